This is an optimization exercise on Yosys and OpenROAD, whose aim is small area, not a production implementation.
Only simulation tests tie the RTL to the original design; equivalence was not proved.
Order is by start time. A run may have started before the one above it ended, and the first run may already hold edits.
Some runs may be left out. An edit can pass the tests and still lose a function that they never use.
Power figures rest on the tool's default switching activity, not on a simulated workload.

==> flow/design.v <==
`default_nettype none
package wavhp_pkg;
    localparam int unsigned HEADER_LEN       = 44;
    localparam int unsigned MAX_SAMPLE_BYTES = 4;
    localparam int unsigned POS_RIFF_SIZE = 4;
    localparam int unsigned POS_FMT_LO    = 20;
    localparam int unsigned POS_FMT_HI    = 21;
    localparam int unsigned POS_CHAN      = 22;
    localparam int unsigned POS_RATE      = 24;
    localparam int unsigned POS_BYTE_RATE = 28;
    localparam int unsigned POS_ALIGN     = 32;
    localparam int unsigned POS_BITS      = 34;
    localparam int unsigned POS_DATA_SIZE = 40;
    localparam logic [31:0] RIFF_MAGIC = 32'h4646_4952;
    localparam int unsigned OUT_TDATA_W = 216;
    typedef enum logic [1:0] {
        PH_IDLE   = 2'd0,
        PH_HEADER = 2'd1,
        PH_DATA   = 2'd2,
        PH_DONE   = 2'd3
    } t_phase;
    typedef enum logic [1:0] {
        KIND_HEADER = 2'd0,
        KIND_SAMPLE = 2'd1,
        KIND_ERROR  = 2'd2
    } t_kind;
    typedef enum logic [2:0] {
        ERR_NONE      = 3'd0,
        ERR_NOT_RIFF  = 3'd1,
        ERR_NOT_PCM   = 3'd2,
        ERR_BAD_CHAN  = 3'd3,
        ERR_BAD_WIDTH = 3'd4
    } t_err;
    typedef struct packed {
        logic        valid;
        t_kind       kind;
        t_err        code;
        logic [31:0] riff_size;
        logic [15:0] channel_count;
        logic [31:0] sample_rate;
        logic [31:0] byte_rate;
        logic [15:0] block_align;
        logic [15:0] sample_bits;
        logic [31:0] payload_size;
        logic [31:0] sample_value;
        logic        sample_channel;
    } t_result;
endpackage
`default_nettype wire
`default_nettype none
module wavhp_core (
    input  wire logic    i_clk,
    input  wire logic    i_rst_n,
    input  wire logic    i_step,
    input  wire logic    [7:0] i_byte,
    input  wire logic    i_sof,
    output wavhp_pkg::t_result o_res
);
    wavhp_pkg::t_phase      r_phase, n_phase, cur_phase;
    logic [5:0]  r_pos, n_pos, cur_pos;
    logic [23:0] r_shift, n_shift, cur_shift;
    logic [31:0] r_riff, n_riff, cur_riff;
    logic [15:0] r_chan, n_chan, cur_chan;
    logic [31:0] r_rate, n_rate, cur_rate;
    logic [31:0] r_brate, n_brate, cur_brate;
    logic [15:0] r_align, n_align, cur_align;
    logic [15:0] r_bits, n_bits, cur_bits;
    logic [31:0] r_left, n_left, cur_left;
    logic [1:0]  r_idx, n_idx, cur_idx;
    logic        r_tog, n_tog, cur_tog;
    wavhp_pkg::t_err        err;
    logic [31:0] sample;
    logic [2:0]  idx_inc;
    logic [12:0] width;
    always_comb begin
        if (i_sof) begin
            cur_phase = wavhp_pkg::PH_HEADER;
            cur_pos   = '0;
            cur_shift = '0;
            cur_riff  = '0;
            cur_chan  = '0;
            cur_rate  = '0;
            cur_brate = '0;
            cur_align = '0;
            cur_bits  = '0;
            cur_left  = '0;
            cur_idx   = '0;
            cur_tog   = 1'b0;
        end else begin
            cur_phase = r_phase;
            cur_pos   = r_pos;
            cur_shift = r_shift;
            cur_riff  = r_riff;
            cur_chan  = r_chan;
            cur_rate  = r_rate;
            cur_brate = r_brate;
            cur_align = r_align;
            cur_bits  = r_bits;
            cur_left  = r_left;
            cur_idx   = r_idx;
            cur_tog   = r_tog;
        end
        n_phase = cur_phase;
        n_pos   = cur_pos;
        n_shift = cur_shift;
        n_riff  = cur_riff;
        n_chan  = cur_chan;
        n_rate  = cur_rate;
        n_brate = cur_brate;
        n_align = cur_align;
        n_bits  = cur_bits;
        n_left  = cur_left;
        n_idx   = cur_idx;
        n_tog   = cur_tog;
        err     = wavhp_pkg::ERR_NONE;
        width   = '0;
        sample  = {8'h00, cur_shift} | (32'(i_byte) << {cur_idx, 3'b000});
        idx_inc = {1'b0, cur_idx} + 3'd1;
        o_res   = '0;
        case (cur_phase)
            wavhp_pkg::PH_HEADER: begin
                n_pos = cur_pos + 6'd1;
                case (cur_pos)
                    6'd0, 6'd1, 6'd2, 6'd3: begin
                        if (i_byte != wavhp_pkg::RIFF_MAGIC[{cur_pos[1:0], 3'b000} +: 8]) begin
                            err = wavhp_pkg::ERR_NOT_RIFF;
                        end
                    end
                    6'd4, 6'd5, 6'd6, 6'd7: begin
                        n_riff[{cur_pos[1:0], 3'b000} +: 8] = i_byte;
                    end
                    6'd20: begin
                        n_shift = {16'h0000, i_byte};
                    end
                    6'd21: begin
                        if (cur_shift != 24'd1 || i_byte != 8'd0) begin
                            err = wavhp_pkg::ERR_NOT_PCM;
                        end
                        n_shift = '0;
                    end
                    6'd22, 6'd23: begin
                        n_chan[{cur_pos[0], 3'b000} +: 8] = i_byte;
                        if (cur_pos == 6'(wavhp_pkg::POS_CHAN + 1) && n_chan != 16'd1
                                && n_chan != 16'd2) begin
                            err = wavhp_pkg::ERR_BAD_CHAN;
                        end
                    end
                    6'd24, 6'd25, 6'd26, 6'd27: begin
                        n_rate[{cur_pos[1:0], 3'b000} +: 8] = i_byte;
                    end
                    6'd28, 6'd29, 6'd30, 6'd31: begin
                        n_brate[{cur_pos[1:0], 3'b000} +: 8] = i_byte;
                    end
                    6'd32, 6'd33: begin
                        n_align[{cur_pos[0], 3'b000} +: 8] = i_byte;
                    end
                    6'd34, 6'd35: begin
                        n_bits[{cur_pos[0], 3'b000} +: 8] = i_byte;
                        width = n_bits[15:3];
                        if (cur_pos == 6'(wavhp_pkg::POS_BITS + 1) && (width == 13'd0
                                || width > 13'(wavhp_pkg::MAX_SAMPLE_BYTES))) begin
                            err = wavhp_pkg::ERR_BAD_WIDTH;
                        end
                    end
                    6'd40, 6'd41, 6'd42, 6'd43: begin
                        n_left[{cur_pos[1:0], 3'b000} +: 8] = i_byte;
                    end
                    default: ;
                endcase
                if (err != wavhp_pkg::ERR_NONE) begin
                    o_res.valid = 1'b1;
                    o_res.kind  = wavhp_pkg::KIND_ERROR;
                    o_res.code  = err;
                    n_phase     = wavhp_pkg::PH_DONE;
                    n_pos       = cur_pos;
                end else if (cur_pos == 6'(wavhp_pkg::HEADER_LEN - 1)) begin
                    o_res.valid         = 1'b1;
                    o_res.kind          = wavhp_pkg::KIND_HEADER;
                    o_res.riff_size     = n_riff;
                    o_res.channel_count = n_chan;
                    o_res.sample_rate   = n_rate;
                    o_res.byte_rate     = n_brate;
                    o_res.block_align   = n_align;
                    o_res.sample_bits   = n_bits;
                    o_res.payload_size  = n_left;
                    n_shift             = '0;
                    n_idx               = '0;
                    n_tog               = 1'b0;
                    n_phase             = (n_left != 32'd0) ? wavhp_pkg::PH_DATA : wavhp_pkg::PH_DONE;
                end
            end
            wavhp_pkg::PH_DATA: begin
                n_left = cur_left - 32'd1;
                if (idx_inc == cur_bits[5:3]) begin
                    o_res.valid          = 1'b1;
                    o_res.kind           = wavhp_pkg::KIND_SAMPLE;
                    o_res.sample_value   = sample;
                    o_res.sample_channel = cur_tog;
                    n_shift              = '0;
                    n_idx                = '0;
                    if (cur_chan == 16'd2) begin
                        n_tog = ~cur_tog;
                    end
                end else begin
                    n_shift = sample[23:0];
                    n_idx   = idx_inc[1:0];
                end
                if (n_left == 32'd0) begin
                    n_phase = wavhp_pkg::PH_DONE;
                end
            end
            default: ;
        endcase
        if (!i_step) begin
            o_res.valid = 1'b0;
        end
    end
    always_ff @(posedge i_clk) begin
        if (!i_rst_n) begin
            r_phase <= wavhp_pkg::PH_IDLE;
            r_pos   <= '0;
            r_idx   <= '0;
            r_tog   <= 1'b0;
        end else if (i_step) begin
            r_phase <= n_phase;
            r_pos   <= n_pos;
            r_idx   <= n_idx;
            r_tog   <= n_tog;
        end
    end
    always_ff @(posedge i_clk) begin
        if (i_step) begin
            r_shift <= n_shift;
            r_riff  <= n_riff;
            r_chan  <= n_chan;
            r_rate  <= n_rate;
            r_brate <= n_brate;
            r_align <= n_align;
            r_bits  <= n_bits;
            r_left  <= n_left;
        end
    end
endmodule
`default_nettype wire
`default_nettype none
module wav_header_parse_sample_unpack_unit (
    input  wire logic                   i_clk,
    input  wire logic                   i_rst_n,
    input  wire logic                   s_axis_tvalid,
    output logic                        s_axis_tready,
    input  wire logic [7:0]             s_axis_tdata,    
    input  wire logic [0:0]             s_axis_tuser,    
    output logic                        m_axis_tvalid,
    input  wire logic                   m_axis_tready,
    output logic [wavhp_pkg::OUT_TDATA_W-1:0] m_axis_tdata,
    output logic [1:0]                  m_axis_tuser     
);
    logic       r_in_valid;
    logic [7:0] r_in_byte;
    logic       r_in_sof;
    wavhp_pkg::t_result    r_out;
    wavhp_pkg::t_result    core_res;
    logic       advance;
    assign advance       = r_in_valid && (!r_out.valid || m_axis_tready);
    assign s_axis_tready = !r_in_valid || advance;
    always_ff @(posedge i_clk) begin
        if (!i_rst_n) begin
            r_in_valid <= 1'b0;
        end else if (s_axis_tvalid && s_axis_tready) begin
            r_in_valid <= 1'b1;
        end else if (advance) begin
            r_in_valid <= 1'b0;
        end
    end
    always_ff @(posedge i_clk) begin
        if (s_axis_tvalid && s_axis_tready) begin
            r_in_byte <= s_axis_tdata;
            r_in_sof  <= s_axis_tuser[0];
        end
    end
    wavhp_core u_core (
        .i_clk   (i_clk),
        .i_rst_n (i_rst_n),
        .i_step  (advance),
        .i_byte  (r_in_byte),
        .i_sof   (r_in_sof),
        .o_res   (core_res)
    );
    always_ff @(posedge i_clk) begin
        if (!i_rst_n) begin
            r_out.valid <= 1'b0;
        end else if (advance) begin
            r_out <= core_res;
        end else if (m_axis_tready) begin
            r_out.valid <= 1'b0;
        end
    end
    assign m_axis_tvalid = r_out.valid;
    assign m_axis_tuser  = r_out.kind;
    assign m_axis_tdata  = {4'h0, r_out.sample_channel, r_out.sample_value,
                            r_out.payload_size, r_out.sample_bits, r_out.block_align,
                            r_out.byte_rate, r_out.sample_rate, r_out.channel_count,
                            r_out.riff_size, r_out.code};
endmodule
`default_nettype wire
==> flow/run.sh <==
#!/bin/bash
# synth_recipe.tcl (not shown) runs the flow's synth.tcl, then flattens the netlist and writes it again
# the make line also repeats each setting of config.mk as NAME=value (left out here)
make -C /OpenROAD-flow-scripts/flow DESIGN_CONFIG=/design/flow/config.mk WORK_HOME=/design/flow/orfs CLKGATE_MAP_FILE= SYNTH_SCRIPT=/design/flow/synth_recipe.tcl finish
==> flow/config.mk <==
export PLATFORM = sky130hd
export DESIGN_NAME = wav_header_parse_sample_unpack_unit
export DESIGN_NICKNAME = wav_header_parse_sample_unpack_unit
export VERILOG_FILES = /design/flow/design.v
export SDC_FILE = /design/flow/constraint.sdc
export NUM_CORES = 4
export LEC_CHECK = 0
export CAP_MARGIN = 20
export CORE_MARGIN = 2
export CORE_UTILIZATION = 40
export SLEW_MARGIN = 20
==> flow/constraint.sdc <==
create_clock -name core_clock -period 6.0 [get_ports {i_clk}]
set_input_delay 1.2000 -clock core_clock [delete_from_list [all_inputs] [get_ports {i_clk}]]
set_output_delay 1.2000 -clock core_clock [all_outputs]
set_load 0.01 [all_outputs]
==> impl_metrics.ini, run 1 <==
[run_status]
status = no timing/DRC/antenna violations

[grt]
track_usage_pct = 25.01
grt_pass1_vias = 17560
grt_max_degree = 188
grt_pass1_wl_um = 110000
grt-ovfl-total = 0
antenna_found_initial = 0

[drt]
ant_nets = 0
wl_um = 73820
first_pass_iters = 6
post_drt_wl_per_cell_um = 24.13
drc = 0
vias = 18480
drt_iter0_drc = 2248
vias_per_cell = 6.041

[power]
p_leak_nw = 9.292
fin_total_pwr_mw = 7.287
powerDensity_mw_per_mm2 = 270.2
ir_drop_v = 0.0002061

[worst_setup_path]
path_common_cell = nand3_1
end_kind = register
worst-path-buf-inv = 1
r2r-start = r_in_sof
start_kind = register
critPathRequiredTime_ps = 6510
crit_chain = inv_4, nand2_1, ha_1, or4_1, nand3_1, o22ai_1, nor4_1, nand3_1, nor4_2, nor3_1, o221ai_1
crit_fanout = 57
cp_top_family = simple AND/OR/NAND/NOR gates
path_class = register to register
max_stage_delay_ps = 680
crit_arrival_ps = 5130
crit_start = r_in_sof
worst_path_max_delay_cell = nand3_1

[synthesis]
ys.flop_type = edfxtp_1
netlist_instances = 2146
synthArstFlopShare_pct = 0
synth_area_leaders = edfxtp_1 57%, a21oi_1 4.3%, nand3_1 4.2%, o32ai_1 4.2%, nand2_1 3.6%
synthDistinctLibCells = 81
synthesis.area_mm2 = 0.02244
synth_seq_cells = 436
ys_warn_count = 2
synth_top_area_share_pct = 56.60
avgSynthCellArea_um2 = 10.46
ys_seq_area_share_pct = 57.76
synth_top_cell_by_area = edfxtp_1
synth_enable_flop_cells = 423

[timing]
post-route-period-util_pct = 76.93
fmax_mhz = 216.7
whs_ps = 475.6
worst_slack_ps = 1385
finalHoldViolCount = 0
fin_crit_ps = 4616
max_slew.worst_pin.slew_ps = 1015
fin_tns_setup_ps = 0
fin_skew_ps = 16.77
rsz0062_at_grt = false
relSlewSlack_pct = 32.09
slew_violations = 0
finalSetupViolCount = 0

[layout]
drive_above_1_share_pct = 7.399
antenna_cells = 0
layout_commonest_cell = edfxtp_1
syn2layout_area_growth_pct = 20.20
final_cells = 3059
layout.nets = 2297
final_cell_mix = 423 x edfxtp_1, 228 x clkdlybuf4s50_1, 217 x nand2_1

[place]
place_inst = 2968
io_buffer_count = 228
gp_congestion = 0.9034
place_ws_ps = 1521
place_hpwl_um = 48160

[clocking]
clock_latency_ps = 590
post_cts_resized = 0
clk_pin_slew_ps = 60
clockBufferDepth = 3
cts_tree = built
cts_root_buffer = clkbuf_16
htree_levels = 2
cts_setup_buffers = 0
numCtsBuffers = 48
cts_num_sinks = 436
cts_hold_buf = 0

[min_path]
hp-start = u_core.r_pos[1]
hold_class = register to register

[floorplanning]
die_x_um = 240.9
die_height_um = 240.9
start_util_pct = 40.57
ios = 233
dieArea_mm2 = 0.05801
core_area_mm2 = 0.05531
row_count = 86

[flow_run]
drv_cap = 0
## synthesized netlist by cell type (15+ instances only)
cell	number
a21oi_1	195
nor4_1	31
edfxtp_1	423
a22oi_1	18
o22ai_1	27
o32ai_1	107
nor2b_1	28
nor2_1	159
a32oi_1	40
a22o_1	17
nand2_1	218
and2_1	50
mux2i_1	23
inv_1	121
buf_2	17
nor3_1	31
clkbuf_1	151
nand3_1	189
o21ai_0	54
mux2_2	18
buf_1	17
and3_1	15
## power breakdown
group	total, mW	internal, mW	leakage [nW]	switching [mW]
Clock	3.16	1.91	0.818	1.25
Sequential	3.52	3.45	4.43	0.0766
Combinational	0.605	0.192	4.04	0.414
## per-stage QoR
step | area, um2 | util (%)
after floorplan | 22450 | -
after global placement | 25280 | 45.71
after detailed placement | 25280 | 45.71
after CTS | 26960 | 48.75
after global routing | 26970 | 48.77
final | 26970 | 48.77
## cell type report
type,instances,area (um2)
inverter,123,469.2
fill,5042,28340
sequential,436,12960
tap,748,935.9
clock inverter,32,397.9
clock buffer,58,1281
multi-input combinational,1396,8298
timing repair buffer,266,2628
## flip-flops by register name, summed over array words and instances, names as in the netlist
signal and cells:
u_core.r_phase 2, u_core.r_riff 32, u_core.r_pos 6, u_core.r_idx 2
r_out 215, u_core.r_bits 16, r_in_valid 1, u_core.r_chan 16
u_core.r_rate 32, r_in_byte 8, u_core.r_shift 24, u_core.r_tog 1
u_core.r_align 16, u_core.r_brate 32, u_core.r_left 32, r_in_sof 1
## cell families after synthesis
family / count (synthesis) / share of synthesized area [%]
AO/OA/AOI/OAI: 538 / 16.16
XOR/XNOR: 14 / 0.5464
adder cells (fa/ha/maj): 13 / 0.7249
buffers and inverters: 317 / 5.615
flip-flops: 436 / 57.76
multiplexers: 41 / 1.929
other: 1 / 0.01671
AND/OR/NAND/NOR: 786 / 17.24
## worst paths after layout
path,end,slack (ps),cells past startpoint
setup / recovery,u_core.r_phase[0],1380,11
hold / removal,u_core.r_pos[1],480,2
setup reg to reg,u_core.r_phase[0],1380,11
hold reg to reg,u_core.r_pos[1],480,2
## worst register-to-register path, stage by stage (launching register included)
cell and delay, ps:
edfxtp_1 480, inv_4 510, nand2_1 320, ha_1 460, or4_1 640, nand3_1 680, o22ai_1 270, nor4_1 430
nand3_1 200, nor4_2 310, nor3_1 70, o221ai_1 190
## layer usage
layer,vias up,part of all wire (%),GRT usage [%]
li1,8306,-,-
met1,9072,42,35.11
met2,945,46,38.25
met3,156,9.1,5.364
met4,0,3.5,9.053
met5,-,0,0
==> run 2: changes to the inputs <==
==> flow/design.v (replaced) <==
`default_nettype none
package wavhp_pkg;
    localparam int unsigned OUT_TDATA_W = 216;
    localparam logic [1:0] KIND_HEADER = 2'd0;
    localparam logic [1:0] KIND_SAMPLE = 2'd1;
    localparam logic [1:0] KIND_ERROR  = 2'd2;
    localparam logic [5:0] POS_LAST_HDR = 6'd43;
    localparam logic [5:0] POS_DATA0    = 6'd44;
endpackage
`default_nettype wire
`default_nettype none
module wavhp_core (
    input  wire logic        i_clk,
    input  wire logic        i_rst_n,
    input  wire logic        s_axis_tvalid,
    output logic             s_axis_tready,
    input  wire logic [7:0]  s_axis_tdata,
    input  wire logic        s_axis_tuser,
    output logic             m_axis_tvalid,
    input  wire logic        m_axis_tready,
    output logic [215:0]     m_axis_tdata,
    output logic [1:0]       m_axis_tuser
);
    logic [5:0]  r_pos;      
    logic        r_ov;       
    logic        r_khdr;     
    logic        r_tog;      
    logic        r_c1;       
    logic        r_c2;       
    logic [31:0] r_rs;       
    logic [31:0] r_rate;
    logic [31:0] r_brate;
    logic [15:0] r_align;
    logic [5:0]  r_bits;     
    logic [31:0] r_left;     
    logic       take;
    logic [7:0] x;
    logic [5:0] p;           
    logic       in_hdr, in_data, left_nz;
    logic [2:0] err;
    logic [2:0] w;
    logic       smp_done;
    logic [3:0] lane_we;
    assign s_axis_tready = !r_ov || m_axis_tready;
    assign take          = s_axis_tvalid && s_axis_tready;
    assign x             = s_axis_tdata;
    assign p        = s_axis_tuser ? 6'd0 : r_pos;
    assign in_hdr   = s_axis_tuser || (r_pos <= wavhp_pkg::POS_LAST_HDR);
    assign in_data  = !s_axis_tuser && (r_pos[5:2] == 4'b1011);
    assign left_nz  = (r_left != 32'd0);
    assign w        = r_bits[5:3];
    assign smp_done = ({1'b0, r_pos[1:0]} + 3'd1) == w;
    always_comb begin
        err = 3'd0;
        if (in_hdr) begin
            case (p)
                6'd0:  if (x != 8'h52) err = 3'd1;
                6'd1:  if (x != 8'h49) err = 3'd1;
                6'd2:  if (x != 8'h46) err = 3'd1;
                6'd3:  if (x != 8'h46) err = 3'd1;
                6'd21: if (!r_c1 || x != 8'd0) err = 3'd2;
                6'd23: if (!(r_c1 || r_c2) || x != 8'd0) err = 3'd3;
                6'd35: if (x != 8'd0 || w == 3'd0 || w > 3'd4) err = 3'd4;
                default: ;
            endcase
        end
    end
    always_comb begin
        lane_we = 4'd0;
        if (in_hdr && p[5:2] == 4'd1) lane_we[p[1:0]] = 1'b1;
        if (in_data && left_nz) lane_we[r_pos[1:0]] = 1'b1;
    end
    always_ff @(posedge i_clk) begin
        if (!i_rst_n) begin
            r_ov     <= 1'b0;
            r_pos[5:4] <= 2'b11;
        end else begin
            if (r_ov && m_axis_tready) r_ov <= 1'b0;
            if (take) begin
                if (in_hdr) begin
                    if (err != 3'd0) begin
                        r_ov   <= 1'b1;
                        r_khdr <= 1'b0;
                        r_pos  <= {3'b110, err};
                    end else begin
                        r_pos <= p + 6'd1;
                        if (p == wavhp_pkg::POS_LAST_HDR) begin
                            r_ov   <= 1'b1;
                            r_khdr <= 1'b1;
                            r_tog  <= 1'b0;
                        end
                    end
                end else if (in_data && left_nz) begin
                    if (smp_done) begin
                        r_ov   <= 1'b1;
                        r_khdr <= 1'b0;
                        r_tog  <= !r_tog;
                        r_pos  <= wavhp_pkg::POS_DATA0;
                    end else begin
                        r_pos  <= r_pos + 6'd1;
                    end
                end
            end
        end
    end
    always_ff @(posedge i_clk) begin
        if (take) begin
            for (int k = 0; k < 4; k++) begin
                if (lane_we[k]) r_rs[8*k +: 8] <= x;
            end
            if (in_hdr) begin
                case (p)
                    6'd20: r_c1 <= (x == 8'd1);
                    6'd22: begin
                        r_c1 <= (x == 8'd1);
                        r_c2 <= (x == 8'd2);
                    end
                    6'd24, 6'd25, 6'd26, 6'd27: r_rate[8*p[1:0] +: 8] <= x;
                    6'd28, 6'd29, 6'd30, 6'd31: r_brate[8*p[1:0] +: 8] <= x;
                    6'd32, 6'd33: r_align[8*p[0] +: 8] <= x;
                    6'd34: r_bits <= {x[5:3] & {3{x[7:6] == 2'd0}}, x[2:0]};
                    6'd40, 6'd41, 6'd42, 6'd43: r_left[8*p[1:0] +: 8] <= x;
                    default: ;
                endcase
            end else if (in_data && left_nz) begin
                r_left <= r_left - 32'd1;
            end
        end
    end
    logic is_err, g_hdr, g_smp;
    logic [3:0] g_lane;
    assign is_err = r_pos[5] && r_pos[4];
    assign g_hdr  = !is_err && r_khdr;
    assign g_smp  = !is_err && !r_khdr;
    assign g_lane = {w == 3'd4, w >= 3'd3, w >= 3'd2, 1'b1} & {4{g_smp}};
    assign m_axis_tvalid = r_ov;
    assign m_axis_tuser  = {is_err, g_smp};
    assign m_axis_tdata  = {4'h0,
                            g_smp && r_c2 && !r_tog,
                            r_rs[31:24] & {8{g_lane[3]}}, r_rs[23:16] & {8{g_lane[2]}},
                            r_rs[15:8] & {8{g_lane[1]}}, r_rs[7:0] & {8{g_lane[0]}},
                            r_left & {32{g_hdr}},
                            {10'd0, r_bits & {6{g_hdr}}},
                            r_align & {16{g_hdr}},
                            r_brate & {32{g_hdr}},
                            r_rate & {32{g_hdr}},
                            {14'd0, r_c2 && g_hdr, r_c1 && g_hdr},
                            r_rs & {32{g_hdr}},
                            r_pos[2:0] & {3{is_err}}};
endmodule
`default_nettype wire
`default_nettype none
module wav_header_parse_sample_unpack_unit (
    input  wire logic                   i_clk,
    input  wire logic                   i_rst_n,
    input  wire logic                   s_axis_tvalid,
    output logic                        s_axis_tready,
    input  wire logic [7:0]             s_axis_tdata,    
    input  wire logic [0:0]             s_axis_tuser,    
    output logic                        m_axis_tvalid,
    input  wire logic                   m_axis_tready,
    output logic [wavhp_pkg::OUT_TDATA_W-1:0] m_axis_tdata,
    output logic [1:0]                  m_axis_tuser     
);
    wavhp_core u_core (
        .i_clk         (i_clk),
        .i_rst_n       (i_rst_n),
        .s_axis_tvalid (s_axis_tvalid),
        .s_axis_tready (s_axis_tready),
        .s_axis_tdata  (s_axis_tdata),
        .s_axis_tuser  (s_axis_tuser[0]),
        .m_axis_tvalid (m_axis_tvalid),
        .m_axis_tready (m_axis_tready),
        .m_axis_tdata  (m_axis_tdata),
        .m_axis_tuser  (m_axis_tuser)
    );
endmodule
`default_nettype wire
==> run 2 against run 1 <==
First-iteration DRC count fell by 68%. Setup slack improved by 300 ps. Clock skew fell by 5.6 ps. Non-clock buffer count fell by 41. Critical path depth fell by 6. Synthesized area fell by 60%. Register-to-register slack improved by 1700 ps. Largest cell class unchanged. Highest routed layer unchanged.
==> impl_metrics.ini, run 2 <==
[run_status]
status = no timing/DRC/antenna violations

[floorplanning]
dieArea_mm2 = 0.02392
die_x_um = 154.7
start_util_pct = 40.47
row_count = 55
die_height_um = 154.7
ios = 233
core_area_mm2 = 0.02243

[synthesis]
ys.flop_type = edfxtp_1
ys_seq_area_share_pct = 52.92
synthDistinctLibCells = 65
synthArstFlopShare_pct = 0
synthTopCellsByCount = 164 x and3_1, 158 x edfxtp_1, 80 x o21ai_0, 76 x inv_1, 61 x clkbuf_1
synth_top_area_share_pct = 52.26
synth_seq_cells = 161
netlist_instances = 902
avgSynthCellArea_um2 = 10.07
synth_enable_flop_cells = 158
synth_area_leaders = edfxtp_1 52%, and3_1 11%, o21ai_0 4.4%, inv_1 3.1%, and2_1 2.7%
ys_warn_count = 1
synth_top_cell_by_area = edfxtp_1
synthMostInstantiatedCell = and3_1
synthesis.area_mm2 = 0.009079

[drt]
wl_um = 28320
ant_nets = 0
drc = 0
drt_iter0_drc = 717
first_pass_iters = 6
vias = 7706
vias_per_cell = 5.592
post_drt_wl_per_cell_um = 20.55

[worst_setup_path]
r2r-start = u_core.r_left[0]
regToRegSetupSlack_ps = 3060
critPathRequiredTime_ps = 4800
crit_arrival_ps = 3120
worst_path_max_delay_cell = a21oi_1
start_kind = register
path_common_cell = o21a_1
crit_chain = a21oi_1, o21a_1, o21a_1, and2_1, clkdlybuf4s50_1
path_class = register to output port
end_kind = output port
r2r_cells = 8
crit_fanout = 17
reg2reg_to = u_core.r_left[31]
max_stage_delay_ps = 860

[clocking]
numCtsBuffers = 17
cts_num_sinks = 161
post_cts_resized = 0
htree_levels = 4
clockBufferDepth = 2
cts_hold_buf = 0
cts_setup_buffers = 0
cts_root_buffer = clkbuf_16
cts_tree = built
clk_pin_slew_ps = 60
clock_latency_ps = 430

[power]
ir_drop_v = 0.0001589
powerDensity_mw_per_mm2 = 228.3
p_leak_nw = 4.820
fin_total_pwr_mw = 2.710

[timing]
finalSetupViolCount = 0
slew_violations = 0
fmax_mhz = 231.7
post-route-period-util_pct = 71.92
max_slew.worst_pin.slew_ps = 959.1
worst_slack_ps = 1685
whs_ps = 561.1
fin_crit_ps = 4315
relSlewSlack_pct = 36.06
rsz0062_at_grt = false
finalHoldViolCount = 0
fin_tns_setup_ps = 0
fin_skew_ps = 11.14

[min_path]
hold_class = register to register
hp-start = u_core.r_tog
min_to = u_core.r_tog
min_path_cells = 1

[layout]
multiInputGateArea_mm2 = 0.003645
layout.nets = 1106
postLayoutCoreUtil_pct = 52.92
syn2layout_area_growth_pct = 30.77
final_cell_mix = 204 x clkdlybuf4s50_1, 164 x and3_1, 158 x edfxtp_1
regArea_mm2 = 0.004805
layout_commonest_cell = clkdlybuf4s50_1
drive_above_1_share_pct = 6.313
fill_cells = 2102
antenna_cells = 0

[grt]
grt_max_degree = 153
grt_pass1_wl_um = 42920
grt_pass1_vias = 7183
grt-ovfl-total = 0
antenna_found_initial = 0
track_usage_pct = 23.43

[place]
place_hpwl_um = 19170
gp_congestion = 0.8778
place_ws_ps = 1619
io_buffer_count = 204

[flow_run]
drv_cap = 0
## run 2: worst max-delay path by stage
stage	end	from	depth (start not counted)	slack [ps]
after CTS	m_axis_tdata[198]	u_core.r_pos[4]	5	1600
after global placement	u_core.r_khdr	s_axis_tuser[0]	9	1760
final	m_axis_tdata[198]	u_core.r_pos[4]	5	1680
after global routing	m_axis_tdata[195]	u_core.r_pos[4]	5	1380
after detailed placement	u_core.r_khdr	s_axis_tuser[0]	9	1620
after floorplan	u_core.r_rate[0]	s_axis_tuser[0]	8	750
## run 2: report_power, final
| part | internal, mW | switching (mW) |
|---|---|---|
| logic | 0.143 | 0.206 |
| clock network | 0.617 | 0.469 |
| registers | 1.25 | 0.0220 |
| total | 2.01 | 0.697 |
## run 2: layer usage
layer | GRT usage [%] | part of all wire, %
met3 | 4.287 | 8.5
met5 | 0 | 0
met2 | 36.71 | 45
met4 | 8.510 | 2.6
met1 | 32.67 | 44
## run 2: logic make-up after synthesis
| family | synth area share, % |
|---|---|
| fa+ha+maj | 1.792 |
| xor+xnor | 0.8682 |
| mux | 0.1240 |
| simple gates | 24.26 |
| buf+inv | 8.241 |
| other cells | 0.04131 |
| flops | 52.92 |
| compound gates | 11.76 |
## run 2: final cells by class
class | count | area share (%)
Multi-Input combinational cell | 599 | 30.70
Tap cell | 285 | 3.003
Clock buffer | 17 | 3.583
Sequential cell | 161 | 40.47
Clock inverter | 15 | 1.307
Timing Repair Buffer | 225 | 18.54
Inverter | 76 | 2.403
## run 2: critical path, delay by kind of cell, from the launching register on
kind	cells	cell delay [ps]
AOI/OAI and AO/OA	3	1480
buffers and inverters	1	540
and+or+nand+nor	1	160
DFF	1	510
## run 2: stage by stage
step,cell area [um2],instances
finish,11870,1378
global route,11870,1378
CTS,11870,1378
detailed placement,11290,1346
global placement,11280,1345
floorplan,9180,929
==> run 3: changes to the inputs <==
--- a/flow/design.v
+++ b/flow/design.v
@@ -29,8 +29,11 @@
     logic        r_c2;       
-    logic [31:0] r_rs;       
-    logic [31:0] r_rate;
-    logic [31:0] r_brate;
-    logic [15:0] r_align;
-    logic [5:0]  r_bits;     
-    logic [31:0] r_left;     
+    logic [31:0] r_rs_n;     
+    logic [31:0] r_rate;     
+    logic [31:0] r_brate;    
+    logic [15:0] r_align;    
+    logic [5:0]  r_bits_n;   
+    logic [31:0] r_left_n;   
+    logic [5:0]  r_bits;
+    logic [31:0] r_left;
+    logic        clr;
     logic       take;
@@ -50,2 +53,4 @@
     assign left_nz  = (r_left != 32'd0);
+    assign r_bits   = ~r_bits_n;
+    assign r_left   = ~r_left_n;
     assign w        = r_bits[5:3];
@@ -108,3 +113,3 @@
             for (int k = 0; k < 4; k++) begin
-                if (lane_we[k]) r_rs[8*k +: 8] <= x;
+                if (lane_we[k]) r_rs_n[8*k +: 8] <= ~x;
             end
@@ -117,7 +122,4 @@
                     end
-                    6'd24, 6'd25, 6'd26, 6'd27: r_rate[8*p[1:0] +: 8] <= x;
-                    6'd28, 6'd29, 6'd30, 6'd31: r_brate[8*p[1:0] +: 8] <= x;
-                    6'd32, 6'd33: r_align[8*p[0] +: 8] <= x;
-                    6'd34: r_bits <= {x[5:3] & {3{x[7:6] == 2'd0}}, x[2:0]};
-                    6'd40, 6'd41, 6'd42, 6'd43: r_left[8*p[1:0] +: 8] <= x;
+                    6'd34: r_bits_n <= ~{x[5:3] & {3{x[7:6] == 2'd0}}, x[2:0]};
+                    6'd40, 6'd41, 6'd42, 6'd43: r_left_n[8*p[1:0] +: 8] <= ~x;
                     default: ;
@@ -125,4 +127,16 @@
             end else if (in_data && left_nz) begin
-                r_left <= r_left - 32'd1;
+                r_left_n <= r_left_n + 32'd1;
             end
+        end
+    end
+    assign clr = (take && err != 3'd0) || (r_ov && m_axis_tready);
+    logic [7:0] xc;
+    assign xc = x & {8{!clr}};
+    always_ff @(posedge i_clk) begin
+        for (int k = 0; k < 4; k++) begin
+            if (clr || (take && in_hdr && p == 6'(24 + k))) r_rate[8*k +: 8] <= xc;
+            if (clr || (take && in_hdr && p == 6'(28 + k))) r_brate[8*k +: 8] <= xc;
+        end
+        for (int k = 0; k < 2; k++) begin
+            if (clr || (take && in_hdr && p == 6'(32 + k))) r_align[8*k +: 8] <= xc;
         end
@@ -139,11 +153,11 @@
                             g_smp && r_c2 && !r_tog,
-                            r_rs[31:24] & {8{g_lane[3]}}, r_rs[23:16] & {8{g_lane[2]}},
-                            r_rs[15:8] & {8{g_lane[1]}}, r_rs[7:0] & {8{g_lane[0]}},
+                            ~r_rs_n[31:24] & {8{g_lane[3]}}, ~r_rs_n[23:16] & {8{g_lane[2]}},
+                            ~r_rs_n[15:8] & {8{g_lane[1]}}, ~r_rs_n[7:0] & {8{g_lane[0]}},
                             r_left & {32{g_hdr}},
                             {10'd0, r_bits & {6{g_hdr}}},
-                            r_align & {16{g_hdr}},
-                            r_brate & {32{g_hdr}},
-                            r_rate & {32{g_hdr}},
+                            r_align,
+                            r_brate,
+                            r_rate,
                             {14'd0, r_c2 && g_hdr, r_c1 && g_hdr},
-                            r_rs & {32{g_hdr}},
+                            ~r_rs_n & {32{g_hdr}},
                             r_pos[2:0] & {3{is_err}}};
==> run 3 against run 2 <==
Total power up 3.1%. Setup slack worse by 210 ps. Maximum frequency is 4.7% lower. Die area is 14% lower. Utilization is 1.6 points higher. Via count shrank 18%. Design area fell by 11%. Combinational power rose by 11%. Sequential power is 6% higher. Sequential share of layout area grew 5.1 points. Worst hold slack gained 69 ps. Global-route usage is 1.1 points lower. Critical endpoint is now u_core.r_rate[15].
==> impl_metrics.ini, run 3 <==
[run_status]
status = no timing/DRC/antenna violations

[timing]
post-route-period-util_pct = 75.45
fmax_mhz = 220.9
max_slew.worst_pin.slew_ps = 940.3
finalSetupViolCount = 0
fin_crit_ps = 4527
fin_tns_setup_ps = 0
fin_skew_ps = 10.55
slew_violations = 0
rsz0062_at_grt = false
worst_slack_ps = 1473
relSlewSlack_pct = 36.83
finalHoldViolCount = 0

[grt]
grt_pass1_wl_um = 34740
grt_pass1_vias = 6085
antenna_found_initial = 0
grt-ovfl-total = 0
track_usage_pct = 22.38
grt_max_degree = 53

[synthesis]
yosys.area_share.simple_pct = 18.85
synth_area_leaders = edfxtp_1 61%, nor2_1 7.1%, buf_4 2.9%, nand2_1 2.8%, ha_1 2.1%
synth_seq_cells = 161
synthArstFlopShare_pct = 0
ys_seq_area_share_pct = 61.44
synth_enable_flop_cells = 158
synth_xor_area_share_pct = 0.6720
synth_top_cell_by_area = edfxtp_1
synthAdderAreaFrac_pct = 2.080
synthesis.area_mm2 = 0.007820
synthMostInstantiatedCell = edfxtp_1
synth_compound_area_share_pct = 10.75
netlist_instances = 699
ys.flop_type = edfxtp_1
synthTopCellsByCount = 158 x edfxtp_1, 147 x nor2_1, 59 x nand2_1, 30 x buf_4, 29 x o21ai_0
synthMuxAreaShare_pct = 0.4160
synthDistinctLibCells = 65
synth_comb_area_leader = simple AND/OR/NAND/NOR gates
ys_warn_count = 1
avgSynthCellArea_um2 = 11.19
synth_top_area_share_pct = 60.67

[layout]
final_cell_mix = 204 x clkdlybuf4s50_1, 158 x edfxtp_1, 146 x nor2_1
syn2layout_area_growth_pct = 34.77
layout.nets = 915
final_cells = 1166
postLayoutCoreUtil_pct = 54.51
antenna_cells = 0
drive_above_1_share_pct = 6.548
design_area_mm2 = 0.01054
layout_commonest_cell = clkdlybuf4s50_1

[drt]
vias_per_cell = 5.402
vias = 6299
post_drt_wl_per_cell_um = 19.70
wl_um = 22970
drt_iter0_drc = 553
first_pass_iters = 5
ant_nets = 0
drc = 0

[clocking]
cts_num_sinks = 161
post_cts_resized = 0
clockBufferDepth = 2
numCtsBuffers = 17
cts_setup_buffers = 0
cts_root_buffer = clkbuf_16
clock_latency_ps = 420
htree_levels = 4
cts_tree = built
clk_pin_slew_ps = 60
cts_hold_buf = 0

[power]
p_leak_nw = 3.789
powerDensity_mw_per_mm2 = 265.1
ir_drop_v = 0.0001897

[place]
gp_congestion = 0.8544
dpl_cell_area_mm2 = 0.009960
place_hpwl_um = 16750
io_buffer_count = 204
place_ws_ps = 1034
place_inst = 1135

[worst_setup_path]
critPathRequiredTime_ps = 6090
cp_top_family = simple AND/OR/NAND/NOR gates
path_class = input pin to register
reg2reg_to = u_core.r_rate[15]
crit_fanout = 18
worst_path_max_delay_cell = or4b_4
start_kind = input pin
end_kind = register
crit_chain = clkdlybuf4s50_1, buf_4, inv_1, nand2_1, inv_1, ha_1, or4b_4, a2111oi_4, a31o_4, nand2_4, a22oi_4, nand2_1
worst-path-buf-inv = 4
regToRegSetupSlack_ps = 2320
max_stage_delay_ps = 530
r2r_cells = 9
crit_arrival_ps = 4610
r2r-start = u_core.r_pos[0]

[flow_run]
drv_cap = 0

[floorplanning]
die_x_um = 143.8
die_height_um = 143.8
row_count = 51
dieArea_mm2 = 0.02068
ios = 233
core_area_mm2 = 0.01933
start_util_pct = 40.45

[min_path]
hp-start = u_core.r_ov
min_to = u_core.r_ov
min_path_cells = 2
hold_class = register to register
run 3: cells by family (layout without fill, tap and decap cells):
| group | count (synthesis) | in the layout |
|---|---|---|
| other | 1 | 28 |
| DFF | 161 | 161 |
| and+or+nand+nor | 318 | 318 |
| muxes | 3 | 3 |
| AOI/OAI and AO/OA | 114 | 114 |
| xor gates and xnor gates | 6 | 6 |
| adders and majority gates | 13 | 13 |
| buffers and inverters | 83 | 258 |
run 3: final cells by class:
class | count | area, um2
Fill cell | 1712 | 8796
Sequential cell | 161 | 4805
Multi-Input combinational cell | 482 | 2673
Timing Repair Buffer | 210 | 2087
Clock buffer | 18 | 429.2
Tap cell | 265 | 331.6
Clock inverter | 13 | 150.1
Inverter | 17 | 63.81
run 3: metal layers:
| metal | up-vias | part of all wire (%) | global-route usage [%] | wire length [um] |
|---|---|---|---|---|
| li1 | 2883 | - | - | - |
| met1 | 3014 | 42 | 29.86 | 9631 |
| met2 | 364 | 49 | 36.99 | 11210 |
| met3 | 38 | 7.1 | 4.165 | 1638 |
| met4 | 0 | 2.1 | 7.327 | 488 |
| met5 | - | 0 | 0 | 0 |
run 3: how the worst max path moves through the flow:
stage	from	endpoint	slack (ps)	cells after the start
final	s_axis_tuser[0]	u_core.r_rate[15]	1470	12
after global routing	s_axis_tuser[0]	u_core.r_rate[15]	1290	12
after CTS	s_axis_tuser[0]	u_core.r_rate[15]	1470	12
after detailed placement	s_axis_tuser[0]	u_core.r_rate[9]	1030	12
after global placement	s_axis_tuser[0]	u_core.r_rate[1]	1130	12
after floorplan	s_axis_tuser[0]	u_core.r_left_n[0]	1590	11
run 3: worst register-to-register path, cell delays in order, from the launching register on:
cell and delay [ps]:
edfxtp_1 580, nand2_1 260, inv_1 160, ha_1 350, or4b_4 530, a2111oi_4 380, a31o_4 230, nand2_4 80
a22oi_4 410, nand2_1 350
run 3: through the flow:
stage	hold slack (ps)	total power, mW
after floorplan	531.7	1.575
after global placement	608.4	1.756
after detailed placement	625.4	1.762
after CTS	635.6	2.811
after global routing	689.0	2.903
final	630.6	2.794
run 3: power by group:
group	internal [mW]	switching (mW)	total [mW]
clock	0.588	0.468	1.06
sequential	1.31	0.0392	1.35
combinational	0.163	0.224	0.387
==> run 4: changes to the inputs <==
--- a/flow/design.v
+++ b/flow/design.v
@@ -52,3 +52,2 @@
     assign in_data  = !s_axis_tuser && (r_pos[5:2] == 4'b1011);
-    assign left_nz  = (r_left != 32'd0);
     assign r_bits   = ~r_bits_n;
@@ -75,3 +74,27 @@
         if (in_hdr && p[5:2] == 4'd1) lane_we[p[1:0]] = 1'b1;
-        if (in_data && left_nz) lane_we[r_pos[1:0]] = 1'b1;
+        if (in_data && !z[32]) lane_we[r_pos[1:0]] = 1'b1;
+    end
+    logic [32:0] z;
+    logic        dec, hdr_take;
+    logic [31:0] left_de, left_d;
+    assign z[0] = 1'b1;
+    for (genvar i = 0; i < 32; i++) begin : g_z
+        assign z[i+1] = z[i] & r_left_n[i];
+    end
+    assign left_nz  = !z[32];
+    assign hdr_take = take && in_hdr;
+    assign dec      = take && in_data && left_nz;
+    for (genvar i = 0; i < 32; i++) begin : g_left
+        assign left_de[i] = (hdr_take && p == 6'(40 + i / 8)) || (dec && z[i]);
+        assign left_d[i]  = in_hdr ? !x[i % 8] : !r_left_n[i];
+        always_ff @(posedge i_clk) begin
+            if (left_de[i]) r_left_n[i] <= left_d[i];
+        end
+    end
+    logic [5:0] pos_d;
+    always_comb begin
+        if (in_hdr && err != 3'd0) pos_d = {3'b110, err};
+        else if (!in_hdr && smp_done) pos_d = wavhp_pkg::POS_DATA0;
+        else if (s_axis_tuser) pos_d = 6'd1;
+        else pos_d = r_pos + 6'd1;
     end
@@ -79,31 +102,29 @@
         if (!i_rst_n) begin
-            r_ov     <= 1'b0;
             r_pos[5:4] <= 2'b11;
+        end else if (hdr_take || dec) begin
+            r_pos <= pos_d;
+        end
+    end
+    always_ff @(posedge i_clk) begin
+        if (!i_rst_n) begin
+            r_ov <= 1'b0;
         end else begin
             if (r_ov && m_axis_tready) r_ov <= 1'b0;
-            if (take) begin
-                if (in_hdr) begin
-                    if (err != 3'd0) begin
-                        r_ov   <= 1'b1;
-                        r_khdr <= 1'b0;
-                        r_pos  <= {3'b110, err};
-                    end else begin
-                        r_pos <= p + 6'd1;
-                        if (p == wavhp_pkg::POS_LAST_HDR) begin
-                            r_ov   <= 1'b1;
-                            r_khdr <= 1'b1;
-                            r_tog  <= 1'b0;
-                        end
-                    end
-                end else if (in_data && left_nz) begin
-                    if (smp_done) begin
-                        r_ov   <= 1'b1;
-                        r_khdr <= 1'b0;
-                        r_tog  <= !r_tog;
-                        r_pos  <= wavhp_pkg::POS_DATA0;
-                    end else begin
-                        r_pos  <= r_pos + 6'd1;
-                    end
-                end
+            if ((hdr_take && (err != 3'd0 || p == wavhp_pkg::POS_LAST_HDR)) || (dec && smp_done)) begin
+                r_ov <= 1'b1;
             end
+        end
+    end
+    always_ff @(posedge i_clk) begin
+        if (hdr_take && (err != 3'd0 || p == wavhp_pkg::POS_LAST_HDR)) begin
+            r_khdr <= (err == 3'd0);
+        end else if (dec && smp_done) begin
+            r_khdr <= 1'b0;
+        end
+    end
+    always_ff @(posedge i_clk) begin
+        if (hdr_take && p == wavhp_pkg::POS_LAST_HDR) begin
+            r_tog <= 1'b0;
+        end else if (dec && smp_done) begin
+            r_tog <= !r_tog;
         end
@@ -123,7 +144,4 @@
                     6'd34: r_bits_n <= ~{x[5:3] & {3{x[7:6] == 2'd0}}, x[2:0]};
-                    6'd40, 6'd41, 6'd42, 6'd43: r_left_n[8*p[1:0] +: 8] <= ~x;
                     default: ;
                 endcase
-            end else if (in_data && left_nz) begin
-                r_left_n <= r_left_n + 32'd1;
             end
==> flow/flow/run.sh (new file) <==
#!/bin/bash
# The standard layout, with sky130_fd_sc_hd__buf_1 as the port buffer cell (buffer_ports
# otherwise picks clkdlybuf4s50_1). Every port still gets its buffer.
set -euo pipefail
bash standard.sh "BUFFER_PORTS_ARGS=-buffer_cell sky130_fd_sc_hd__buf_1" finish > standard.log 2>&1
==> flow/standard.sh (new file) <==
#!/bin/bash
# synth_recipe.tcl (not shown) runs the flow's synth.tcl, then flattens the netlist and writes it again
# the make line also repeats each setting of config.mk as NAME=value (left out here)
make -C /OpenROAD-flow-scripts/flow DESIGN_CONFIG=/design/flow/config.mk WORK_HOME=/design/flow/orfs CLKGATE_MAP_FILE= SYNTH_SCRIPT=/design/flow/synth_recipe.tcl "${@:-finish}"
--- a/flow/config.mk
+++ b/flow/config.mk
@@ -10,2 +10,3 @@
 export CORE_UTILIZATION = 40
+export CTS_BUF_LIST = sky130_fd_sc_hd__clkbuf_8
 export SLEW_MARGIN = 20
removed: flow/run.sh
==> run 4 against run 3 <==
Still clean on timing, DRC and antenna. Utilization decreased by 6.0 points. Global-route usage down 2.5 points. Clock-buffer cell count down 1. Clock skew rose by 3.8 ps. Sequential power is 4% lower. Register-to-register slack better by 450 ps. Maximum frequency is 16% higher. Worst hold slack lost 79 ps. Setup slack gained 630 ps. Synthesized cell count decreased by 12%. Die area decreased by 8.1%. Critical endpoint is now u_core.r_brate[18]. Largest cell class unchanged.
==> impl_metrics.ini, run 4 <==
[run_status]
status = no timing/DRC/antenna violations

[timing]
finalSetupViolCount = 0
post-route-period-util_pct = 65.03
fmax_mhz = 256.3
whs_ps = 551.9
rsz0062_at_grt = false
fin_skew_ps = 14.39
fin_crit_ps = 3902
max_slew.worst_pin.slew_ps = 998.4
worst_slack_ps = 2098
slew_violations = 0
relSlewSlack_pct = 32.74
finalHoldViolCount = 0
fin_tns_setup_ps = 0

[place]
place_hpwl_um = 14030
dpl_cell_area_mm2 = 0.008051
gp_congestion = 0.8876
place_ws_ps = 1577
io_buffer_count = 204

[clocking]
cts_hold_buf = 0
clk_pin_slew_ps = 90
cts_setup_buffers = 0
cts_num_sinks = 161
post_cts_resized = 0
htree_levels = 4
cts_tree = built
clockBufferDepth = 2
cts_root_buffer = clkbuf_8
numCtsBuffers = 17
clock_latency_ps = 470

[synthesis]
synth_top_cell_by_area = edfxtp_1
synth_enable_flop_cells = 157
synth_top_area_share_pct = 65.74
ys_warn_count = 1
ys_seq_area_share_pct = 66.85
synthMostInstantiatedCell = edfxtp_1
synth_area_leaders = edfxtp_1 66%, nor2_1 7.1%, buf_4 3.2%, nand2_1 2.8%, a21oi_1 2.6%
synthesis.area_mm2 = 0.007172
synthTopCellsByCount = 157 x edfxtp_1, 136 x nor2_1, 53 x nand2_1, 37 x a21oi_1, 31 x buf_4
synth_seq_cells = 161
synthArstFlopShare_pct = 0
ys.flop_type = edfxtp_1
synthDistinctLibCells = 57
netlist_instances = 614
avgSynthCellArea_um2 = 11.68

[layout]
layout.nets = 837
layout_commonest_cell = buf_1
drive_above_1_share_pct = 6.490
antenna_cells = 0
syn2layout_area_growth_pct = 17.74
design_area_mm2 = 0.008444
final_cell_mix = 204 x buf_1, 157 x edfxtp_1, 136 x nor2_1

[drt]
post_drt_wl_per_cell_um = 18.32
dr_wl_met2_um = 9344
drt-met1-wl_um = 8333
drt_iter0_drc = 444
drc = 0
wl_um = 19370
dr.max_layer_used = met4
first_pass_iters = 4
vias_per_cell = 5.135
vias = 5428
met3_length_um = 1379
ant_nets = 0

[grt]
grt_max_degree = 45
antenna_found_initial = 0
track_usage_pct = 19.86
grt_pass1_wl_um = 27300
grt-ovfl-total = 0
grt_pass1_vias = 4678

[worst_setup_path]
max_stage_delay_ps = 830
path_class = input pin to register
regToRegSetupSlack_ps = 2770
start_kind = input pin
r2r_cells = 6
crit_chain = buf_1, inv_1, o211a_1, buf_4, nor2_1, nand2_1, o21ai_0
end_kind = register
critPathRequiredTime_ps = 6090
crit_arrival_ps = 3990
crit_fanout = 44
worst_path_max_delay_cell = o21ai_0

[power]
ir_drop_v = 0.0001414
powerDensity_mw_per_mm2 = 270.0
p_leak_nw = 2.991

[floorplanning]
row_count = 48
die_x_um = 137.9
dieArea_mm2 = 0.01902
ios = 233
start_util_pct = 41.18
core_area_mm2 = 0.01742
die_height_um = 137.9

[min_path]
min_path_cells = 2
hold_class = register to register

[flow_run]
drv_cap = 0
==> run 4: changes by cell type after synthesis, sizes merged, moves of 10 or more <==
cell / previous run / this run
o211ai: 15 / 1
nor2: 147 / 136
a21oi: 14 / 37
and3: 14 / 4
o221ai: 12 / 0
==> run 4: critical path, delay by kind of cell <==
kind | cells | cell delay, ps
compound gates | 2 | 1030
simple gates | 2 | 670
buf+inv | 3 | 1060
==> run 4: where the power goes <==
part / internal (mW) / switching, mW / total, mW
clock network: 0.313 / 0.464 / 0.777
logic: 0.0486 / 0.150 / 0.199
registers: 1.29 / 0.0159 / 1.30
total: 1.65 / 0.630 / 2.28
==> run 4: layer usage <==
metal | vias up | GRT usage (%)
met5 | - | 0
met4 | 0 | 6.633
met3 | 21 | 4.459
met2 | 257 | 31.52
met1 | 2600 | 27.13
li1 | 2550 | -
==> run 4: cell type report <==
| type | instances | area (um2) |
|---|---|---|
| Clock inverter | 15 | 158.9 |
| Inverter | 21 | 78.83 |
| Clock buffer | 17 | 234.0 |
| Fill cell | 1651 | 8972 |
| Timing Repair Buffer | 213 | 833.3 |
| Multi-Input combinational cell | 405 | 2063 |
| Sequential cell | 161 | 4795 |
| Tap cell | 225 | 281.5 |
==> run 4: final timing paths <==
path | start | end
setup / recovery | s_axis_tuser[0] | u_core.r_brate[18]
hold reg to reg | u_core.r_tog | u_core.r_tog
setup reg to reg | u_core.r_pos[0] | u_core.r_brate[18]
hold / removal | u_core.r_tog | u_core.r_tog
==> run 4: logic make-up after synthesis <==
group / synth area share, %
and+or+nand+nor: 17.66
DFF: 66.85
buffers and inverters: 5.827
AOI/OAI and AO/OA: 7.642
other: 0.05229
xor gates and xnor gates: 1.099
adders and majority gates: 0.8723
==> run 4: metrics by stage <==
stage	power [mW]	utilization, %	std cells
6_report	2.280	48.48	1057
5_1_grt	2.361	48.48	1057
4_1_cts	2.294	48.48	1057
3_5_place_dp	1.530	46.23	1025
3_3_place_gp	1.528	46.23	1025
2_1_floorplan	1.458	-	641
==> run 5: changes to the inputs <==
--- a/flow/config.mk
+++ b/flow/config.mk
@@ -9,4 +9,5 @@
 export CORE_MARGIN = 2
-export CORE_UTILIZATION = 40
+export CORE_UTILIZATION = 70
 export CTS_BUF_LIST = sky130_fd_sc_hd__clkbuf_8
+export PLACE_DENSITY = 0.85
 export SLEW_MARGIN = 20
==> run 5 against run 4 <==
Cell count shrank 9.5%. Highest routed layer unchanged. Synthesized cell count is the same. First-iteration DRC count grew 92%. Still clean on timing, DRC and antenna. Synthesized area is the same. Utilization grew 36 points. Global-route usage grew 15 points. Clock skew shrank 7.1 ps. Critical path depth shrank 1. Largest power group unchanged. Worst hold slack gained 14 ps. Largest cell class unchanged. Critical path type unchanged. Via count grew 6.2%.
==> impl_metrics.ini, run 5 <==
[run_status]
status = no timing/DRC/antenna violations

[clocking]
cts_setup_buffers = 0
cts_hold_buf = 0
post_cts_resized = 0
clk_pin_slew_ps = 80
clock_latency_ps = 460
htree_levels = 4
cts_root_buffer = clkbuf_8
clockBufferDepth = 2
cts_tree = built
cts_num_sinks = 161
numCtsBuffers = 17

[timing]
whs_ps = 566.0
slew_violations = 0
fmax_mhz = 253.9
finalSetupViolCount = 0
fin_skew_ps = 7.332
finalHoldViolCount = 0
fin_crit_ps = 3939
post-route-period-util_pct = 65.65
relSlewSlack_pct = 34.68
fin_tns_setup_ps = 0
rsz0062_at_grt = false
max_slew.worst_pin.slew_ps = 969.6

[layout]
layout_commonest_cell = buf_1
syn2layout_area_growth_pct = 15.67
postLayoutCoreUtil_pct = 84.09
final_cell_mix = 204 x buf_1, 157 x edfxtp_1, 136 x nor2_1
layout.nets = 830
antenna_cells = 0
fill_cells = 535
drive_above_1_share_pct = 5.340

[min_path]
hold_class = register to register

[drt]
ant_nets = 0
drc = 0
vias_per_cell = 6.025
drt_iter0_drc = 852
post_drt_wl_per_cell_um = 19.78
wl_um = 18930
vias = 5766
first_pass_iters = 6

[synthesis]
synthMostInstantiatedCell = edfxtp_1
synth_enable_flop_cells = 157
avgSynthCellArea_um2 = 11.68
ys.flop_type = edfxtp_1
synthTopCellsByCount = 157 x edfxtp_1, 136 x nor2_1, 53 x nand2_1, 37 x a21oi_1, 31 x buf_4
synth_area_leaders = edfxtp_1 66%, nor2_1 7.1%, buf_4 3.2%, nand2_1 2.8%, a21oi_1 2.6%
synth_top_area_share_pct = 65.74
ys_warn_count = 1
synthesis.area_mm2 = 0.007172
synthArstFlopShare_pct = 0
synthDistinctLibCells = 57
ys_seq_area_share_pct = 66.85
netlist_instances = 614
synth_top_cell_by_area = edfxtp_1
synth_seq_cells = 161

[grt]
antenna_found_initial = 0
grt-ovfl-total = 0
track_usage_pct = 34.38
grt_pass1_wl_um = 28530
grt_max_degree = 71
grt_pass1_vias = 5074

[worst_setup_path]
path_class = input pin to register
worst_path_max_delay_cell = o21ai_0
crit_chain = buf_1, inv_1, o211a_1, nor2_1, nand2_1, o21ai_0
critPathRequiredTime_ps = 6080
cp_top_family = compound AO/OA/AOI/OAI gates
max_stage_delay_ps = 810
start_kind = input pin
crit_fanout = 20
end_kind = register
crit_arrival_ps = 4020
worst-path-buf-inv = 2

[power]
fin_total_pwr_mw = 2.302
powerDensity_mw_per_mm2 = 277.5
ir_drop_v = 0.0002024
p_leak_nw = 2.969

[place]
io_buffer_count = 204
place_hpwl_um = 13460
gp_congestion = 0.9583

[floorplanning]
row_count = 36
die_height_um = 105.2
start_util_pct = 72.70
core_area_mm2 = 0.009864
ios = 233
die_x_um = 105.2
dieArea_mm2 = 0.01107

[flow_run]
drv_cap = 0
==> run 5: cell counts after synthesis <==
Identical to the previous run, type by type.
==> run 5: area by class of cell <==
cell class,instances,area (um2),share of cell area [%]
Sequential cell,161,4795,57.80
Inverter,21,78.83,0.9502
Clock inverter,14,165.2,1.991
Clock buffer,17,234.0,2.821
Timing Repair Buffer,206,780.7,9.412
Multi-Input combinational cell,405,2076,25.02
Tap cell,133,166.4,2.006
==> run 5: worst register-to-register path, stage by stage, from the launching register on <==
cell and delay [ps]:
edfxtp_1 720, nor3b_2 450, a41oi_1 190, o32a_1 480
o31ai_4 590, o21ai_0 530
==> run 5: report_power, final <==
part	switching, mW	leakage (nW)	internal, mW
clock	0.391	0.203	0.408
combinational	0.151	1.28	0.0446
sequential	0.0179	1.48	1.29
total	0.560	2.97	1.74
==> run 5: cell families after synthesis <==
family / count (synthesis) / synth area share [%]
compound gates: 89 / 7.642
xor+xnor: 9 / 1.099
fa+ha+maj: 5 / 0.8723
buf+inv: 75 / 5.827
flops: 161 / 66.85
other cells: 1 / 0.05229
simple gates: 274 / 17.66
==> run 5: metrics by stage <==
| stage | setup slack (ps) | cell area [um2] | cells |
|---|---|---|---|
| 5_1_grt | 1823 | 8295 | 957 |
| 3_3_place_gp | 1682 | 7884 | 926 |
| 2_1_floorplan | 2271 | 7273 | 641 |
| 6_report | 2061 | 8295 | 957 |
| 4_1_cts | 1948 | 8283 | 957 |
| 3_5_place_dp | 1473 | 7884 | 926 |
==> run 5: worst paths after layout <==
| path | startpoint | end | slack (ps) | depth (start not counted) |
|---|---|---|---|---|
| worst max-delay path | s_axis_tuser[0] | u_core.r_brate[1] | 2060 | 6 |
| worst min-delay path | u_core.r_tog | u_core.r_tog | 570 | 2 |
| worst max register to register | u_core.r_pos[0] | u_core.r_brate[1] | 2670 | 5 |
| worst min register to register | u_core.r_tog | u_core.r_tog | 570 | 2 |
==> run 5: routing by layer <==
metal  share of wire [%]  routed length [um]  vias up  track usage, %
met4                 3.2                 614        0           12.10
met2                  48                9104      472           53.73
li1                    -                   -     2533               -
met1                  37                7093     2703           47.78
met5                   0                   0        -               0
met3                  11                2113       58           8.534
==> run 6: changes to the inputs <==
--- a/flow/design.v
+++ b/flow/design.v
@@ -27,3 +27,2 @@
     logic        r_tog;      
-    logic        r_c1;       
     logic        r_c2;       
@@ -64,4 +63,4 @@
                 6'd3:  if (x != 8'h46) err = 3'd1;
-                6'd21: if (!r_c1 || x != 8'd0) err = 3'd2;
-                6'd23: if (!(r_c1 || r_c2) || x != 8'd0) err = 3'd3;
+                6'd21: if (!r_tog || x != 8'd0) err = 3'd2;
+                6'd23: if (!(r_tog || r_c2) || x != 8'd0) err = 3'd3;
                 6'd35: if (x != 8'd0 || w == 3'd0 || w > 3'd4) err = 3'd4;
@@ -125,3 +124,5 @@
     always_ff @(posedge i_clk) begin
-        if (hdr_take && p == wavhp_pkg::POS_LAST_HDR) begin
+        if (hdr_take && (p == 6'd20 || p == 6'd22)) begin
+            r_tog <= (x == 8'd1);
+        end else if (hdr_take && p == wavhp_pkg::POS_LAST_HDR) begin
             r_tog <= 1'b0;
@@ -138,7 +139,3 @@
                 case (p)
-                    6'd20: r_c1 <= (x == 8'd1);
-                    6'd22: begin
-                        r_c1 <= (x == 8'd1);
-                        r_c2 <= (x == 8'd2);
-                    end
+                    6'd22: r_c2 <= (x == 8'd2);
                     6'd34: r_bits_n <= ~{x[5:3] & {3{x[7:6] == 2'd0}}, x[2:0]};
@@ -178,3 +175,3 @@
                             r_rate,
-                            {14'd0, r_c2 && g_hdr, r_c1 && g_hdr},
+                            {14'd0, r_c2 && g_hdr, !r_c2 && g_hdr},
                             ~r_rs_n & {32{g_hdr}},
==> flow/flow/run.sh (replaced) <==
#!/bin/bash
# The standard layout (standard.sh, the standard flow's own ORFS run) with two changes:
#  - port buffers use sky130_fd_sc_hd__buf_1 (buffer_ports otherwise picks clkdlybuf4s50_1);
#    every input and output port still gets its buffer;
#  - Yosys's ABC step maps the logic for area only (flow/abc_area.script, run through ORFS's
#    ABC_AREA switch from a copy of ORFS's scripts folder) instead of the delay-driven script.
#    Flip-flops are mapped before ABC, so the registers are the standard synthesis's.
set -euo pipefail
rm -rf scripts
cp -r "$FLOW_HOME/scripts" scripts
cp flow/abc_area.script scripts/abc_area.script
bash standard.sh "SCRIPTS_DIR=$PWD/scripts" ABC_AREA=1 \
    "BUFFER_PORTS_ARGS=-buffer_cell sky130_fd_sc_hd__buf_1" finish > standard.log 2>&1
==> flow/flow/abc_area.script (new file) <==
strash
dc2
dch -f
map -a
topo
==> run 6 against run 5 <==
Critical path depth rose by 12. Worst hold slack got worse by 11 ps. Clock power shrank 4.3%. Total power up 1.2%.
==> impl_metrics.ini, run 6 <==
[grt]
grt_pass1_vias = 5005
grt-ovfl-total = 0
antenna_found_initial = 0
track_usage_pct = 34.25
grt_max_degree = 73
grt_pass1_wl_um = 26330

[drt]
post_drt_wl_per_cell_um = 19.07
first_pass_iters = 12
vias = 5702
ant_nets = 0
drc = 0
drt_iter0_drc = 485
vias_per_cell = 5.836
wl_um = 18630

[synthesis]
ys_seq_area_share_pct = 69.62
netlist_instances = 603
ys.flop_type = edfxtp_1
synth_top_area_share_pct = 68.75
synth_enable_flop_cells = 157
synth_area_leaders = edfxtp_1 69%, nor2_1 8.3%, o21ai_0 5.0%, buf_4 3.3%, nand2_1 3.2%
synthMostInstantiatedCell = edfxtp_1
synthesis.area_mm2 = 0.006858
ys_warn_count = 1
avgSynthCellArea_um2 = 11.37
synth_seq_cells = 160
synth_top_cell_by_area = edfxtp_1
synthTopCellsByCount = 157 x edfxtp_1, 151 x nor2_1, 68 x o21ai_0, 58 x nand2_1, 56 x clkinv_1
synthDistinctLibCells = 29
synthArstFlopShare_pct = 0

[clocking]
cts_root_buffer = clkbuf_8
cts_hold_buf = 0
clk_pin_slew_ps = 80
cts_setup_buffers = 0
post_cts_resized = 0
htree_levels = 4
numCtsBuffers = 17
clock_latency_ps = 450
cts_tree = built
clockBufferDepth = 2
cts_num_sinks = 160

[place]
place_hpwl_um = 13230
io_buffer_count = 204
gp_congestion = 0.9042
place_inst = 945
place_ws_ps = 1336

[floorplanning]
start_util_pct = 71.14
die_height_um = 103.0
die_x_um = 103.0
row_count = 36
ios = 233
dieArea_mm2 = 0.01060
core_area_mm2 = 0.009639

[timing]
slew_violations = 0
whs_ps = 554.8
relSlewSlack_pct = 26.69
max_slew.worst_pin.slew_ps = 1088
fin_skew_ps = 11.50
worst_slack_ps = 1407
fin_crit_ps = 4593
finalSetupViolCount = 0
post-route-period-util_pct = 76.56
finalHoldViolCount = 0
fmax_mhz = 217.7
rsz0062_at_grt = false
fin_tns_setup_ps = 0

[worst_setup_path]
path_depth = 18
reg2reg_to = u_core.r_pos[5]
crit_end = u_core.r_align[15]
worst_path_max_delay_cell = nor2_1
worst-path-buf-inv = 7
max_stage_delay_ps = 710
cp_top_family = simple AND/OR/NAND/NOR gates
path_class = input pin to register
critPathRequiredTime_ps = 6130
end_kind = register
crit_fanout = 11
crit_start = s_axis_tdata[6]
r2r_cells = 23
crit_chain = buf_1, nor2_1, nand3_1, nor3_1, clkinv_1, nor2_1, clkinv_1, nor2_1, clkinv_1, o211ai_1, and3_2, nand2_1, clkinv_1, nor2_1, a21oi_1, buf_4, clkinv_1, nor2_1
regToRegSetupSlack_ps = 1620
crit_arrival_ps = 4720
start_kind = input pin
r2r-start = u_core.r_left_n[0]

[layout]
final_cells = 977
drive_above_1_share_pct = 4.739
antenna_cells = 0
layout.nets = 848
final_cell_mix = 204 x buf_1, 157 x edfxtp_1, 151 x nor2_1
fill_cells = 528
layout_commonest_cell = buf_1
syn2layout_area_growth_pct = 18.50

[min_path]
hold_class = register to register

[power]
p_leak_nw = 2.811
fin_total_pwr_mw = 2.329
powerDensity_mw_per_mm2 = 286.6
ir_drop_v = 0.0002134

[flow_run]
drv_cap = 0

[run_status]
status = no timing/DRC/antenna violations
## run 6: cell types whose count changed after synthesis, sizes merged, moves of 5 or more
cell	change
a21oi	-27
and2	-10
buf	-6
clkbuf	-18
clkinv	+56
inv	-21
nand2	+5
nand2b	-7
nor2	+15
nor4	-8
o21ai	+41
## run 6: logic make-up (layout without fill, tap and decap cells)
family | after synthesis | in the layout | share of synthesized area [%]
AOI/OAI and AO/OA | 98 | 98 | 7.973
xor gates and xnor gates | 5 | 5 | 0.6385
adders and majority gates | 4 | 4 | 0.7298
buffers and inverters | 86 | 300 | 6.349
DFF | 160 | 160 | 69.62
other | 1 | 28 | 0.05468
and+or+nand+nor | 249 | 249 | 14.63
## run 6: layer usage
layer  routed length [um]  track usage (%)  up-vias
met1                 6920            46.14     2657
met3                 2222            11.59       54
met4                  522            13.16        0
met5                    0                0        -
met2                 8967            52.45      473
li1                     -                -     2518
## run 6: power breakdown
group	internal (mW)	switching, mW	leakage [nW]
sequential	1.28	0.0147	1.46
combinational	0.0603	0.208	1.15
clock	0.368	0.396	0.203
## run 6: worst min-delay path by stage
stage                            to       startpoint  slack, ps  cells past startpoint
finish              u_core.r_pos[5]  u_core.r_pos[5]        550                      2
global route        u_core.r_pos[5]  u_core.r_pos[5]        600                      2
CTS                 u_core.r_pos[5]  u_core.r_pos[5]        550                      2
detailed placement  u_core.r_pos[5]  u_core.r_pos[5]        540                      2
global placement    u_core.r_pos[5]  u_core.r_pos[5]        510                      2
floorplan           u_core.r_pos[5]  u_core.r_pos[5]        480                      2
## run 6: per-stage QoR
stage / utilization, % / cell area, um2
after CTS: 84.20 / 8117
after global routing: 84.31 / 8127
after global placement: 80.26 / 7736
after floorplan: - / 6959
after detailed placement: 80.26 / 7736
final: 84.31 / 8127
## run 6: worst min-delay path, cell delays in order (launching register included)
cell and delay, ps:
dfxtp_1 340, clkinv_1 80, o21ai_0 90
## run 6: layout make-up
| cell class | count | area [um2] | share of cell area (%) |
|---|---|---|---|
| Sequential cell | 160 | 4775 | 58.75 |
| Multi-Input combinational cell | 384 | 1769 | 21.77 |
| Clock inverter | 15 | 146.4 | 1.801 |
| Inverter | 56 | 210.2 | 2.587 |
| Timing Repair Buffer | 212 | 825.8 | 10.16 |
| Clock buffer | 17 | 234.0 | 2.879 |
| Tap cell | 133 | 166.4 | 2.048 |
==> run 7: changes to the inputs <==
--- a/flow/design.v
+++ b/flow/design.v
@@ -86,3 +86,3 @@
     for (genvar i = 0; i < 32; i++) begin : g_left
-        assign left_de[i] = (hdr_take && p == 6'(40 + i / 8)) || (dec && z[i]);
+        assign left_de[i] = (hdr_take && p == 40 + i / 8) || (dec && z[i]);
         assign left_d[i]  = in_hdr ? !x[i % 8] : !r_left_n[i];
--- a/flow/flow/run.sh
+++ b/flow/flow/run.sh
@@ -6,3 +6,6 @@
 #    ABC_AREA switch from a copy of ORFS's scripts folder) instead of the delay-driven script.
-#    Flip-flops are mapped before ABC, so the registers are the standard synthesis's.
+#    Flip-flops are mapped before ABC, so the registers are the standard synthesis's;
+#  - SKIP_REPAIR_TIE_FANOUT: the outputs that are constant 0 share the one tie cell synthesis
+#    made instead of getting a tie cell each (as in the standard flow, no buffer is put on a
+#    tie-driven output).
 set -euo pipefail
@@ -11,3 +14,3 @@
 cp flow/abc_area.script scripts/abc_area.script
-bash standard.sh "SCRIPTS_DIR=$PWD/scripts" ABC_AREA=1 \
+bash standard.sh "SCRIPTS_DIR=$PWD/scripts" ABC_AREA=1 SKIP_REPAIR_TIE_FANOUT=1 \
     "BUFFER_PORTS_ARGS=-buffer_cell sky130_fd_sc_hd__buf_1" finish > standard.log 2>&1
==> run 7 against run 6 <==
Sequential power is essentially flat. Design area shrank 1.5%. Sequential cell count is the same. Via count shrank 2.8%. Clock-buffer cell count is the same. Combinational power is essentially flat. Largest power group unchanged. Non-clock buffer count shrank 2. Wire length shrank 2.1%. Still clean. Synthesized area is the same. Clock skew shrank 0.66 ps. Maximum frequency grew 3.3%. Total power shrank 1.3%. Critical endpoint is now u_core.r_rs_n[28].
==> impl_metrics.ini, run 7 <==
[drt]
drc = 0
wl_um = 18240
ant_nets = 0
post_drt_wl_per_cell_um = 19.24
vias = 5540
vias_per_cell = 5.844
drt_iter0_drc = 610
first_pass_iters = 8

[synthesis]
avgSynthCellArea_um2 = 11.37
synth_top_area_share_pct = 68.75
synth_enable_flop_cells = 157
ys_warn_count = 1
synth_top_cell_by_area = edfxtp_1
synthMostInstantiatedCell = edfxtp_1
synthArstFlopShare_pct = 0
synthTopCellsByCount = 157 x edfxtp_1, 151 x nor2_1, 68 x o21ai_0, 58 x nand2_1, 56 x clkinv_1
synth_seq_cells = 160
synthDistinctLibCells = 29
synth_area_leaders = edfxtp_1 69%, nor2_1 8.3%, o21ai_0 5.0%, buf_4 3.3%, nand2_1 3.2%
ys.flop_type = edfxtp_1
synthesis.area_mm2 = 0.006858
ys_seq_area_share_pct = 69.62
netlist_instances = 603

[worst_setup_path]
crit_chain = nand4_1, nor2_1, nand4_1, nor2_1, nand4_1, nor2_1, nand4_1, nor2_1, nand4_1, nor2_1, nand4_1, nor2_1, nand3_1, nor2_1, nand2_1, clkinv_1, nand4_1, nand2_1, buf_4, o22ai_1
crit_arrival_ps = 4530
start_kind = register
crit_fanout = 26
end_kind = register
max_stage_delay_ps = 460
worst_path_max_delay_cell = edfxtp_1
path_class = register to register
critPathRequiredTime_ps = 6090

[clocking]
cts_tree = built
clock_latency_ps = 440
numCtsBuffers = 17
clockBufferDepth = 2
post_cts_resized = 0
htree_levels = 4
cts_num_sinks = 160
cts_root_buffer = clkbuf_8
cts_hold_buf = 0
clk_pin_slew_ps = 80
cts_setup_buffers = 0

[layout]
final_cell_mix = 204 x buf_1, 157 x edfxtp_1, 151 x nor2_1
layout.nets = 819
drive_above_1_share_pct = 5.276
layout_commonest_cell = buf_1
antenna_cells = 0
postLayoutCoreUtil_pct = 83.05
syn2layout_area_growth_pct = 16.73

[floorplanning]
dieArea_mm2 = 0.01060
core_area_mm2 = 0.009639
ios = 233
die_height_um = 103.0
row_count = 36
start_util_pct = 71.14
die_x_um = 103.0

[timing]
rsz0062_at_grt = false
relSlewSlack_pct = 32.93
worst_slack_ps = 1555
finalSetupViolCount = 0
max_slew.worst_pin.slew_ps = 995.2
finalHoldViolCount = 0
fin_crit_ps = 4445
post-route-period-util_pct = 74.08
whs_ps = 530.9
fin_tns_setup_ps = 0
slew_violations = 0
fmax_mhz = 225.0
fin_skew_ps = 10.84

[power]
powerDensity_mw_per_mm2 = 287.2
fin_total_pwr_mw = 2.299
p_leak_nw = 2.707
ir_drop_v = 0.0002154

[grt]
grt_pass1_wl_um = 26150
grt_pass1_vias = 4875
track_usage_pct = 34.35
grt_max_degree = 73
grt-ovfl-total = 0
antenna_found_initial = 0

[flow_run]
drv_cap = 0

[run_status]
status = no timing/DRC/antenna violations

[place]
place_hpwl_um = 12720
io_buffer_count = 204
gp_congestion = 1.044
place_ws_ps = 1493

[min_path]
hold_class = register to register
-- run 7: power breakdown --
| part | internal, mW | switching (mW) |
|---|---|---|
| Combinational | 0.0586 | 0.207 |
| Sequential | 1.28 | 0.0148 |
| Clock | 0.333 | 0.404 |
-- run 7: cell type report --
type                       instances  area [um2]
clock buffer                      17       234.0
clock inverter                    15       136.4
fill                             564        1634
inverter                          56       210.2
multi-input combinational        357        1673
sequential                       160        4775
tap                              133       166.4
timing repair buffer             210       810.8
-- run 7: worst max-delay path, delay by kind of cell, from the launching register on --
family / cells / cell delay (ps)
AND/OR/NAND/NOR: 17 / 2930
flip-flops: 1 / 460
buffers and inverters: 2 / 350
AO/OA/AOI/OAI: 1 / 350
-- run 7: path summary, 6_finish.rpt --
path | start | to | slack [ps] | cells after the start
setup / recovery | u_core.r_left_n[0] | u_core.r_rs_n[28] | 1560 | 20
hold / removal | u_core.r_pos[5] | u_core.r_pos[5] | 530 | 2
setup reg to reg | u_core.r_left_n[0] | u_core.r_rs_n[28] | 1560 | 20
hold reg to reg | u_core.r_pos[5] | u_core.r_pos[5] | 530 | 2
-- run 7: layer usage --
| metal | wire length [um] | global-route usage [%] |
|---|---|---|
| met1 | 6712 | 45.16 |
| met2 | 8797 | 53.55 |
| met3 | 2064 | 9.356 |
| met4 | 666 | 17.11 |
| met5 | 0 | 0 |
-- run 7: per-stage QoR --
stage / instances / cell area (um2)
finish: 948 / 8005
global route: 948 / 8005
CTS: 948 / 8000
detailed placement: 916 / 7630
global placement: 916 / 7620
floorplan: 603 / 6858
-- run 7: kinds of logic after synthesis --
kind of cell               after synthesis  synth area share, %
and+or+nand+nor                        249                14.63
DFF                                    160                69.62
AOI/OAI and AO/OA                       98                7.973
buffers and inverters                   86                6.349
xor gates and xnor gates                 5               0.6385
adders and majority gates                4               0.7298
other                                    1              0.05468
==> run 8: changes to the inputs <==
--- a/flow/design.v
+++ b/flow/design.v
@@ -77,3 +77,4 @@
     logic        dec, hdr_take;
-    logic [31:0] left_de, left_d;
+    logic [7:0]  xg;
+    logic [31:0] left_de;
     assign z[0] = 1'b1;
@@ -85,7 +86,7 @@
     assign dec      = take && in_data && left_nz;
+    assign xg       = in_hdr ? (x & {8{r_pos[3]}}) : 8'hff;
     for (genvar i = 0; i < 32; i++) begin : g_left
-        assign left_de[i] = (hdr_take && p == 40 + i / 8) || (dec && z[i]);
-        assign left_d[i]  = in_hdr ? !x[i % 8] : !r_left_n[i];
+        assign left_de[i] = (hdr_take && (p == 36 || p == 40 + i / 8)) || (dec && z[i]);
         always_ff @(posedge i_clk) begin
-            if (left_de[i]) r_left_n[i] <= left_d[i];
+            if (left_de[i]) r_left_n[i] <= !(xg[i % 8] && r_left_n[i]);
         end
@@ -151,7 +152,7 @@
         for (int k = 0; k < 4; k++) begin
-            if (clr || (take && in_hdr && p == 6'(24 + k))) r_rate[8*k +: 8] <= xc;
-            if (clr || (take && in_hdr && p == 6'(28 + k))) r_brate[8*k +: 8] <= xc;
+            if (clr || (take && in_hdr && p == 24 + k)) r_rate[8*k +: 8] <= xc;
+            if (clr || (take && in_hdr && p == 28 + k)) r_brate[8*k +: 8] <= xc;
         end
         for (int k = 0; k < 2; k++) begin
-            if (clr || (take && in_hdr && p == 6'(32 + k))) r_align[8*k +: 8] <= xc;
+            if (clr || (take && in_hdr && p == 32 + k)) r_align[8*k +: 8] <= xc;
         end
@@ -161,3 +162,3 @@
     assign is_err = r_pos[5] && r_pos[4];
-    assign g_hdr  = !is_err && r_khdr;
+    assign g_hdr  = r_khdr;               
     assign g_smp  = !is_err && !r_khdr;
--- a/flow/flow/run.sh
+++ b/flow/flow/run.sh
@@ -1,3 +1,3 @@
 #!/bin/bash
-# The standard layout (standard.sh, the standard flow's own ORFS run) with two changes:
+# The standard layout (standard.sh, the standard flow's own ORFS run) with three changes:
 #  - port buffers use sky130_fd_sc_hd__buf_1 (buffer_ports otherwise picks clkdlybuf4s50_1);
==> run 8 against run 7 <==
Still clean on timing, DRC and antenna. Critical path depth unchanged. Via count increased by 1.1%. Non-clock buffer count increased by 3. Maximum frequency decreased by 9.0%. Total power decreased by 0.58%. Clock skew increased by 0.95 ps. Wire length decreased by 0.73%. Combinational power decreased by 25%. Register-to-register slack got worse by 440 ps. Die area decreased by 0.63%. Largest cell class unchanged.
==> impl_metrics.ini, run 8 <==
[timing]
fin_skew_ps = 11.79
max_slew.worst_pin.slew_ps = 979.8
finalHoldViolCount = 0
finalSetupViolCount = 0
fin_tns_setup_ps = 0
fin_crit_ps = 4886
rsz0062_at_grt = false
post-route-period-util_pct = 81.44
fmax_mhz = 204.7
relSlewSlack_pct = 34.44
slew_violations = 0

[worst_setup_path]
end_kind = register
crit_start = u_core.r_left_n[0]
path_common_cell = nor2_1
crit_chain = nand4_1, nor2_1, nand3_1, clkinv_1, nand3_1, nor2_1, nand4_1, nor2_1, nand4_1, nor2_1, nand4_1, nor2_1, nand4_1, nor2_1, nand4_1, nor2_1, nand3_1, nand3_1, clkinv_1, a32o_1
r2r_cells = 20
critPathRequiredTime_ps = 6160
path_class = register to register
max_stage_delay_ps = 530
start_kind = register
crit_arrival_ps = 5050
r2r-start = u_core.r_left_n[0]
crit_fanout = 13
worst_path_max_delay_cell = a32o_1

[synthesis]
synth_comb_area_leader = simple AND/OR/NAND/NOR gates
synthMuxAreaShare_pct = 0
synthAdderAreaFrac_pct = 0.9183
synth_compound_area_share_pct = 6.924
synth_top_cell_by_area = edfxtp_1
synthesis.area_mm2 = 0.006813
synth_seq_cells = 160
avgSynthCellArea_um2 = 11.28
synth_enable_flop_cells = 157
synth_top_area_share_pct = 69.20
ys_warn_count = 1
ys.flop_type = edfxtp_1
synth_area_leaders = edfxtp_1 69%, nor2_1 8.5%, nand2_1 4.4%, o21ai_0 3.8%, buf_4 3.3%
synthArstFlopShare_pct = 0
synthDistinctLibCells = 25
synthMostInstantiatedCell = edfxtp_1
synth_xor_area_share_pct = 0
synthTopCellsByCount = 157 x edfxtp_1, 155 x nor2_1, 80 x nand2_1, 54 x clkinv_1, 52 x o21ai_0
netlist_instances = 604
ys_seq_area_share_pct = 70.08
yosys.area_share.simple_pct = 15.74

[grt]
grt_pass1_vias = 5121
antenna_found_initial = 0
grt-ovfl-total = 0
track_usage_pct = 34.25
grt_max_degree = 73
grt_pass1_wl_um = 26290

[floorplanning]
die_x_um = 102.7
row_count = 36
dieArea_mm2 = 0.01054
ios = 233
core_area_mm2 = 0.009594
start_util_pct = 71.01
die_height_um = 102.7

[layout]
antenna_cells = 0
final_cells = 952
postLayoutCoreUtil_pct = 83.27
drive_above_1_share_pct = 5.372
layout.nets = 824
final_cell_mix = 204 x buf_1, 157 x edfxtp_1, 155 x nor2_1
syn2layout_area_growth_pct = 17.26
layout_commonest_cell = buf_1

[clocking]
cts_hold_buf = 0
cts_setup_buffers = 0
clk_pin_slew_ps = 80
cts_root_buffer = clkbuf_8
post_cts_resized = 0
numCtsBuffers = 17
htree_levels = 4
cts_tree = built
clockBufferDepth = 2
cts_num_sinks = 160
clock_latency_ps = 460

[power]
combPwrFrac_pct = 8.7
seqPwrFrac_pct = 56.5
p_int_mw = 1.671
p_leak_nw = 2.724
switching_share_pct = 26.89
power_frac_clock_pct = 34.9
ir_drop_v = 0.0001999
p_sw_mw = 0.6147
powerDensity_mw_per_mm2 = 286.1

[drt]
drc = 0
drt_iter0_drc = 705
wl_um = 18110
ant_nets = 0
vias = 5602
first_pass_iters = 9
vias_per_cell = 5.884
post_drt_wl_per_cell_um = 19.02

[min_path]
hold_class = register to register
hp-start = u_core.r_pos[5]
min_path_cells = 2

[run_status]
status = no timing/DRC/antenna violations

[place]
place_hpwl_um = 12520
gp_congestion = 1.073
io_buffer_count = 204
place_inst = 920

[flow_run]
drv_cap = 0
## run 8: kinds of logic after synthesis
family | after synthesis
and+or+nand+nor | 270
DFF | 160
AOI/OAI and AO/OA | 84
buffers and inverters | 84
adders and majority gates | 5
other | 1
## run 8: critical path, delay by kind of cell (launching register included)
kind	cells	cell delay [ps]
and+or+nand+nor	17	3110
AOI/OAI and AO/OA	1	530
buffers and inverters	2	520
DFF	1	450
## run 8: area by class of cell
| class | instances | area (um2) |
|---|---|---|
| Sequential cell | 160 | 4775 |
| Multi-Input combinational cell | 360 | 1610 |
| Fill cell | 549 | 1605 |
| Timing Repair Buffer | 213 | 830.8 |
| Clock buffer | 17 | 234.0 |
| Inverter | 54 | 203.9 |
| Clock inverter | 15 | 168.9 |
| Tap cell | 133 | 166.4 |
## run 8: per-layer routing
layer	wire length (um)	part of all wire, %	track usage [%]	vias up
met4	597	3.3	14.97	0
met3	2286	13	8.949	64
met1	6366	35	43.92	2553
met5	0	0	0	-
li1	-	-	-	2471
met2	8857	49	55.91	514
## run 8: path summary, 6_finish.rpt
path	end	slack [ps]
worst max-delay path	u_core.r_rs_n[11]	1110
worst min-delay path	u_core.r_pos[5]	590
worst max register to register	u_core.r_rs_n[11]	1110
worst min register to register	u_core.r_pos[5]	590
## run 8: per-stage QoR
stage	total power, mW	hold slack (ps)	instance area, um2	setup slack (ps)
after floorplan	1.436	522.3	6813	1978
after global placement	1.500	556.6	7580	1561
after detailed placement	1.507	574.0	7585	1278
after CTS	2.280	594.1	7988	1204
after global routing	2.346	619.6	7989	553.9
final	2.286	595.0	7989	1114
## run 8: power by group through the flow
stage,sequential [mW],combinational [mW],clock (mW)
CTS,1.29,0.194,0.796
global route,1.29,0.215,0.836
finish,1.29,0.199,0.797
global placement,1.31,0.186,0
detailed placement,1.31,0.192,0
floorplan,1.33,0.105,0
==> run 9: changes to the inputs <==
--- a/flow/design.v
+++ b/flow/design.v
@@ -32,5 +32,7 @@
     logic [15:0] r_align;    
-    logic [5:0]  r_bits_n;   
+    logic [4:0]  r_bits_n;   
     logic [31:0] r_left_n;   
-    logic [5:0]  r_bits;
+    logic [4:0]  r_bits;
+    logic [5:0]  bits_out;
+    logic [1:0]  wm1;        
     logic [31:0] r_left;
@@ -42,3 +44,2 @@
     logic [2:0] err;
-    logic [2:0] w;
     logic       smp_done;
@@ -53,4 +54,5 @@
     assign r_left   = ~r_left_n;
-    assign w        = r_bits[5:3];
-    assign smp_done = ({1'b0, r_pos[1:0]} + 3'd1) == w;
+    assign wm1      = r_bits[4:3];
+    assign bits_out = {3'({1'b0, wm1} + 3'd1), r_bits[2:0]};
+    assign smp_done = r_pos[1:0] == wm1;
     always_comb begin
@@ -65,3 +67,3 @@
                 6'd23: if (!(r_tog || r_c2) || x != 8'd0) err = 3'd3;
-                6'd35: if (x != 8'd0 || w == 3'd0 || w > 3'd4) err = 3'd4;
+                6'd35: if (x != 8'd0 || !r_tog) err = 3'd4;
                 default: ;
@@ -127,2 +129,4 @@
             r_tog <= (x == 8'd1);
+        end else if (hdr_take && p == 6'd34) begin
+            r_tog <= x[7:6] == 2'd0 && x[5:3] != 3'd0 && x[5:3] <= 3'd4;
         end else if (hdr_take && p == wavhp_pkg::POS_LAST_HDR) begin
@@ -141,3 +145,3 @@
                     6'd22: r_c2 <= (x == 8'd2);
-                    6'd34: r_bits_n <= ~{x[5:3] & {3{x[7:6] == 2'd0}}, x[2:0]};
+                    6'd34: r_bits_n <= ~{2'(x[5:3] - 3'd1), x[2:0]};
                     default: ;
@@ -164,3 +168,3 @@
     assign g_smp  = !is_err && !r_khdr;
-    assign g_lane = {w == 3'd4, w >= 3'd3, w >= 3'd2, 1'b1} & {4{g_smp}};
+    assign g_lane = {wm1 == 2'd3, wm1 >= 2'd2, wm1 != 2'd0, 1'b1} & {4{g_smp}};
     assign m_axis_tvalid = r_ov;
@@ -172,3 +176,3 @@
                             r_left & {32{g_hdr}},
-                            {10'd0, r_bits & {6{g_hdr}}},
+                            {10'd0, bits_out & {6{g_hdr}}},
                             r_align,
==> run 9 against run 8 <==
Setup slack improved by 28 ps. Sequential power is essentially flat. Highest routed layer unchanged. Non-clock buffer count fell by 3. Global-route usage shrank 0.85 points. Largest cell class unchanged. Combinational power rose by 12%. Total power decreased by 1.8%. Critical path type unchanged. Wire length is 2.2% lower. Register-to-register slack improved by 30 ps. Worst hold slack worse by 32 ps. Clock power fell by 8.0%. Maximum frequency is 0.58% higher. Cell count increased by 0.84%.
==> impl_metrics.ini, run 9 <==
[run_status]
status = no timing/DRC/antenna violations

[synthesis]
synthTopCellsByCount = 163 x nor2_1, 156 x edfxtp_1, 84 x nand2_1, 59 x clkinv_1, 46 x o21ai_0
synth_top_cell_by_area = edfxtp_1
synthMostInstantiatedCell = nor2_1
ys.flop_type = edfxtp_1
avgSynthCellArea_um2 = 11.15
netlist_instances = 615
synthArstFlopShare_pct = 0
synth_seq_cells = 159
synthDistinctLibCells = 24
synth_top_area_share_pct = 68.31
synth_area_leaders = edfxtp_1 68%, nor2_1 8.9%, nand2_1 4.6%, o21ai_0 3.4%, buf_4 3.3%
ys_warn_count = 1
synthesis.area_mm2 = 0.006858
ys_seq_area_share_pct = 69.18
synth_enable_flop_cells = 156

[timing]
worst_slack_ps = 1142
finalHoldViolCount = 0
fin_crit_ps = 4858
max_slew.worst_pin.slew_ps = 1011
fin_tns_setup_ps = 0
finalSetupViolCount = 0
fin_skew_ps = 7.193
slew_violations = 0
rsz0062_at_grt = false
fmax_mhz = 205.8
relSlewSlack_pct = 31.90
post-route-period-util_pct = 80.97

[worst_setup_path]
worst_path_max_delay_cell = a32o_1
path_class = register to register
crit_arrival_ps = 5020
crit_fanout = 25
path_common_cell = nor2_1
worst-path-buf-inv = 3
end_kind = register
start_kind = register
max_stage_delay_ps = 530
crit_start = u_core.r_left_n[0]
crit_chain = nand4_1, nor2_1, nand3_1, clkinv_1, nand3_1, nor2_1, nand4_1, nor2_1, nand4_1, nor2_1, nand4_1, nor2_1, nand4_1, nor2_1, nand4_1, nor2_1, nand3_1, nand3_1, buf_4, clkinv_1, a32o_1
cp_top_family = simple AND/OR/NAND/NOR gates
critPathRequiredTime_ps = 6160
r2r-start = u_core.r_left_n[0]

[grt]
grt_pass1_vias = 4919
track_usage_pct = 33.41
grt-ovfl-total = 0
antenna_found_initial = 0
grt_pass1_wl_um = 25560
grt_max_degree = 73

[clocking]
cts_root_buffer = clkbuf_8
cts_setup_buffers = 0
clk_pin_slew_ps = 80
htree_levels = 4
clock_latency_ps = 450
cts_hold_buf = 0
post_cts_resized = 0
clockBufferDepth = 2
cts_tree = built
cts_num_sinks = 159
numCtsBuffers = 17

[layout]
layout_commonest_cell = buf_1
fill_cells = 563
drive_above_1_share_pct = 4.716
syn2layout_area_growth_pct = 16.51
final_cells = 960
layout.nets = 836
antenna_cells = 0
final_cell_mix = 204 x buf_1, 163 x nor2_1, 156 x edfxtp_1

[floorplanning]
row_count = 36
die_height_um = 103.0
die_x_um = 103.0
start_util_pct = 71.14
dieArea_mm2 = 0.01060
ios = 233
core_area_mm2 = 0.009639

[min_path]
hold_class = register to register
hp-start = u_core.r_pos[5]

[place]
gp_congestion = 0.9342
place_hpwl_um = 12790
io_buffer_count = 204
place_inst = 928
place_ws_ps = 1209

[drt]
post_drt_wl_per_cell_um = 18.44
ant_nets = 0
wl_um = 17700
drt_iter0_drc = 609
vias = 5585
drc = 0
vias_per_cell = 5.818
first_pass_iters = 8

[power]
p_leak_nw = 2.732
powerDensity_mw_per_mm2 = 280.9
ir_drop_v = 0.0002274

[flow_run]
drv_cap = 0
[run 9: cell count changes in the layout (fill, tap and decap cells not counted), sizes merged, moves of 4 or more]
cell | before | now
a21oi | 15 | 10
clkinv | 57 | 67
ha | 5 | 9
inv | 10 | 5
nand2 | 80 | 84
nor2 | 155 | 163
o21ai | 52 | 46
[run 9: logic make-up (layout without fill, tap and decap cells)]
group / count (synthesis) / count (layout) / share of synthesized area [%]
simple gates: 279 / 279 / 16.06
compound gates: 76 / 76 / 6.295
xor+xnor: 2 / 2 / 0.2555
flops: 159 / 159 / 69.18
fa+ha+maj: 9 / 9 / 1.642
other cells: 1 / 1 / 0.05468
buf+inv: 89 / 301 / 6.513
[run 9: cell type report]
cell class              instances  area, um2  share of cell area [%]
clock inverters                15      135.1                   1.691
multi-input cells             367       1677                   20.98
inverters                      59      222.7                   2.787
flip-flops and latches        159       4745                   59.38
well taps                     133      166.4                   2.083
clock buffers                  17      234.0                   2.928
repair buffers                210      810.8                   10.15
[run 9: final timing paths]
path / to / slack, ps / depth (start not counted)
hold / removal: u_core.r_pos[5] / 560 / 2
setup reg to reg: u_core.r_rs_n[31] / 1140 / 21
setup / recovery: u_core.r_rs_n[31] / 1140 / 21
hold reg to reg: u_core.r_pos[5] / 560 / 2
[run 9: report_power, final]
group	total (mW)	leakage (nW)	internal, mW	switching (mW)
logic	0.223	1.09	0.0489	0.174
registers	1.29	1.46	1.27	0.0153
clock network	0.733	0.186	0.332	0.401
[run 9: routing by layer]
layer  share of wire (%)  up-vias  track usage [%]
met3                  11       63            9.153
li1                    -     2493                -
met2                  50      411            54.80
met1                  37     2618            42.43
met5                   0        -                0
met4                 3.1        0            14.27
[run 9: metrics by stage]
step / hold slack (ps) / cell area [um2] / utilization (%) / total power [mW]
2_1_floorplan: 493.5 / 6858 / - / 1.449
3_3_place_gp: 530.8 / 7610 / 78.95 / 1.521
3_5_place_dp: 540.6 / 7610 / 78.95 / 1.531
4_1_cts: 553.0 / 7979 / 82.78 / 2.241
5_1_grt: 590.7 / 7990 / 82.89 / 2.306
6_report: 562.9 / 7990 / 82.89 / 2.245
[run 9: worst register-to-register path, cell delays in order (launching register included)]
cell	delay [ps]
edfxtp_1	430
nand4_1	130
nor2_1	190
nand3_1	120
clkinv_1	80
nand3_1	80
nor2_1	240
nand4_1	180
nor2_1	230
nand4_1	140
nor2_1	240
nand4_1	140
nor2_1	220
nand4_1	140
nor2_1	240
nand4_1	150
nor2_1	190
nand3_1	90
nand3_1	80
buf_4	240
clkinv_1	480
a32o_1	530

-- separate check: timing with driven ports --
In the flow no input, the clock included, has a driving cell. The finished layouts below were timed again as built, in two steps.
Step 1 sets driving cells, clkbuf_16 on the clock port and buf_2 on the other inputs (assumed; they add their load-dependent delay and slew).
Step 2, shift: input delay + t, output delay - t, t = (earliest + latest rising clock arrival at the registers) / 2. This alone moves slack from input paths to output paths.
Slacks: no drivers / after step 1 / after step 2; pairs: no drivers / after step 1.
run	shift t [ns]	setup WS [ns]	latest minus earliest clock arrival (ns)	worst slew at a driven data input, ns	pins driven straight from the clock port
run 1	0.641	1.384 / 1.384 / 1.384	0.017 / 0.018	0.04	1
run 2	0.468	1.685 / 1.640 / 1.568	0.012 / 0.011	0.06	1
run 3	0.460	1.473 / 1.491 / 1.031	0.011 / 0.011	0.05	1
run 4	0.500	2.098 / 2.079 / 1.579	0.020 / 0.021	0.06	1
run 5	0.485	2.061 / 2.035 / 1.550	0.008 / 0.009	0.05	1
run 6	0.479	1.407 / 1.414 / 0.935	0.011 / 0.012	0.06	1
run 7	0.473	1.555 / 1.555 / 1.263	0.011 / 0.011	0.06	1
run 8	0.484	1.114 / 1.114 / 0.837	0.014 / 0.015	0.06	1
run 9	0.481	1.142 / 1.142 / 1.142	0.009 / 0.009	0.06	1
After both steps setup and hold are still met in every run listed. For run 4, which loses most, drivers alone change the setup slack by -0.019 ns; drivers and shift together by -0.519 ns.
